This design comes from an exercise in tuning for small area on the open sky130 flow, not from production work.
Only simulation tests tie the RTL to the original design; equivalence was not proved.
Order is by start time. A run may have started before the one above it ended, and the first run may already hold edits.
Some runs may be left out. An edit can pass the tests and still lose a function that they never use.

$ cat design/flow/config.mk
export PLATFORM = sky130hd
export DESIGN_NAME = ring_noc
export DESIGN_NICKNAME = ring_noc
export VERILOG_FILES = /design/flow/design.v
export SDC_FILE = /design/flow/constraint.sdc
export NUM_CORES = 4
export LEC_CHECK = 0
export CAP_MARGIN = 20
export CORE_MARGIN = 2
export CORE_UTILIZATION = 40
export SLEW_MARGIN = 20
$ cat design/flow/constraint.sdc
create_clock -name core_clock -period 7.0 [get_ports {clk}]
set_input_delay 1.4000 -clock core_clock [delete_from_list [all_inputs] [get_ports {clk}]]
set_output_delay 1.4000 -clock core_clock [all_outputs]
set_load 0.01 [all_outputs]
$ cat design/flow/design.v
package NetworkPkg;
  localparam int NODE_ID_W = 8;    
  localparam int HOPS_W    = 8;
  localparam int BRT_W     = 4;
  localparam int ADDR_W    = 64;
  localparam int PKT_W     = 2 * NODE_ID_W + HOPS_W + BRT_W + ADDR_W;
  typedef struct packed {
    logic [NODE_ID_W-1:0] dest;
    logic [NODE_ID_W-1:0] src;
    logic [HOPS_W-1:0]    hops;
    logic [BRT_W-1:0]     brt;
    logic [ADDR_W-1:0]    addr;
  } pkt_t;
endpackage
module ring_inj_fifo
#(
  parameter int DEPTH = 4
) (
  input  logic clk,
  input  logic rst,
  input  logic push_i,
  input  NetworkPkg::pkt_t din_i,
  input  logic pop_i,
  output NetworkPkg::pkt_t head_o,
  output logic full_o,
  output logic empty_o
);
  localparam int PTR_W = $clog2(DEPTH);
  localparam int CNT_W = $clog2(DEPTH + 1);
  logic [NetworkPkg::PKT_W-1:0] mem_q [DEPTH];
  logic [PTR_W-1:0] wr_ptr_q;
  logic [PTR_W-1:0] rd_ptr_q;
  logic [CNT_W-1:0] count_q;
  logic [CNT_W-1:0] count_d;
  logic             do_push;
  logic             do_pop;
  assign full_o  = (count_q == CNT_W'(DEPTH));
  assign empty_o = (count_q == '0);
  assign do_push = push_i && !full_o;
  assign do_pop  = pop_i && !empty_o;
  assign head_o  = mem_q[rd_ptr_q];
  always_comb begin
    count_d = count_q;
    case ({do_push, do_pop})
      2'b10:   count_d = count_q + CNT_W'(1);
      2'b01:   count_d = count_q - CNT_W'(1);
      default: count_d = count_q;
    endcase
  end
  always_ff @(posedge clk or posedge rst) begin
    if (rst) begin
      wr_ptr_q <= '0;
      rd_ptr_q <= '0;
      count_q  <= '0;
    end else begin
      if (do_push) wr_ptr_q <= wr_ptr_q + PTR_W'(1);
      if (do_pop)  rd_ptr_q <= rd_ptr_q + PTR_W'(1);
      count_q <= count_d;
    end
  end
  always_ff @(posedge clk) begin
    if (do_push) mem_q[wr_ptr_q] <= din_i;
  end
endmodule
module ring_noc
#(
  parameter int NUM_NODES = 8,
  parameter int INJ_DEPTH = 4,
  parameter int IF_W = $clog2(NUM_NODES * (INJ_DEPTH + 1) + 1)
) (
  input  logic                       clk,
  input  logic                       rst,
  input  logic [NUM_NODES*NetworkPkg::PKT_W-1:0] pkt_in,
  input  logic [NUM_NODES-1:0]       pkt_in_valid,
  output logic [NUM_NODES-1:0]       pkt_in_ready,
  output logic [NUM_NODES*NetworkPkg::PKT_W-1:0] pkt_out,
  output logic [NUM_NODES-1:0]       pkt_out_valid,
  output logic                       dest_err,
  output logic [IF_W-1:0]            in_flight,
  output logic [NUM_NODES*32-1:0]    delivered_cnt
);
  logic [NUM_NODES*NetworkPkg::PKT_W-1:0] ring_pkt;
  logic [NUM_NODES-1:0] ring_vld;
  logic [NUM_NODES-1:0] acc_vec;
  logic [NUM_NODES-1:0] bad_vec;
  logic [NUM_NODES-1:0] ej_vec;
  logic [IF_W-1:0]      acc_cnt;
  logic [IF_W-1:0]      ej_cnt;
  logic [IF_W-1:0]      in_flight_q;
  logic [IF_W-1:0]      in_flight_d;
  logic                 dest_err_q;
  for (genvar gi = 0; gi < NUM_NODES; gi++) begin : g_node
    localparam int PREV = (gi + NUM_NODES - 1) % NUM_NODES;
    logic legal;
    logic accept;
    logic fifo_full;
    logic fifo_empty;
    logic eject;
    logic fwd;
    logic pop;
    NetworkPkg::pkt_t push_pkt;
    NetworkPkg::pkt_t head_pkt;
    NetworkPkg::pkt_t in_pkt;
    logic slot_vld_q;
    logic slot_vld_d;
    NetworkPkg::pkt_t slot_q;
    NetworkPkg::pkt_t slot_d;
    logic out_vld_q;
    NetworkPkg::pkt_t out_q;
    NetworkPkg::pkt_t in_req;
    assign in_pkt = ring_pkt[PREV*NetworkPkg::PKT_W +: NetworkPkg::PKT_W];
    assign in_req = pkt_in[gi*NetworkPkg::PKT_W +: NetworkPkg::PKT_W];
    assign legal  = ({24'd0, in_req.dest} < 32'(NUM_NODES));
    assign accept = pkt_in_valid[gi] && !fifo_full;
    always_comb begin
      push_pkt      = in_req;
      push_pkt.src  = NetworkPkg::NODE_ID_W'(gi);
      push_pkt.hops = '0;
    end
    ring_inj_fifo #(.DEPTH(INJ_DEPTH)) u_fifo (
      .clk    (clk),
      .rst    (rst),
      .push_i (accept && legal),
      .din_i  (push_pkt),
      .pop_i  (pop),
      .head_o (head_pkt),
      .full_o (fifo_full),
      .empty_o(fifo_empty)
    );
    assign eject = ring_vld[PREV] && (in_pkt.dest == NetworkPkg::NODE_ID_W'(gi));
    assign fwd   = ring_vld[PREV] && !eject;
    assign pop   = !fwd && !fifo_empty;
    always_comb begin
      slot_vld_d = 1'b0;
      slot_d     = '0;
      if (fwd) begin
        slot_vld_d  = 1'b1;
        slot_d      = in_pkt;
        slot_d.hops = in_pkt.hops + NetworkPkg::HOPS_W'(1);
      end else if (pop) begin
        slot_vld_d  = 1'b1;
        slot_d      = head_pkt;
        slot_d.hops = NetworkPkg::HOPS_W'(1);
      end
    end
    always_ff @(posedge clk or posedge rst) begin
      if (rst) begin
        slot_vld_q <= 1'b0;
        slot_q     <= '0;
        out_vld_q  <= 1'b0;
        out_q      <= '0;
      end else begin
        slot_vld_q <= slot_vld_d;
        slot_q     <= slot_d;
        out_vld_q  <= eject;
        if (eject) out_q <= in_pkt;
      end
    end
    assign ring_pkt[gi*NetworkPkg::PKT_W +: NetworkPkg::PKT_W] = slot_q;
    assign ring_vld[gi]      = slot_vld_q;
    assign pkt_out[gi*NetworkPkg::PKT_W +: NetworkPkg::PKT_W] = out_q;
    assign pkt_out_valid[gi] = out_vld_q;
    assign pkt_in_ready[gi]  = !fifo_full;
    assign acc_vec[gi]       = accept && legal;
    assign bad_vec[gi]       = accept && !legal;
    assign ej_vec[gi]        = eject;
    logic [31:0] dcnt_q;
    always_ff @(posedge clk or posedge rst) begin
      if (rst)        dcnt_q <= '0;
      else if (eject) dcnt_q <= dcnt_q + 32'd1;
    end
    assign delivered_cnt[gi*32 +: 32] = dcnt_q;
  end
  always_comb begin
    acc_cnt = '0;
    ej_cnt  = '0;
    for (int k = 0; k < NUM_NODES; k++) begin
      acc_cnt = acc_cnt + IF_W'(acc_vec[k]);
      ej_cnt  = ej_cnt + IF_W'(ej_vec[k]);
    end
    in_flight_d = in_flight_q + acc_cnt - ej_cnt;
  end
  always_ff @(posedge clk or posedge rst) begin
    if (rst) begin
      in_flight_q <= '0;
      dest_err_q  <= 1'b0;
    end else begin
      in_flight_q <= in_flight_d;
      dest_err_q  <= dest_err_q | (|bad_vec);
    end
  end
  assign in_flight = in_flight_q;
  assign dest_err  = dest_err_q;
endmodule
$ cat design/flow/run.sh
#!/bin/bash
# synth_recipe.tcl (not shown) runs the flow's synth.tcl, then flattens the netlist and writes it again
# the make line also repeats each setting of config.mk as NAME=value (left out here)
make -C /OpenROAD-flow-scripts/flow DESIGN_CONFIG=/design/flow/config.mk WORK_HOME=/design/flow/orfs CLKGATE_MAP_FILE= SYNTH_SCRIPT=/design/flow/synth_recipe.tcl finish
==> impl_summary.txt, run 1 <==
----------------------------------------------------
[Drt]
  Number of remaining DRC errors ... 0
  Total Wirelength ... 581000 um
  Average detailed-routed wire length per instance ... 34.5 um
  Remaining number of nets flagged by the antenna check after routing ... 0
  Drt initial violations ... 10400
  Via count ... 93000
  Drt first pass iters ... 6
  Vias per inst ... 5.52

[Status]
  Run status ... timing/DRC/antenna clean

[Setup path]
  Worst r2r src ... g_node[0].slot_q[86]
  Peak fanout along the critical path ... 5
  Critical Path AT ... 6.98 ns
  Terminus of the critical flop-to-flop path ... in_flight_q[5]
  Critical path startpoint category ... input port
  Reg-to-reg slack, setup ... 1.66 ns
  Required time at the worst-slack endpoint ... 7.89 ns
  Element type at the critical path end ... flop
  Worst reg-to-reg path cell count ... 15
  Worst Path Class, Setup ... input port to flop

[Floorplan]
  Core ar. ... 389000 um^2
  I/O pin total ... 1761
  Width of the die ... 629 um
  Row Count ... 229
  DIE AREA ... 396000 um^2
  Die boundary height ... 629 um
  Effective utilization at floorplan ... 40.2%

[Min path]
  Hold Path Depth ... 2
  Worst hold start ... g_node[7].out_q[79]
  Path category of the worst min-delay check ... flop to flop
  Worst min-delay path endpoint ... g_node[7].out_q[79]

[Synth]
  Synthesis-stage register bit count ... 4239
  Sequential area share after synthesis ... 75.6%
  Cell types occupying the most area after synthesis ... sky130_fd_sc_hd__edfxtp_1 (47%), sky130_fd_sc_hd__dfrtp_1 (29%), sky130_fd_sc_hd__mux4_2 (8.8%), sky130_fd_sc_hd__nand2_1 (5.1%), sky130_fd_sc_hd__a22o_1 (3.4%)
  Cell taking the most area after synthesis ... sky130_fd_sc_hd__edfxtp_1
  Number of flops mapped to enable cells by yosys ... 2432
  Synthesized area ... 156000 um^2
  Yosys warning count ... 2
  Most common library cells after synthesis ... sky130_fd_sc_hd__edfxtp_1 (2432), sky130_fd_sc_hd__nand2_1 (2117), sky130_fd_sc_hd__dfrtp_1 (1807), sky130_fd_sc_hd__a22o_1 (608), sky130_fd_sc_hd__mux4_2 (608)
  Number of cells produced by synthesis ... 9310
  Yosys cell types ... 56
  Most common cell in the netlist ... sky130_fd_sc_hd__edfxtp_1
  Mean Syn Cell Area ... 16.8 um^2
  Top_reg_cell synth ... sky130_fd_sc_hd__edfxtp_1
  Share of Yosys cell area claimed by the top area cell type ... 46.7%
  Async S/R FF share, synth ... 42.6%

[STA]
  Worst Slack Setup Final ... 0.913 ns
  Actual transition at the worst max-transition pin ... 1.13 ns
  Max-Slew Margin vs Limit ... 24.4%
  Number of max-slew violations in the final report ... 0
  Final Setup Violations ... 0
  Worst-case clock skew ... 0.0813 ns
  Unrepaired setup endpoints after global routing ... no
  Final Hold Violating Endpoints ... 0
  Fmax ... 0.164 GHz
  Crit path time final ... 6.09 ns
  Share of the clock period used by the worst path ... 87.0%

[Clock network]
  Post-CTS Resized ... 0
  Cell at the root of the clock tree ... sky130_fd_sc_hd__clkbuf_16
  Source-to-sink clock delay at the later pin of the worst-skew pair ... 0.99 ns
  Inserted Clock Buffers ... 438
  Htree depth ... 5
  Number of hold-repair buffers added at the cts stage ... 0
  Total clock sinks ... 4239
  Maximum clock path buffer count ... 4
  Post-CTS setup repair buffer count ... 0
  Clock-pin slew on the worst setup and hold paths ... 0.06 ns
  Clock tree from TritonCTS ... done

[Run]
  Max-capacitance violation count ... 0

[Cells and area]
  Synthesis-to-layout area growth ... 24.4%
  Proportion of layout cells with a drive suffix above 1 ... 13.9%
  Nets ... 11900

[Global route]
  Initial antenna violation count ... 303
  Total global routing overflow ... 0
  Pin count of the biggest net entering global routing ... 174
  First-pass GRT wire length ... 781000 um
  Global-route usage over all layers ... 28.8%
  Number of global-route vias before repair ... 93000

[Place]
  Placer Congestion ... 0.893
  Port bufs ... 1632
  Worst slack, placed ... -0.102 ns
  HPWL reported at the end of detailed placement ... 426000 um

----------------------------------------------------
area by class of cell:
class / count / area (um^2)
fill: 32500 / 194000
sequential: 4239 / 118000
multi-input combinational: 4534 / 36400
timing repair buffer: 1794 / 17800
clock buffer: 603 / 12300
tap: 5197 / 6500
clock inverter: 223 / 2620
antenna: 160 / 400
inverter: 88 / 352
through the flow:
step | instance area (um^2) | instances | hold WS (ns) | setup TNS (ns) | utilization [%]
2_1_floorplan | 156000 | 9310 | 0.430 | - | -
3_3_place_gp | 179000 | 15800 | 0.449 | -0.183 | 46.1
3_5_place_dp | 179000 | 15900 | 0.452 | -0.102 | 46.1
4_1_cts | 194000 | 16700 | 0.469 | 0 | 49.9
5_1_grt | 194000 | 16800 | 0.485 | 0 | 50.0
6_report | 195000 | 16800 | 0.466 | 0 | 50.0
state kept, by name (all words and copies together), names as in the netlist:
| name | count |
|---|---|
| g_node.u_fifo.mem_q | 2432 |
| g_node.out_q | 736 |
| g_node.slot_q | 736 |
| g_node.dcnt_q | 256 |
| g_node.u_fifo.count_q | 24 |
| g_node.u_fifo.rd_ptr_q | 16 |
| g_node.u_fifo.wr_ptr_q | 16 |
| g_node.out_vld_q | 8 |
| g_node.slot_vld_q | 8 |
| in_flight_q | 6 |
| dest_err_q | 1 |
critical path, cell delays in order:
cell	delay [ns]
sky130_fd_sc_hd__clkdlybuf4s50_1	0.48
sky130_fd_sc_hd__or4_1	0.67
sky130_fd_sc_hd__nor3_2	0.67
sky130_fd_sc_hd__fa_1	0.59
sky130_fd_sc_hd__fa_1	0.51
sky130_fd_sc_hd__fa_1	0.50
sky130_fd_sc_hd__inv_1	0.05
sky130_fd_sc_hd__fa_1	0.47
sky130_fd_sc_hd__inv_1	0.05
sky130_fd_sc_hd__fa_1	0.36
sky130_fd_sc_hd__ha_1	0.24
sky130_fd_sc_hd__fa_1	0.45
sky130_fd_sc_hd__a21o_1	0.18
sky130_fd_sc_hd__a21oi_1	0.20
sky130_fd_sc_hd__xnor2_1	0.14
placed cells by master, fill, tap and decap left out, types with 52 or more instances in the layout:
master	netlist	final
sky130_fd_sc_hd__nand3_1	118	112
sky130_fd_sc_hd__buf_4	10	140
sky130_fd_sc_hd__inv_1	84	81
sky130_fd_sc_hd__edfxtp_1	2432	2432
sky130_fd_sc_hd__mux4_2	608	608
sky130_fd_sc_hd__nor2_1	150	142
sky130_fd_sc_hd__clkbuf_8	0	52
sky130_fd_sc_hd__diode_2	0	160
sky130_fd_sc_hd__clkinv_2	0	79
sky130_fd_sc_hd__clkdlybuf4s50_1	0	1632
sky130_fd_sc_hd__clkbuf_16	0	445
sky130_fd_sc_hd__nand2_1	2117	2117
sky130_fd_sc_hd__and2_1	150	118
sky130_fd_sc_hd__ha_1	63	63
sky130_fd_sc_hd__a22o_1	608	608
sky130_fd_sc_hd__nand4_1	79	79
sky130_fd_sc_hd__clkbuf_1	333	105
sky130_fd_sc_hd__dfrtp_1	1807	1791
sky130_fd_sc_hd__xnor2_1	231	231
sky130_fd_sc_hd__xor2_1	117	117
metal layers:
metal | vias to the layer above | wire [um] | global-route usage, %
li1 | 38000 | - | -
met4 | 126 | 37900 | 16.0
met2 | 4658 | 285000 | 47.9
met5 | - | 807 | 0
met3 | 1213 | 52800 | 7.56
met1 | 49000 | 204000 | 34.2
how the worst max path moves through the flow:
stage / slack (ns) / endpoint / start
after floorplan: -19.47 / dest_err_q / rst
after global placement: -0.18 / in_flight_q[5] / pkt_in[91]
after detailed placement: -0.10 / in_flight_q[5] / pkt_in[91]
after CTS: 0.93 / in_flight_q[5] / pkt_in[91]
after global routing: 0.70 / in_flight_q[5] / pkt_in[89]
final: 0.91 / in_flight_q[5] / pkt_in[91]
cells by family after synthesis:
| logic type | Yosys count | synth area share, % |
|---|---|---|
| simple gates | 2813 | 7.73 |
| mux | 640 | 8.98 |
| fa+ha+maj | 84 | 0.773 |
| flops | 4239 | 75.6 |
| compound gates | 649 | 3.58 |
| xor+xnor | 348 | 1.95 |
| buf+inv | 537 | 1.37 |
Power of run 1 is not shown: the default activity estimate is doubtful for this run.
==> run 2, diff against run 1 <==
==> design/flow/design.v (replaced) <==
package NetworkPkg;
  localparam int NODE_ID_W = 8;    
  localparam int HOPS_W    = 8;
  localparam int BRT_W     = 4;
  localparam int ADDR_W    = 64;
  localparam int PKT_W     = 2 * NODE_ID_W + HOPS_W + BRT_W + ADDR_W;
  localparam int PAY_W     = BRT_W + ADDR_W;    
  typedef struct packed {
    logic [NODE_ID_W-1:0] dest;
    logic [NODE_ID_W-1:0] src;
    logic [HOPS_W-1:0]    hops;
    logic [BRT_W-1:0]     brt;
    logic [ADDR_W-1:0]    addr;
  } pkt_t;
endpackage
module ring_inj_fifo
#(
  parameter int DEPTH = 4,
  parameter int W     = 71
) (
  input  logic             clk,
  input  logic             rst,
  input  logic             push_i,
  input  logic [W-1:0]     din_i,
  input  logic             pop_i,
  output logic [DEPTH-1:0] last_o,
  output logic [DEPTH*W-1:0] mem_o,
  output logic             full_o,
  output logic             empty_o
);
  localparam int PTR_W = $clog2(DEPTH);
  localparam int CNT_W = $clog2(DEPTH + 1);
  logic [W-1:0]     mem_q [DEPTH];
  logic [PTR_W-1:0] wr_ptr_q;
  logic [PTR_W-1:0] rd_ptr_q;
  logic [CNT_W-1:0] count_q;
  logic [DEPTH-1:0] last_q;
  logic             do_push;
  logic             do_pop;
  assign full_o  = (count_q == CNT_W'(DEPTH));
  assign empty_o = (count_q == '0);
  assign do_push = push_i && !full_o;
  assign do_pop  = pop_i && !empty_o;
  assign last_o  = last_q;
  for (genvar k = 0; k < DEPTH; k++) begin : g_mem
    assign mem_o[k*W +: W] = mem_q[k];
  end
  always_ff @(posedge clk or posedge rst) begin
    if (rst) begin
      wr_ptr_q <= '0;
      rd_ptr_q <= '0;
      count_q  <= '0;
      last_q   <= '0;
    end else begin
      if (do_push) wr_ptr_q <= wr_ptr_q + PTR_W'(1);
      if (do_pop)  rd_ptr_q <= rd_ptr_q + PTR_W'(1);
      if (do_push && !do_pop) count_q <= count_q + CNT_W'(1);
      else if (!do_push && do_pop) count_q <= count_q - CNT_W'(1);
      for (int k = 0; k < DEPTH; k++)
        last_q[k] <= do_pop && (rd_ptr_q == PTR_W'(k));
    end
  end
  always_ff @(posedge clk) begin
    if (do_push) mem_q[wr_ptr_q] <= din_i;
  end
endmodule
module ring_noc
#(
  parameter int NUM_NODES = 8,
  parameter int INJ_DEPTH = 4,
  parameter int IF_W = $clog2(NUM_NODES * (INJ_DEPTH + 1) + 1)
) (
  input  logic                       clk,
  input  logic                       rst,
  input  logic [NUM_NODES*NetworkPkg::PKT_W-1:0] pkt_in,
  input  logic [NUM_NODES-1:0]       pkt_in_valid,
  output logic [NUM_NODES-1:0]       pkt_in_ready,
  output logic [NUM_NODES*NetworkPkg::PKT_W-1:0] pkt_out,
  output logic [NUM_NODES-1:0]       pkt_out_valid,
  output logic                       dest_err,
  output logic [IF_W-1:0]            in_flight,
  output logic [NUM_NODES*32-1:0]    delivered_cnt
);
  localparam int ID_W  = $clog2(NUM_NODES);
  localparam int PAY_W = NetworkPkg::PAY_W;
  localparam int FW    = ID_W + PAY_W;         
  logic [NUM_NODES*FW-1:0]    link_dp;    
  logic [NUM_NODES*ID_W-1:0]  link_src;
  logic [NUM_NODES-1:0]       link_vld;
  logic [NUM_NODES-1:0] acc_vec;
  logic [NUM_NODES-1:0] bad_vec;
  logic [NUM_NODES-1:0] ej_vec;
  logic [IF_W-1:0]      acc_cnt;
  logic [IF_W-1:0]      ej_cnt;
  logic [IF_W-1:0]      in_flight_q;
  logic [IF_W-1:0]      in_flight_d;
  logic                 dest_err_q;
  for (genvar gi = 0; gi < NUM_NODES; gi++) begin : g_node
    localparam int PREV = (gi + NUM_NODES - 1) % NUM_NODES;
    logic legal;
    logic accept;
    logic fifo_full;
    logic fifo_empty;
    logic eject;
    logic fwd;
    logic pop;
    NetworkPkg::pkt_t in_req;
    logic [INJ_DEPTH-1:0] last;
    logic [INJ_DEPTH*FW-1:0] mem;
    logic [FW-1:0]    in_dp;
    logic [ID_W-1:0]  in_src;
    logic             fwd_q;      
    logic             out_vld_q;  
    logic [FW-1:0]    rx_dp_q;
    logic [ID_W-1:0]  rx_src_q;
    logic [ID_W-1:0]  out_hops;
    logic [FW-1:0]    sel_dp;
    assign in_dp   = link_dp[PREV*FW +: FW];
    assign in_src  = link_src[PREV*ID_W +: ID_W];
    assign in_req  = pkt_in[gi*NetworkPkg::PKT_W +: NetworkPkg::PKT_W];
    assign legal   = (in_req.dest[NetworkPkg::NODE_ID_W-1:ID_W] == '0);
    assign accept  = pkt_in_valid[gi] && !fifo_full;
    ring_inj_fifo #(.DEPTH(INJ_DEPTH), .W(FW)) u_fifo (
      .clk    (clk),
      .rst    (rst),
      .push_i (accept && legal),
      .din_i  ({in_req.dest[ID_W-1:0], in_req.brt, in_req.addr}),
      .pop_i  (pop),
      .last_o (last),
      .mem_o  (mem),
      .full_o (fifo_full),
      .empty_o(fifo_empty)
    );
    assign eject = link_vld[PREV] && (in_dp[FW-1 -: ID_W] == ID_W'(gi));
    assign fwd   = link_vld[PREV] && !eject;
    assign pop   = !fwd && !fifo_empty;
    always_ff @(posedge clk or posedge rst) begin
      if (rst) begin
        fwd_q     <= 1'b0;
        out_vld_q <= 1'b0;
      end else begin
        fwd_q     <= fwd;
        out_vld_q <= eject;
      end
    end
    always_ff @(posedge clk) begin
      rx_dp_q  <= in_dp;
      rx_src_q <= in_src;
    end
    always_comb begin
      sel_dp = fwd_q ? rx_dp_q : '0;
      for (int k = 0; k < INJ_DEPTH; k++)
        sel_dp = sel_dp | (last[k] ? mem[k*FW +: FW] : '0);
    end
    assign link_dp[gi*FW +: FW]     = sel_dp;
    assign link_src[gi*ID_W +: ID_W] = fwd_q ? rx_src_q : ID_W'(gi);
    assign link_vld[gi]             = fwd_q || (|last);
    assign out_hops = ID_W'(gi) - rx_src_q - ID_W'(1);
    assign pkt_out[gi*NetworkPkg::PKT_W +: NetworkPkg::PKT_W] =
      {NetworkPkg::NODE_ID_W'(gi), NetworkPkg::NODE_ID_W'(rx_src_q),
       NetworkPkg::HOPS_W'(out_hops) + NetworkPkg::HOPS_W'(1),
       rx_dp_q[PAY_W-1:0]};
    assign pkt_out_valid[gi] = out_vld_q;
    assign pkt_in_ready[gi]  = !fifo_full;
    assign acc_vec[gi]       = accept && legal;
    assign bad_vec[gi]       = accept && !legal;
    assign ej_vec[gi]        = eject;
    logic [31:0] dcnt_q;
    always_ff @(posedge clk or posedge rst) begin
      if (rst)        dcnt_q <= '0;
      else if (eject) dcnt_q <= dcnt_q + 32'd1;
    end
    assign delivered_cnt[gi*32 +: 32] = dcnt_q;
  end
  always_comb begin
    acc_cnt = '0;
    ej_cnt  = '0;
    for (int k = 0; k < NUM_NODES; k++) begin
      acc_cnt = acc_cnt + IF_W'(acc_vec[k]);
      ej_cnt  = ej_cnt + IF_W'(ej_vec[k]);
    end
    in_flight_d = in_flight_q + acc_cnt - ej_cnt;
  end
  always_ff @(posedge clk or posedge rst) begin
    if (rst) begin
      in_flight_q <= '0;
      dest_err_q  <= 1'b0;
    end else begin
      in_flight_q <= in_flight_d;
      dest_err_q  <= dest_err_q | (|bad_vec);
    end
  end
  assign in_flight = in_flight_q;
  assign dest_err  = dest_err_q;
endmodule
==> run 2 against run 1 <==
Compared with the run above:
- still clean
- final area is 26% lower
- synthesized cell count fell by 22%
- first-iteration DRC count grew 7.1%
- clock skew shrank 0.023 ns
- non-clock buffer count shrank 183
- hold slack got worse by 0.045 ns
- register-to-register slack got worse by 0.56 ns
- cell count down 25%
==> impl_summary.txt, run 2 <==
----------------------------------------------------
[Synth]
  Most common cell in the netlist ... sky130_fd_sc_hd__edfxtp_1
  Main combinational cell family by area after synthesis ... compound AO/OA/AOI/OAI gates
  Simple-gate share of the synthesized area ... 5.15% (-2.6 points)
  Cell types occupying the most area after synthesis ... sky130_fd_sc_hd__edfxtp_1 (58%), sky130_fd_sc_hd__dfxtp_1 (10%), sky130_fd_sc_hd__dfrtp_1 (7.9%), sky130_fd_sc_hd__a222oi_1 (4.9%), sky130_fd_sc_hd__buf_4 (4.5%)
  Synthesized area ... 117000 um^2 (-25%)
  Cell taking the most area after synthesis ... sky130_fd_sc_hd__edfxtp_1
  Sequential area share after synthesis ... 76.3% (+0.70 points)
  Number of cells produced by synthesis ... 7255 (-22%)
  Most common library cells after synthesis ... sky130_fd_sc_hd__edfxtp_1 (2272), sky130_fd_sc_hd__nand2_1 (704), sky130_fd_sc_hd__buf_4 (694), sky130_fd_sc_hd__dfxtp_1 (592), sky130_fd_sc_hd__a222oi_1 (568)
  Proportion of synthesized area in mux cells ... 0.193% (-8.8 points)
  Mean Syn Cell Area ... 16.1 um^2 (-4.0%)
  Synthesis-stage register bit count ... 3231 (-24%)
  Async S/R FF share, synth ... 11.4% (-31 points)
  Share of synthesized cell area in full adder, half adder and majority cells ... 1.44% (+0.67 points)
  Number of flops mapped to enable cells by yosys ... 2272 (-6.6%)
  Share of Yosys cell area claimed by the top area cell type ... 58.3% (+12 points)
  Parity-gate share of the synthesized area counting xor and xnor cells ... 2.31% (+0.36 points)
  Yosys cell types ... 50 (-11%)
  Top_reg_cell synth ... sky130_fd_sc_hd__edfxtp_1
  Yosys warning count ... 2 (unchanged)
  Compound-cell area share of the yosys netlist ... 8.61% (+5.0 points)

[STA]
  Number of max-slew violations in the final report ... 0 (unchanged)
  Unrepaired setup endpoints after global routing ... no
  Final setup TNS ... 0 ns (unchanged)
  Actual transition at the worst max-transition pin ... 1.20 ns (+0.0650 ns)
  Worst Slack Setup Final ... 1.10 ns (+0.183 ns)
  Final Setup Violations ... 0 (unchanged)
  Fmax ... 0.169 GHz (+3.1%)
  Final Hold Violating Endpoints ... 0 (unchanged)
  Crit path time final ... 5.90 ns (-0.183 ns)
  Worst-case clock skew ... 0.0582 ns (-0.0231 ns)
  Max-Slew Margin vs Limit ... 19.4% (-5.0 points)
  Share of the clock period used by the worst path ... 84.3% (-2.6 points)

[Cells and area]
  Footprint of the flip-flops and latches ... 89400 um^2 (-24%)
  Register with the highest flop count ... g_node.u_fifo.mem_q
  Utilization after layout ... 49.3% (-0.70 points)
  Nets ... 9168 (-23%)
  Registers with the most flip-flops ... g_node.u_fifo.mem_q (2272), g_node.rx_dp_q (568), g_node.dcnt_q (256)
  Commonest non-fill, non-tap cells in the layout ... sky130_fd_sc_hd__edfxtp_1 (2272), sky130_fd_sc_hd__clkdlybuf4s50_1 (1496), sky130_fd_sc_hd__nand2_1 (704)
  Area occupied by multi-input gates ... 21300 um^2 (-41%)
  Proportion of layout cells with a drive suffix above 1 ... 8.78% (-5.1 points)
  Synthesis-to-layout area growth ... 22.6%
  Fill cell total of the finished layout ... 24300 (-25%)
  Most common cell after layout, fill and taps aside ... sky130_fd_sc_hd__edfxtp_1
  Max reg flops ... 2272 (-6.6%)
  Post-Layout Inst Area ... 143000 um^2 (-26%)

[Floorplan]
  Effective utilization at floorplan ... 40.2% (about the same)
  I/O pin total ... 1761 (unchanged)
  Row Count ... 198 (-14%)
  Width of the die ... 545 um (-13%)
  Die boundary height ... 545 um (-13%)
  Core ar. ... 291000 um^2 (-25%)
  DIE AREA ... 297000 um^2 (-25%)

[Clock network]
  Post-CTS Resized ... 0 (unchanged)
  Total clock sinks ... 3231 (-24%)
  Htree depth ... 5 (unchanged)
  Post-CTS setup repair buffer count ... 0 (unchanged)
  Maximum clock path buffer count ... 4 (unchanged)
  Cell at the root of the clock tree ... sky130_fd_sc_hd__clkbuf_16
  Number of hold-repair buffers added at the cts stage ... 0 (unchanged)
  Source-to-sink clock delay at the later pin of the worst-skew pair ... 0.93 ns (-0.06 ns)
  Clock-pin slew on the worst setup and hold paths ... 0.06 ns (about the same)
  Clock tree from TritonCTS ... done
  Inserted Clock Buffers ... 336 (-23%)

[Setup path]
  Crit path buf inv count ... 3 (unchanged)
  Worst Path Class, Setup ... flop to flop
  Crit-path max cell delay ... 0.59 ns (-0.08 ns)
  Required time at the worst-slack endpoint ... 7.85 ns (-0.04 ns)
  Peak fanout along the critical path ... 16 (+11)
  Cell repeated most along the worst path ... sky130_fd_sc_hd__fa_1
  Cell family with most CP delay ... adder cells
  Critical path startpoint category ... flop
  Element type at the critical path end ... flop
  Slowest cell on the critical path ... sky130_fd_sc_hd__fa_1
  Critical Path AT ... 6.75 ns (-0.23 ns)
  Ordered list of cells on the worst path ... buf_4 -> or4_1 -> or2_2 -> nand2_1 -> fa_1 -> fa_1 -> inv_1 -> fa_1 -> inv_1 -> fa_1 -> fa_1 -> ha_1 -> fa_1 -> a21o_1 -> a21oi_1 -> xnor2_1

[Global route]
  Pin count of the biggest net entering global routing ... 154 (-11%)
  Number of global-route vias before repair ... 67500 (-27%)
  Initial antenna violation count ... 229 (-24%)
  Most used routing layer ... met2
  Met1 GRT Util ... 38.3% (+4.1 points)
  First-pass GRT wire length ... 567000 um (-27%)
  Met3 demand-to-capacity share in global routing ... 8.22% (+0.67 points)
  Total global routing overflow ... 0 (unchanged)
  Global-route usage over all layers ... 27.8% (-0.99 points)
  Met2 layer usage reported by global route ... 40.6% (-7.4 points)

[Place]
  Port bufs ... 1496 (-8.3%)
  HPWL reported at the end of detailed placement ... 310000 um (-27%)
  Worst slack, placed ... 0.444 ns (+0.546 ns)
  Area of placed instances ... 132000 um^2 (-26%)
  Placer Congestion ... 0.889 (-0.46%)

[Drt]
  Via count ... 71400 (-23%)
  Remaining number of nets flagged by the antenna check after routing ... 0 (unchanged)
  Number of remaining DRC errors ... 0 (unchanged)
  Vias per inst ... 5.66 (+2.5%)
  Total Wirelength ... 430000 um (-26%)
  Drt initial violations ... 11200 (+7.1%)
  Average detailed-routed wire length per instance ... 34.1 um (-1.1%)
  Drt first pass iters ... 10 (+4)

[Status]
  Run status ... timing/DRC/antenna clean

[Min path]
  Path category of the worst min-delay check ... flop to flop

[Run]
  Max-capacitance violation count ... 0 (unchanged)

----------------------------------------------------
-- run 2: cell types whose count changed after synthesis, sizes merged, moves of 568 or more --
cell    previous run  this run
buf              115       731
a22o             608         0
dfrtp           1807       367
nand2           2117       704
dfxtp              0       592
mux4             608         0
a222oi             0       568
-- run 2: cell type report --
class | count | area share (%)
Antenna cell | 118 | 0.206
Clock buffer | 481 | 6.66
Clock inverter | 146 | 1.06
Inverter | 117 | 0.309
Multi-Input combinational cell | 3003 | 14.9
Sequential cell | 3231 | 62.3
Tap cell | 3900 | 3.40
Timing Repair Buffer | 1611 | 11.2
-- run 2: layer usage --
| layer | part of all wire (%) | wire length, um | up-vias |
|---|---|---|---|
| li1 | - | - | 29600 |
| met1 | 40 | 171000 | 36600 |
| met2 | 44 | 187000 | 4321 |
| met3 | 11 | 49200 | 833 |
| met4 | 4.9 | 21200 | 96 |
| met5 | 0.14 | 604 | - |
-- run 2: worst paths after layout --
check,from,to,slack (ns),cells after the start
worst max-delay path,g_node[7].fwd_q,in_flight_q[5],1.10,16
worst min-delay path,g_node[3].u_fifo.mem_q[1][49],g_node[4].rx_dp_q[49],0.42,2
worst max register to register,g_node[7].fwd_q,in_flight_q[5],1.10,16
worst min register to register,g_node[3].u_fifo.mem_q[1][49],g_node[4].rx_dp_q[49],0.42,2
max in group asynchronous,rst,g_node[5].dcnt_q[15],4.62,4
min in group asynchronous,rst,g_node[1].dcnt_q[25],0.99,2
-- run 2: worst min-delay path: cells and delay by family (launching register included) --
kind / cells / cell delay [ns]
flops: 1 / 0.32
simple gates: 1 / 0.06
compound gates: 1 / 0.05
-- run 2: metrics by stage --
step | hold WS (ns) | instances
floorplan | 0.435 | 7389
global placement | 0.437 | 11900
detailed placement | 0.444 | 11900
CTS | 0.417 | 12500
global route | 0.442 | 12500
finish | 0.420 | 12600
-- run 2: kinds of logic (layout without fill, tap and decap cells) --
| logic type | count (synthesis) | in the layout |
|---|---|---|
| adder cells (fa/ha/maj) | 122 | 122 |
| AO/OA/AOI/OAI | 1158 | 1158 |
| other | 2 | 254 |
| multiplexers | 20 | 20 |
| flip-flops | 3231 | 3231 |
| AND/OR/NAND/NOR | 1259 | 1259 |
| buffers and inverters | 1155 | 2355 |
| XOR/XNOR | 308 | 308 |
Power of run 2 is not shown: the default activity estimate is doubtful for this run.
==> run 3, diff against run 2 <==
--- a/design/flow/config.mk
+++ b/design/flow/config.mk
@@ -8,4 +8,5 @@
 export CAP_MARGIN = 20
 export CORE_MARGIN = 2
-export CORE_UTILIZATION = 40
+export CORE_UTILIZATION = 60
+export CTS_BUF_LIST = sky130_fd_sc_hd__clkbuf_8
 export SLEW_MARGIN = 20
==> run 3 against run 2 <==
Compared with the run above:
- the flow now stops in I/O pin placement (3_2_place_iop)
- synthesized cell count unchanged
- area after synthesis unchanged
==> impl_summary.txt, run 3 <==
----------------------------------------------------
[Synth]
  Most common library cells after synthesis ... sky130_fd_sc_hd__edfxtp_1 (2272), sky130_fd_sc_hd__nand2_1 (704), sky130_fd_sc_hd__buf_4 (694), sky130_fd_sc_hd__dfxtp_1 (592), sky130_fd_sc_hd__a222oi_1 (568)
  Cell taking the most area after synthesis ... sky130_fd_sc_hd__edfxtp_1
  Yosys warning count ... 2 (unchanged)
  Share of Yosys cell area claimed by the top area cell type ... 58.3% (unchanged)
  Most common cell in the netlist ... sky130_fd_sc_hd__edfxtp_1
  Number of cells produced by synthesis ... 7255 (unchanged)
  Top_reg_cell synth ... sky130_fd_sc_hd__edfxtp_1
  Async S/R FF share, synth ... 11.4% (unchanged)
  Mean Syn Cell Area ... 16.1 um^2 (unchanged)
  Sequential area share after synthesis ... 76.3% (unchanged)
  Cell types occupying the most area after synthesis ... sky130_fd_sc_hd__edfxtp_1 (58%), sky130_fd_sc_hd__dfxtp_1 (10%), sky130_fd_sc_hd__dfrtp_1 (7.9%), sky130_fd_sc_hd__a222oi_1 (4.9%), sky130_fd_sc_hd__buf_4 (4.5%)
  Synthesized area ... 117000 um^2 (unchanged)
  Number of flops mapped to enable cells by yosys ... 2272 (unchanged)
  Yosys cell types ... 50 (unchanged)
  Synthesis-stage register bit count ... 3231 (unchanged)

[Floorplan]
  Die boundary height ... 446 um (-18%)
  Row Count ... 162 (-18%)
  Effective utilization at floorplan ... 60.2% (+20 points)
  Width of the die ... 446 um (-18%)

[Status]
  Run status ... did not finish
  Run Error ... [ERROR PPL-0024] Number of IO pins (1761) exceeds maximum number of available positions (1612). Increase the die perimeter from 1782.10um to 2394.96um.
  Failing step ... I/O pin placement (3_2_place_iop)

----------------------------------------------------
## run 3: cell counts after synthesis
Identical to the previous run, type by type.
## run 3: cell families after synthesis
kind of cell	share of synthesized area [%]
flip-flops	76.3
AND/OR/NAND/NOR	5.15
AO/OA/AOI/OAI	8.61
buffers and inverters	5.98
XOR/XNOR	2.31
adder cells (fa/ha/maj)	1.44
multiplexers	0.193
other	0.00642
==> run 4, diff against run 3 <==
==> design/flow/flow/run.sh (new file) <==
#!/bin/bash
set -o pipefail
cp standard.sh standard.sh.txt
export BUFFER_PORTS_ARGS="-buffer_cell sky130_fd_sc_hd__buf_1"
bash standard.sh > standard.log 2>&1
==> design/flow/standard.sh (new file) <==
#!/bin/bash
# synth_recipe.tcl (not shown) runs the flow's synth.tcl, then flattens the netlist and writes it again
# the make line also repeats each setting of config.mk as NAME=value (left out here)
make -C /OpenROAD-flow-scripts/flow DESIGN_CONFIG=/design/flow/config.mk WORK_HOME=/design/flow/orfs CLKGATE_MAP_FILE= SYNTH_SCRIPT=/design/flow/synth_recipe.tcl "${@:-finish}"
--- a/design/flow/config.mk
+++ b/design/flow/config.mk
@@ -8,5 +8,4 @@
 export CAP_MARGIN = 20
 export CORE_MARGIN = 2
-export CORE_UTILIZATION = 60
-export CTS_BUF_LIST = sky130_fd_sc_hd__clkbuf_8
+export CORE_UTILIZATION = 40
 export SLEW_MARGIN = 20
removed: design/flow/run.sh
==> run 4 against run 3 <==
Compared with the run above:
- now clean on timing, DRC and antenna
- synthesized cell count unchanged
- area after synthesis unchanged
==> impl_summary.txt, run 4 <==
----------------------------------------------------
[Synth]
  Most common library cells after synthesis ... sky130_fd_sc_hd__edfxtp_1 (2272), sky130_fd_sc_hd__nand2_1 (704), sky130_fd_sc_hd__buf_4 (694), sky130_fd_sc_hd__dfxtp_1 (592), sky130_fd_sc_hd__a222oi_1 (568)
  Share of Yosys cell area claimed by the top area cell type ... 58.3% (unchanged)
  Synthesized area ... 117000 um^2 (unchanged)
  Top_reg_cell synth ... sky130_fd_sc_hd__edfxtp_1
  Yosys cell types ... 50 (unchanged)
  Cell types occupying the most area after synthesis ... sky130_fd_sc_hd__edfxtp_1 (58%), sky130_fd_sc_hd__dfxtp_1 (10%), sky130_fd_sc_hd__dfrtp_1 (7.9%), sky130_fd_sc_hd__a222oi_1 (4.9%), sky130_fd_sc_hd__buf_4 (4.5%)
  Cell taking the most area after synthesis ... sky130_fd_sc_hd__edfxtp_1
  Number of cells produced by synthesis ... 7255 (unchanged)
  Synthesis-stage register bit count ... 3231 (unchanged)
  Most common cell in the netlist ... sky130_fd_sc_hd__edfxtp_1
  Async S/R FF share, synth ... 11.4% (unchanged)
  Yosys warning count ... 2 (unchanged)
  Sequential area share after synthesis ... 76.3% (unchanged)
  Mean Syn Cell Area ... 16.1 um^2 (unchanged)
  Number of flops mapped to enable cells by yosys ... 2272 (unchanged)

[Drt]
  Routed metal-1 wire length ... 166000 um
  Total Wirelength ... 425000 um
  Vias per inst ... 5.71
  Via count ... 72000
  Remaining number of nets flagged by the antenna check after routing ... 0
  Number of remaining DRC errors ... 0
  Uppermost layer routed ... met5
  Drt first pass iters ... 12
  Detailed-routed wire length on met3 ... 52600 um
  Average detailed-routed wire length per instance ... 33.7 um
  Drt initial violations ... 12100
  Routed wire length on met2 ... 186000 um

[Clock network]
  Post-CTS setup repair buffer count ... 0
  Clock tree from TritonCTS ... done
  Source-to-sink clock delay at the later pin of the worst-skew pair ... 0.91 ns
  Maximum clock path buffer count ... 4
  Cell at the root of the clock tree ... sky130_fd_sc_hd__clkbuf_16
  Total clock sinks ... 3231
  Post-CTS Resized ... 0
  Htree depth ... 5
  Clock-pin slew on the worst setup and hold paths ... 0.06 ns
  Inserted Clock Buffers ... 337
  Number of hold-repair buffers added at the cts stage ... 0

[Cells and area]
  Max reg flops ... 2272
  Most common cell after layout, fill and taps aside ... sky130_fd_sc_hd__edfxtp_1
  Fill cell total of the finished layout ... 25400
  Register with the highest flop count ... g_node.u_fifo.mem_q
  Synthesis-to-layout area growth ... 14.7%
  Area occupied by multi-input gates ... 21300 um^2
  Proportion of layout cells with a drive suffix above 1 ... 8.87%
  Commonest non-fill, non-tap cells in the layout ... sky130_fd_sc_hd__edfxtp_1 (2272), sky130_fd_sc_hd__buf_1 (1496), sky130_fd_sc_hd__nand2_1 (704)
  Nets ... 9166
  Footprint of the flip-flops and latches ... 89400 um^2
  Registers with the most flip-flops ... g_node.u_fifo.mem_q (2272), g_node.rx_dp_q (568), g_node.dcnt_q (256)

[Setup path]
  Critical Path AT ... 6.79 ns
  Worst Path Class, Setup ... flop to flop
  Cell repeated most along the worst path ... sky130_fd_sc_hd__fa_1
  End point of the critical path ... in_flight_q[5]
  Crit-path max cell delay ... 0.71 ns
  Cell family with most CP delay ... adder cells
  Ordered list of cells on the worst path ... a222oi_1 -> nand2_1 -> nor3_2 -> nand2_1 -> fa_1 -> fa_1 -> inv_1 -> fa_1 -> inv_1 -> fa_1 -> fa_1 -> ha_1 -> fa_1 -> a21o_1 -> a21oi_1 -> xnor2_1
  Worst reg-to-reg path cell count ... 16
  Peak fanout along the critical path ... 17
  Origin of the worst setup path ... g_node[7].fwd_q
  Element type at the critical path end ... flop
  Crit path buf inv count ... 2
  Slowest cell on the critical path ... sky130_fd_sc_hd__fa_1
  Levels on crit path ... 16
  Terminus of the critical flop-to-flop path ... in_flight_q[5]
  Reg-to-reg slack, setup ... 1.04 ns
  Critical path startpoint category ... flop
  Required time at the worst-slack endpoint ... 7.83 ns
  Worst r2r src ... g_node[7].fwd_q

[Global route]
  Initial antenna violation count ... 241
  Pin count of the biggest net entering global routing ... 164
  Total global routing overflow ... 0
  Number of global-route vias before repair ... 66800
  Global-route usage over all layers ... 27.4%
  First-pass GRT wire length ... 560000 um

[Floorplan]
  I/O pin total ... 1761
  Row Count ... 198 (+22%)
  Width of the die ... 545 um (+22%)
  Die boundary height ... 545 um (+22%)
  Core ar. ... 291000 um^2
  DIE AREA ... 297000 um^2
  Effective utilization at floorplan ... 40.2% (-20 points)

[STA]
  Unrepaired setup endpoints after global routing ... no
  Max-Slew Margin vs Limit ... 24.1%
  Crit path time final ... 5.96 ns
  Worst-case clock skew ... 0.0469 ns
  Share of the clock period used by the worst path ... 85.1%
  Actual transition at the worst max-transition pin ... 1.13 ns
  Final setup TNS ... 0 ns
  Final Setup Violations ... 0
  Final Hold Violating Endpoints ... 0
  Fmax ... 0.168 GHz
  Number of max-slew violations in the final report ... 0

[Min path]
  Worst hold start ... g_node[2].u_fifo.mem_q[1][40]
  Path category of the worst min-delay check ... flop to flop

[Run]
  Max-capacitance violation count ... 0

[Place]
  HPWL reported at the end of detailed placement ... 308000 um
  Placer Congestion ... 0.902
  Port bufs ... 1496

[Status]
  Run status ... timing/DRC/antenna clean

----------------------------------------------------
## run 4: logic make-up after synthesis
logic type / synth area share, %
buffers and inverters: 5.98
xor gates and xnor gates: 2.31
and+or+nand+nor: 5.15
other: 0.00642
AOI/OAI and AO/OA: 8.61
adders and majority gates: 1.44
DFF: 76.3
muxes: 0.193
## run 4: stage by stage
step / util [%] / std cells / setup WS, ns / cell area (um^2) / hold slack, ns
floorplan: - / 7389 / 0.676 / 117000 / 0.435
global placement: 42.1 / 11900 / 0.755 / 123000 / 0.438
detailed placement: 42.1 / 11900 / 0.706 / 123000 / 0.444
CTS: 46.0 / 12500 / 1.08 / 134000 / 0.442
global route: 46.1 / 12500 / 0.839 / 134000 / 0.465
finish: 46.1 / 12600 / 1.04 / 134000 / 0.442
## run 4: worst min path at each step
stage / cells past startpoint / slack, ns / end
detailed placement: 2 / 0.44 / g_node[3].rx_dp_q[65]
global route: 2 / 0.47 / g_node[5].rx_dp_q[11]
global placement: 2 / 0.44 / g_node[4].rx_dp_q[59]
floorplan: 2 / 0.43 / g_node[0].rx_dp_q[0]
CTS: 2 / 0.44 / g_node[5].rx_dp_q[11]
finish: 2 / 0.44 / g_node[3].rx_dp_q[40]
## run 4: layout make-up
cell class | instances | area share [%]
Antenna cell | 119 | 0.222
Clock buffer | 478 | 7.18
Clock inverter | 146 | 1.21
Inverter | 117 | 0.330
Multi-Input combinational cell | 3003 | 15.9
Sequential cell | 3231 | 66.7
Tap cell | 3900 | 3.64
Timing Repair Buffer | 1608 | 4.88
## run 4: tightest hold or removal path: stages (launching register included)
cell and delay [ns]:
sky130_fd_sc_hd__edfxtp_1 0.32, sky130_fd_sc_hd__a22oi_1 0.06, sky130_fd_sc_hd__nand2_1 0.07
## run 4: layer usage
| metal | up-vias | GRT usage [%] |
|---|---|---|
| met5 | - | 0.162 |
| met4 | 106 | 12.3 |
| met3 | 833 | 8.40 |
| met2 | 4720 | 39.9 |
| met1 | 36800 | 37.5 |
| li1 | 29500 | - |
Power of run 4 is not shown: the default activity estimate is doubtful for this run.
==> run 5, diff against run 4 <==
--- a/design/flow/design.v
+++ b/design/flow/design.v
@@ -167,7 +167,12 @@
     assign ej_vec[gi]        = eject;
     logic [31:0] dcnt_q;
+    logic [31:0] dcnt_t;    
+    assign dcnt_t[0] = eject;
+    for (genvar b = 1; b < 32; b++) begin : g_carry
+      assign dcnt_t[b] = dcnt_t[b-1] && dcnt_q[b-1];
+    end
     always_ff @(posedge clk or posedge rst) begin
       if (rst)        dcnt_q <= '0;
-      else if (eject) dcnt_q <= dcnt_q + 32'd1;
+      else            dcnt_q <= dcnt_q ^ dcnt_t;
     end
     assign delivered_cnt[gi*32 +: 32] = dcnt_q;
==> design/flow/flow/run.sh (replaced) <==
#!/bin/bash
# The standard layout (standard.sh, unchanged synthesis and steps) with
# two layout choices changed:
#  - port buffers are sky130_fd_sc_hd__buf_1 instead of clkdlybuf4s50_1
#    (every input and output port still gets its own buffer);
#  - clock tree: clkbuf_16 only, sink clusters of up to 30 flops within
#    80 um, and no dummy loads.
# ORFS writes each step's full log under orfs/logs/; make's own output goes
# to standard.log.
set -o pipefail
export BUFFER_PORTS_ARGS="-buffer_cell sky130_fd_sc_hd__buf_1"
export CTS_ARGS="-sink_clustering_enable -repair_clock_nets -dont_use_dummy_load -buf_list sky130_fd_sc_hd__clkbuf_16 -sink_clustering_size 30 -sink_clustering_max_diameter 80"
bash standard.sh > standard.log 2>&1
==> run 5 against run 4 <==
Compared with the run above:
- register-to-register slack worse by 0.90 ns
- first-iteration DRC count down 6.6%
- still clean
- via count down 5.5%
- global-route usage up 0.98 points
- routed wire length up 1.3%
- die area down 1.3%
- highest routed layer unchanged
- final area down 5.3%
- setup slack worse by 0.90 ns
==> impl_summary.txt, run 5 <==
----------------------------------------------------
[Drt]
  Drt initial violations ... 11300 (-6.6%)
  Vias per inst ... 5.80 (+1.5%)
  Number of remaining DRC errors ... 0 (unchanged)
  Average detailed-routed wire length per instance ... 36.7 um (+8.8%)
  Total Wirelength ... 430000 um (+1.3%)
  Drt first pass iters ... 13 (+1)
  Via count ... 68100 (-5.5%)
  Remaining number of nets flagged by the antenna check after routing ... 0 (unchanged)

[Clock network]
  Total clock sinks ... 3231 (unchanged)
  Source-to-sink clock delay at the later pin of the worst-skew pair ... 0.91 ns (about the same)
  Htree depth ... 4 (-1)
  Inserted Clock Buffers ... 160 (-53%)
  Maximum clock path buffer count ... 4 (unchanged)
  Clock tree from TritonCTS ... done
  Cell at the root of the clock tree ... sky130_fd_sc_hd__clkbuf_16
  Clock-pin slew on the worst setup and hold paths ... 0.10 ns (+0.04 ns)

[Synth]
  Yosys cell types ... 61 (+22%)
  Synthesized area ... 115000 um^2 (-1.3%)
  Number of flops mapped to enable cells by yosys ... 2272 (unchanged)
  Most common library cells after synthesis ... sky130_fd_sc_hd__edfxtp_1 (2272), sky130_fd_sc_hd__buf_4 (692), sky130_fd_sc_hd__nand2_1 (604), sky130_fd_sc_hd__dfxtp_1 (592), sky130_fd_sc_hd__a222oi_1 (568)
  Mean Syn Cell Area ... 17.0 um^2 (+5.5%)
  Number of cells produced by synthesis ... 6790 (-6.4%)
  Cell types occupying the most area after synthesis ... sky130_fd_sc_hd__edfxtp_1 (59%), sky130_fd_sc_hd__dfxtp_1 (10%), sky130_fd_sc_hd__dfrtp_1 (8.0%), sky130_fd_sc_hd__a222oi_1 (4.9%), sky130_fd_sc_hd__buf_4 (4.5%)
  Cell taking the most area after synthesis ... sky130_fd_sc_hd__edfxtp_1
  Async S/R FF share, synth ... 11.4% (unchanged)
  Share of Yosys cell area claimed by the top area cell type ... 59.1% (+0.76 points)
  Yosys warning count ... 2 (unchanged)
  Sequential area share after synthesis ... 77.3% (+0.99 points)
  Synthesis-stage register bit count ... 3231 (unchanged)
  Top_reg_cell synth ... sky130_fd_sc_hd__edfxtp_1
  Most common cell in the netlist ... sky130_fd_sc_hd__edfxtp_1

[Global route]
  Most used routing layer ... met2
  Met1 GRT Util ... 36.3% (-1.3 points)
  Global-route usage over all layers ... 28.3% (+0.98 points)
  Met2 layer usage reported by global route ... 42.8% (+2.9 points)
  Total global routing overflow ... 0 (unchanged)
  First-pass GRT wire length ... 562000 um (+0.44%)
  Number of global-route vias before repair ... 64300 (-3.7%)
  Pin count of the biggest net entering global routing ... 156 (-4.9%)
  Initial antenna violation count ... 233 (-3.3%)
  Met3 demand-to-capacity share in global routing ... 8.97% (+0.57 points)

[Floorplan]
  DIE AREA ... 293000 um^2 (-1.3%)
  Effective utilization at floorplan ... 40.1% (-0.075 points)
  Die boundary height ... 541 um (-0.64%)
  I/O pin total ... 1761 (unchanged)
  Row Count ... 197 (-0.51%)
  Core ar. ... 288000 um^2 (-1.1%)
  Width of the die ... 541 um (-0.64%)

[Min path]
  Path category of the worst min-delay check ... flop to flop

[Cells and area]
  Proportion of layout cells with a drive suffix above 1 ... 9.22% (+0.36 points)
  Registers with the most flip-flops ... g_node.u_fifo.mem_q (2272), g_node.rx_dp_q (568), g_node.dcnt_q (256)
  Register with the highest flop count ... g_node.u_fifo.mem_q
  Nets ... 8949 (-2.4%)
  Max reg flops ... 2272 (unchanged)
  Commonest non-fill, non-tap cells in the layout ... sky130_fd_sc_hd__edfxtp_1 (2272), sky130_fd_sc_hd__buf_1 (1493), sky130_fd_sc_hd__nand2_1 (604)
  Post-Layout Inst Area ... 127000 um^2 (-5.3%)
  Most common cell after layout, fill and taps aside ... sky130_fd_sc_hd__edfxtp_1
  Fill cell total of the finished layout ... 25400 (-0.043%)
  Synthesis-to-layout area growth ... 10.1%

[STA]
  Number of max-slew violations in the final report ... 0 (unchanged)
  Worst-case clock skew ... 0.138 ns (+0.0907 ns)
  Crit path time final ... 6.86 ns (+0.899 ns)
  Fmax ... 0.146 GHz (-13%)
  Share of the clock period used by the worst path ... 98.0% (+13 points)
  Actual transition at the worst max-transition pin ... 1.16 ns (+0.0261 ns)
  Unrepaired setup endpoints after global routing ... yes
  Max-Slew Margin vs Limit ... 22.9% (-1.2 points)
  Final setup TNS ... 0 ns (unchanged)
  Final Hold Violating Endpoints ... 0 (unchanged)
  Worst hold margin ... 0.386 ns (-0.0568 ns)
  Final Setup Violations ... 0 (unchanged)

[Setup path]
  Peak fanout along the critical path ... 5 (-12)
  Required time at the worst-slack endpoint ... 7.70 ns (-0.13 ns)
  Element type at the critical path end ... flop
  Cell repeated most along the worst path ... sky130_fd_sc_hd__buf_4
  Worst Path Class, Setup ... flop to flop
  End point of the critical path ... g_node[6].u_fifo.last_q[1]
  Critical Path AT ... 7.55 ns (+0.76 ns)
  Worst r2r src ... g_node[5].u_fifo.last_q[3]
  Worst reg-to-reg path cell count ... 46 (+30)
  Slowest cell on the critical path ... sky130_fd_sc_hd__dfrtp_4
  Reg-to-reg slack, setup ... 0.14 ns (-0.90 ns)
  Terminus of the critical flop-to-flop path ... g_node[6].u_fifo.last_q[1]
  Critical path startpoint category ... flop
  Origin of the worst setup path ... g_node[5].u_fifo.last_q[3]
  Crit-path max cell delay ... 0.50 ns (-0.21 ns)

[Place]
  Area of placed instances ... 122000 um^2 (-0.87%)
  Port bufs ... 1496 (unchanged)
  HPWL reported at the end of detailed placement ... 317000 um (+3.2%)
  Placer Congestion ... 0.904 (+0.24%)

[Run]
  Max-capacitance violation count ... 0 (unchanged)

[Status]
  Run status ... timing/DRC/antenna clean

----------------------------------------------------
[run 5: cell count changes after synthesis, moves of 16 or more]
cell	change
sky130_fd_sc_hd__and2_1	-33
sky130_fd_sc_hd__clkbuf_1	-22
sky130_fd_sc_hd__nor2_1	-38
sky130_fd_sc_hd__nand2_1	-100
sky130_fd_sc_hd__inv_1	-21
sky130_fd_sc_hd__nor3_1	-70
sky130_fd_sc_hd__xnor2_1	-149
sky130_fd_sc_hd__and3_1	-24
sky130_fd_sc_hd__and4_1	-16
sky130_fd_sc_hd__nand4_1	-64
sky130_fd_sc_hd__ha_1	+240
sky130_fd_sc_hd__nand3_1	-80
sky130_fd_sc_hd__xor2_1	-98
[run 5: through the flow]
step | worst slack [ns] | cells | util, %
finish | 0.141 | 11700 | 44.2
global route | -0.0700 | 11700 | 44.1
CTS | 0.00288 | 11600 | 43.9
detailed placement | -0.339 | 11400 | 42.2
global placement | -0.221 | 11400 | 42.2
floorplan | 0.158 | 6924 | -
[run 5: how the worst min path moves through the flow]
stage / end / cells past startpoint / slack (ns) / from
final: g_node[4].rx_dp_q[12] / 2 / 0.39 / g_node[3].u_fifo.mem_q[3][12]
after CTS: g_node[4].rx_dp_q[12] / 2 / 0.39 / g_node[3].u_fifo.mem_q[3][12]
after floorplan: g_node[0].rx_dp_q[0] / 2 / 0.43 / g_node[7].u_fifo.mem_q[3][0]
after global routing: g_node[4].rx_dp_q[66] / 2 / 0.41 / g_node[3].u_fifo.mem_q[1][66]
after global placement: g_node[0].rx_dp_q[44] / 2 / 0.43 / g_node[7].u_fifo.mem_q[3][44]
after detailed placement: g_node[0].rx_dp_q[26] / 2 / 0.44 / g_node[7].u_fifo.mem_q[3][26]
[run 5: cells by family (layout without fill, tap and decap cells)]
| logic type | Yosys count | after routing | synth area share [%] |
|---|---|---|---|
| AO/OA/AOI/OAI | 1193 | 1193 | 8.99 |
| XOR/XNOR | 61 | 61 | 0.463 |
| adder cells (fa/ha/maj) | 362 | 362 | 4.06 |
| buffers and inverters | 1114 | 2029 | 5.91 |
| flip-flops | 3231 | 3231 | 77.3 |
| multiplexers | 17 | 17 | 0.169 |
| other | 2 | 250 | 0.00650 |
| AND/OR/NAND/NOR | 810 | 810 | 3.10 |
[run 5: routing by layer]
| metal | vias up | part of all wire [%] | wire, um |
|---|---|---|---|
| met3 | 801 | 12 | 52400 |
| met5 | - | 0.12 | 504 |
| met2 | 4596 | 45 | 193000 |
| met4 | 76 | 6.1 | 26300 |
| li1 | 27800 | - | - |
| met1 | 34800 | 37 | 158000 |
[run 5: worst max-delay path: cells and delay by family, from the launching register on]
| family | cells | cell delay (ns) |
|---|---|---|
| AOI/OAI and AO/OA | 2 | 0.64 |
| DFF | 1 | 0.50 |
| buffers and inverters | 42 | 5.34 |
| and+or+nand+nor | 2 | 0.20 |
[run 5: timing repair]
| item | 4_1_cts | 5_1_grt |
|---|---|---|
| setup buffers | 99 | 13 |
| cloned | 0 | 0 |
| hold buffers | 0 | 0 |
| endpoints found under the setup margin | 17 | 37 |
| resized for setup | 66 | 122 |
| pin swaps | 31 | 38 |
[run 5: layout make-up]
type	count	area [um^2]	area share (%)
tap	3781	4730	3.72
multi-input combinational	2579	20500	16.1
antenna	114	285	0.224
inverter	96	364	0.287
timing repair buffer	1773	7800	6.14
clock buffer	160	4000	3.15
sequential	3231	89400	70.3
Power of run 5 is not shown: the default activity estimate is doubtful for this run.
==> run 6, diff against run 5 <==
--- a/design/flow/design.v
+++ b/design/flow/design.v
@@ -33,5 +33,5 @@
   logic [W-1:0]     mem_q [DEPTH];
   logic [PTR_W-1:0] wr_ptr_q;
-  logic [PTR_W-1:0] rd_ptr_q;
+  logic [PTR_W-1:0] rd_ptr;
   logic [CNT_W-1:0] count_q;
   logic [DEPTH-1:0] last_q;
@@ -46,17 +46,17 @@
     assign mem_o[k*W +: W] = mem_q[k];
   end
+  assign rd_ptr = wr_ptr_q - PTR_W'(count_q);
+  always_ff @(posedge clk) begin
+    if (do_push) wr_ptr_q <= wr_ptr_q + PTR_W'(1);
+  end
   always_ff @(posedge clk or posedge rst) begin
     if (rst) begin
-      wr_ptr_q <= '0;
-      rd_ptr_q <= '0;
       count_q  <= '0;
       last_q   <= '0;
     end else begin
-      if (do_push) wr_ptr_q <= wr_ptr_q + PTR_W'(1);
-      if (do_pop)  rd_ptr_q <= rd_ptr_q + PTR_W'(1);
       if (do_push && !do_pop) count_q <= count_q + CNT_W'(1);
       else if (!do_push && do_pop) count_q <= count_q - CNT_W'(1);
       for (int k = 0; k < DEPTH; k++)
-        last_q[k] <= do_pop && (rd_ptr_q == PTR_W'(k));
+        last_q[k] <= do_pop && (rd_ptr == PTR_W'(k));
     end
   end
@@ -168,7 +168,12 @@
     logic [31:0] dcnt_q;
     logic [31:0] dcnt_t;    
-    assign dcnt_t[0] = eject;
-    for (genvar b = 1; b < 32; b++) begin : g_carry
-      assign dcnt_t[b] = dcnt_t[b-1] && dcnt_q[b-1];
+    logic [8:0]  dcnt_c;    
+    assign dcnt_c[0] = eject;
+    for (genvar j = 0; j < 8; j++) begin : g_blk
+      assign dcnt_c[j+1]  = dcnt_c[j] && (&dcnt_q[4*j +: 4]);
+      assign dcnt_t[4*j] = dcnt_c[j];
+      for (genvar b = 1; b < 4; b++) begin : g_bit
+        assign dcnt_t[4*j+b] = dcnt_t[4*j+b-1] && dcnt_q[4*j+b-1];
+      end
     end
     always_ff @(posedge clk or posedge rst) begin
==> run 6 against run 5 <==
Compared with the run above:
- fmax up 18%
- clock-buffer cell count down 1
- first-iteration DRC count down 2.4%
- critical endpoint is now in_flight_q[5]
- highest routed layer unchanged
==> impl_summary.txt, run 6 <==
----------------------------------------------------
[Setup path]
  Terminus of the critical flop-to-flop path ... in_flight_q[5]
  Critical path startpoint category ... flop
  Ordered list of cells on the worst path ... a222oi_1 -> nand2_1 -> or3_1 -> or2_1 -> fa_1 -> fa_1 -> inv_1 -> fa_1 -> inv_1 -> fa_1 -> fa_1 -> ha_1 -> fa_1 -> a21o_1 -> a21oi_1 -> xnor2_1
  Slowest cell on the critical path ... sky130_fd_sc_hd__dfrtp_4
  Cell repeated most along the worst path ... sky130_fd_sc_hd__fa_1
  Peak fanout along the critical path ... 19 (+14)
  Worst Path Class, Setup ... flop to flop
  Critical Path AT ... 6.60 ns (-0.95 ns)
  Crit-path max cell delay ... 0.65 ns (+0.15 ns)
  Reg-to-reg slack, setup ... 1.19 ns (+1.05 ns)
  Worst r2r src ... g_node[7].fwd_q
  Element type at the critical path end ... flop
  Origin of the worst setup path ... g_node[7].fwd_q
  Cell family with most CP delay ... adder cells
  Worst reg-to-reg path cell count ... 16 (-65%)
  Crit path buf inv count ... 2 (-95%)
  Required time at the worst-slack endpoint ... 7.79 ns (+0.09 ns)

[Clock network]
  Clock-pin slew on the worst setup and hold paths ... 0.11 ns (about the same)
  Htree depth ... 4 (unchanged)
  Maximum clock path buffer count ... 4 (unchanged)
  Source-to-sink clock delay at the later pin of the worst-skew pair ... 0.90 ns (about the same)
  Cell at the root of the clock tree ... sky130_fd_sc_hd__clkbuf_16
  Post-CTS setup repair buffer count ... 0 (-100%)
  Clock tree from TritonCTS ... done
  Number of hold-repair buffers added at the cts stage ... 0 (unchanged)
  Inserted Clock Buffers ... 159 (-0.63%)
  Total clock sinks ... 3215 (-0.50%)
  Post-CTS Resized ... 0 (-100%)

[Min path]
  Worst min-delay path endpoint ... g_node[1].rx_dp_q[50]
  Hold Path Depth ... 2 (unchanged)
  Path category of the worst min-delay check ... flop to flop
  Worst hold start ... g_node[0].u_fifo.mem_q[1][50]

[Synth]
  Top_reg_cell synth ... sky130_fd_sc_hd__edfxtp_1
  Synthesized area ... 115000 um^2 (-0.62%)
  Share of Yosys cell area claimed by the top area cell type ... 59.9% (+0.79 points)
  Cell types occupying the most area after synthesis ... sky130_fd_sc_hd__edfxtp_1 (60%), sky130_fd_sc_hd__dfxtp_1 (10%), sky130_fd_sc_hd__dfrtp_1 (7.3%), sky130_fd_sc_hd__a222oi_1 (4.9%), sky130_fd_sc_hd__buf_4 (4.5%)
  Async S/R FF share, synth ... 10.4% (-0.94 points)
  Number of cells produced by synthesis ... 6808 (+0.27%)
  Cell taking the most area after synthesis ... sky130_fd_sc_hd__edfxtp_1
  Most common library cells after synthesis ... sky130_fd_sc_hd__edfxtp_1 (2288), sky130_fd_sc_hd__buf_4 (692), sky130_fd_sc_hd__nand2_1 (606), sky130_fd_sc_hd__dfxtp_1 (592), sky130_fd_sc_hd__a22oi_1 (565)
  Mean Syn Cell Area ... 16.9 um^2 (-0.88%)
  Number of flops mapped to enable cells by yosys ... 2288 (+0.70%)
  Yosys warning count ... 2 (unchanged)
  Most common cell in the netlist ... sky130_fd_sc_hd__edfxtp_1
  Sequential area share after synthesis ... 77.5% (+0.20 points)
  Yosys cell types ... 45 (-26%)
  Synthesis-stage register bit count ... 3215 (-0.50%)

[STA]
  Number of max-slew violations in the final report ... 0 (unchanged)
  Final setup TNS ... 0 ns (unchanged)
  Max-Slew Margin vs Limit ... 28.2% (+5.3 points)
  Worst Slack Setup Final ... 1.19 ns (+1.05 ns)
  Unrepaired setup endpoints after global routing ... no
  Crit path time final ... 5.81 ns (-1.05 ns)
  Actual transition at the worst max-transition pin ... 1.05 ns (-0.107 ns)
  Worst-case clock skew ... 0.119 ns (-0.0183 ns)
  Fmax ... 0.172 GHz (+18%)
  Final Hold Violating Endpoints ... 0 (unchanged)
  Share of the clock period used by the worst path ... 83.0% (-15 points)
  Final Setup Violations ... 0 (unchanged)

[Cells and area]
  Proportion of layout cells with a drive suffix above 1 ... 4.59% (-4.6 points)
  Footprint of the flip-flops and latches ... 89100 um^2 (-0.36%)
  Registers with the most flip-flops ... g_node.u_fifo.mem_q (2272), g_node.rx_dp_q (568), g_node.dcnt_q (256)
  Synthesis-to-layout area growth ... 8.57%
  Nets ... 8704 (-2.7%)
  Commonest non-fill, non-tap cells in the layout ... sky130_fd_sc_hd__edfxtp_1 (2288), sky130_fd_sc_hd__buf_1 (1496), sky130_fd_sc_hd__nand2_1 (606)
  Most common cell after layout, fill and taps aside ... sky130_fd_sc_hd__edfxtp_1
  Register with the highest flop count ... g_node.u_fifo.mem_q
  Utilization after layout ... 43.7% (-0.50 points)
  Fill cell total of the finished layout ... 25300 (-0.26%)
  Max reg flops ... 2272 (unchanged)
  Area occupied by multi-input gates ... 19700 um^2 (-4.0%)

[Run]
  Max-capacitance violation count ... 0 (unchanged)

[Drt]
  Total Wirelength ... 438000 um (+1.7%)
  Average detailed-routed wire length per instance ... 37.6 um (+2.6%)
  Remaining number of nets flagged by the antenna check after routing ... 0 (unchanged)
  Drt initial violations ... 11000 (-2.4%)
  Vias per inst ... 5.81 (+0.14%)
  Via count ... 67600 (-0.72%)
  Drt first pass iters ... 10 (-3)
  Number of remaining DRC errors ... 0 (unchanged)

[Global route]
  Pin count of the biggest net entering global routing ... 126 (-19%)
  First-pass GRT wire length ... 572000 um (+1.6%)
  Global-route usage over all layers ... 29.0% (+0.65 points)
  Initial antenna violation count ... 227 (-2.6%)
  Number of global-route vias before repair ... 63700 (-0.95%)
  Total global routing overflow ... 0 (unchanged)

[Status]
  Run status ... timing/DRC/antenna clean

[Floorplan]
  Effective utilization at floorplan ... 40.2% (+0.092 points)
  Width of the die ... 540 um (-0.31%)
  I/O pin total ... 1761 (unchanged)
  Row Count ... 196 (-0.51%)
  Die boundary height ... 540 um (-0.31%)
  DIE AREA ... 291000 um^2 (-0.62%)
  Core ar. ... 285000 um^2 (-0.85%)

[Place]
  Port bufs ... 1496 (unchanged)
  HPWL reported at the end of detailed placement ... 329000 um (+3.6%)
  Placer Congestion ... 0.987 (+9.1%)
  Worst slack, placed ... 0.486 ns (+0.825 ns)

----------------------------------------------------
==> run 6: cell types whose count changed in the layout (fill, tap and decap cells not counted), sizes merged, moves of 13 or more <==
cell / change
nor3: +24
ha: -80
inv: -13
dfrtp: -32
nor2: +22
xor2: +59
nor3b: -16
edfxtp: +16
diode: +84
buf: -186
nand4: +57
==> run 6: worst register-to-register path, stage by stage (launching register included) <==
cell and delay (ns):
sky130_fd_sc_hd__dfrtp_4 0.65, sky130_fd_sc_hd__a222oi_1 0.46, sky130_fd_sc_hd__nand2_1 0.17, sky130_fd_sc_hd__or3_1 0.46
sky130_fd_sc_hd__or2_1 0.27, sky130_fd_sc_hd__fa_1 0.51, sky130_fd_sc_hd__fa_1 0.55, sky130_fd_sc_hd__inv_1 0.05
sky130_fd_sc_hd__fa_1 0.49, sky130_fd_sc_hd__inv_1 0.06, sky130_fd_sc_hd__fa_1 0.46, sky130_fd_sc_hd__fa_1 0.41
sky130_fd_sc_hd__ha_1 0.25, sky130_fd_sc_hd__fa_1 0.46, sky130_fd_sc_hd__a21o_1 0.17, sky130_fd_sc_hd__a21oi_1 0.17
sky130_fd_sc_hd__xnor2_1 0.13
==> run 6: logic make-up (layout without fill, tap and decap cells) <==
| group | after synthesis | in the layout | synth area share, % |
|---|---|---|---|
| DFF | 3215 | 3215 | 77.5 |
| AOI/OAI and AO/OA | 1166 | 1166 | 8.83 |
| xor gates and xnor gates | 125 | 125 | 0.954 |
| buffers and inverters | 1097 | 1829 | 5.87 |
| other | 2 | 334 | 0.00654 |
| adders and majority gates | 282 | 282 | 3.21 |
| muxes | 8 | 8 | 0.0785 |
| and+or+nand+nor | 913 | 913 | 3.54 |
==> run 6: area by class of cell <==
class                           count  share of cell area [%]
Timing Repair Buffer             1587                    5.08
Sequential cell                  3215                    71.5
Inverter                           83                   0.253
Multi-Input combinational cell   2630                    15.8
Antenna cell                      198                   0.398
Tap cell                         3762                    3.78
Clock buffer                      159                    3.19
==> run 6: layer usage <==
layer | GRT usage [%] | wire length [um] | vias up
met5 | 0 | 354 | -
met4 | 15.6 | 25200 | 54
met3 | 7.27 | 46300 | 706
met2 | 44.5 | 200000 | 4210
met1 | 37.9 | 165000 | 35000
li1 | - | - | 27600
==> run 6: per-stage QoR <==
step                hold WS [ns]  area [um^2]  instances
floorplan                  0.431       115000       6942
global placement           0.434       120000      11300
detailed placement         0.441       120000      11300
CTS                        0.424       124000      11400
global route               0.460       124000      11500
finish                     0.403       125000      11600
==> run 6: worst max-delay path by stage <==
stage	to	slack, ns	depth (start not counted)
after floorplan	in_flight_q[5]	0.83	14
after global placement	in_flight_q[5]	0.55	15
after detailed placement	in_flight_q[5]	0.49	15
after CTS	in_flight_q[5]	1.16	16
after global routing	in_flight_q[5]	1.02	16
final	in_flight_q[5]	1.19	16
Power of run 6 is not shown: the default activity estimate is doubtful for this run.
==> run 7, diff against run 6 <==
--- a/design/flow/config.mk
+++ b/design/flow/config.mk
@@ -6,6 +6,6 @@
 export NUM_CORES = 4
 export LEC_CHECK = 0
-export CAP_MARGIN = 20
+export CAP_MARGIN = 10
 export CORE_MARGIN = 2
 export CORE_UTILIZATION = 40
-export SLEW_MARGIN = 20
+export SLEW_MARGIN = 10
==> run 7 against run 6 <==
Compared with the run above:
- synthesized cell count unchanged
- clock-buffer cell count unchanged
- fmax up 0.42%
- setup slack improved by 0.024 ns
- area after synthesis did not move
- non-clock buffer count fell by 1
- sequential cell count unchanged
- highest routed layer unchanged
- critical endpoint unchanged
- clock skew up 0.0011 ns
==> impl_summary.txt, run 7 <==
----------------------------------------------------
[Status]
  Run status ... timing/DRC/antenna clean

[Clock network]
  Clock-pin slew on the worst setup and hold paths ... 0.12 ns (about the same)
  Post-CTS setup repair buffer count ... 0 (unchanged)
  Inserted Clock Buffers ... 159 (unchanged)
  Cell at the root of the clock tree ... sky130_fd_sc_hd__clkbuf_16
  Post-CTS Resized ... 0 (unchanged)
  Total clock sinks ... 3215 (unchanged)
  Number of hold-repair buffers added at the cts stage ... 0 (unchanged)
  Clock tree from TritonCTS ... done
  Htree depth ... 4 (unchanged)
  Maximum clock path buffer count ... 4 (unchanged)
  Source-to-sink clock delay at the later pin of the worst-skew pair ... 0.90 ns (about the same)

[Floorplan]
  I/O pin total ... 1761 (unchanged)
  DIE AREA ... 291000 um^2 (unchanged)
  Core ar. ... 285000 um^2 (unchanged)
  Width of the die ... 540 um (unchanged)
  Effective utilization at floorplan ... 40.2% (unchanged)
  Row Count ... 196 (unchanged)
  Die boundary height ... 540 um (unchanged)

[Place]
  Port bufs ... 1496 (unchanged)
  Placer Congestion ... 0.987 (unchanged)
  Area of placed instances ... 120000 um^2 (unchanged)
  HPWL reported at the end of detailed placement ... 329000 um (unchanged)

[Synth]
  Most common cell in the netlist ... sky130_fd_sc_hd__edfxtp_1
  Sequential area share after synthesis ... 77.5% (unchanged)
  Most common library cells after synthesis ... sky130_fd_sc_hd__edfxtp_1 (2288), sky130_fd_sc_hd__buf_4 (692), sky130_fd_sc_hd__nand2_1 (606), sky130_fd_sc_hd__dfxtp_1 (592), sky130_fd_sc_hd__a22oi_1 (565)
  Number of flops mapped to enable cells by yosys ... 2288 (unchanged)
  Synthesis-stage register bit count ... 3215 (unchanged)
  Synthesized area ... 115000 um^2 (unchanged)
  Mean Syn Cell Area ... 16.9 um^2 (unchanged)
  Share of Yosys cell area claimed by the top area cell type ... 59.9% (unchanged)
  Number of cells produced by synthesis ... 6808 (unchanged)
  Top_reg_cell synth ... sky130_fd_sc_hd__edfxtp_1
  Yosys cell types ... 45 (unchanged)
  Yosys warning count ... 2 (unchanged)
  Cell taking the most area after synthesis ... sky130_fd_sc_hd__edfxtp_1
  Cell types occupying the most area after synthesis ... sky130_fd_sc_hd__edfxtp_1 (60%), sky130_fd_sc_hd__dfxtp_1 (10%), sky130_fd_sc_hd__dfrtp_1 (7.3%), sky130_fd_sc_hd__a222oi_1 (4.9%), sky130_fd_sc_hd__buf_4 (4.5%)
  Async S/R FF share, synth ... 10.4% (unchanged)

[Drt]
  Detailed-routed wire length on met3 ... 46000 um (-0.74%)
  Number of remaining DRC errors ... 0 (unchanged)
  Average detailed-routed wire length per instance ... 37.6 um (about the same)
  Routed metal-1 wire length ... 167000 um (+0.65%)
  Drt initial violations ... 11100 (+0.32%)
  Remaining number of nets flagged by the antenna check after routing ... 0 (unchanged)
  Routed wire length on met2 ... 200000 um (-0.25%)
  Total Wirelength ... 438000 um (about the same)
  Vias per inst ... 5.83 (+0.41%)
  Uppermost layer routed ... met5
  Drt first pass iters ... 10 (unchanged)
  Via count ... 67800 (+0.38%)

[STA]
  Unrepaired setup endpoints after global routing ... no
  Number of max-slew violations in the final report ... 0 (unchanged)
  Worst-case clock skew ... 0.120 ns (+0.00107 ns)
  Final setup TNS ... 0 ns (unchanged)
  Final Hold Violating Endpoints ... 0 (unchanged)
  Final Setup Violations ... 0 (unchanged)
  Fmax ... 0.173 GHz (+0.42%)
  Share of the clock period used by the worst path ... 82.6% (-0.35 points)
  Crit path time final ... 5.78 ns (-0.0244 ns)
  Max-Slew Margin vs Limit ... 19.6% (-8.6 points)
  Actual transition at the worst max-transition pin ... 1.18 ns (+0.125 ns)

[Global route]
  Total global routing overflow ... 0 (unchanged)
  Initial antenna violation count ... 227 (unchanged)
  Pin count of the biggest net entering global routing ... 126 (unchanged)
  Global-route usage over all layers ... 29.0% (unchanged)
  First-pass GRT wire length ... 572000 um (unchanged)
  Number of global-route vias before repair ... 63700 (unchanged)

[Cells and area]
  Most common cell after layout, fill and taps aside ... sky130_fd_sc_hd__edfxtp_1
  Fill cell total of the finished layout ... 25300 (-0.0039%)
  Nets ... 8703 (-0.011%)
  Registers with the most flip-flops ... g_node.u_fifo.mem_q (2272), g_node.rx_dp_q (568), g_node.dcnt_q (256)
  Register with the highest flop count ... g_node.u_fifo.mem_q
  Area occupied by multi-input gates ... 19700 um^2 (unchanged)
  Synthesis-to-layout area growth ... 8.56% (about the same)
  Max reg flops ... 2272 (unchanged)
  Post-Layout Inst Area ... 125000 um^2 (about the same)
  Proportion of layout cells with a drive suffix above 1 ... 4.57% (-0.012 points)
  Commonest non-fill, non-tap cells in the layout ... sky130_fd_sc_hd__edfxtp_1 (2288), sky130_fd_sc_hd__buf_1 (1496), sky130_fd_sc_hd__nand2_1 (606)
  Footprint of the flip-flops and latches ... 89100 um^2 (unchanged)

[Run]
  Max-capacitance violation count ... 0 (unchanged)

[Setup path]
  Required time at the worst-slack endpoint ... 7.80 ns (about the same)
  Critical path startpoint category ... flop
  Worst Path Class, Setup ... flop to flop
  Element type at the critical path end ... flop
  Cell repeated most along the worst path ... sky130_fd_sc_hd__fa_1
  Cell family with most CP delay ... adder cells
  Ordered list of cells on the worst path ... a222oi_1 -> nand2_1 -> or3_1 -> or2_1 -> fa_1 -> fa_1 -> inv_1 -> fa_1 -> inv_1 -> fa_1 -> fa_1 -> ha_1 -> fa_1 -> a21o_1 -> a21oi_1 -> xnor2_1
  Reg-to-reg slack, setup ... 1.22 ns (+0.02 ns)
  Peak fanout along the critical path ... 19 (unchanged)
  Slowest cell on the critical path ... sky130_fd_sc_hd__dfrtp_4
  Crit path buf inv count ... 2 (unchanged)
  Critical Path AT ... 6.58 ns (-0.02 ns)
  Crit-path max cell delay ... 0.65 ns (about the same)

[Min path]
  Path category of the worst min-delay check ... flop to flop

----------------------------------------------------
==> run 7: changes by cell type in the layout (fill, tap and decap cells not counted) <==
cell | before | now
sky130_fd_sc_hd__diode_2 | 198 | 196
sky130_fd_sc_hd__buf_4 | 89 | 88
==> run 7: final timing paths <==
path / start / to / cells past startpoint
setup / recovery: g_node[7].fwd_q / in_flight_q[5] / 16
hold / removal: g_node[0].u_fifo.mem_q[1][50] / g_node[1].rx_dp_q[50] / 2
setup reg to reg: g_node[7].fwd_q / in_flight_q[5] / 16
hold reg to reg: g_node[0].u_fifo.mem_q[1][50] / g_node[1].rx_dp_q[50] / 2
max in group asynchronous: rst / g_node[4].u_fifo.last_q[3] / 4
min in group asynchronous: rst / g_node[0].dcnt_q[14] / 2
==> run 7: per-layer routing <==
layer,track usage (%),vias to the layer above
li1,-,27600
met2,44.5,4317
met5,0,-
met3,7.27,714
met4,15.6,54
met1,37.9,35200
==> run 7: final cells by class <==
cell class | count | area share (%)
antenna | 196 | 0.394
clock buffer | 159 | 3.19
inverter | 83 | 0.253
multi-input combinational | 2630 | 15.8
sequential | 3215 | 71.5
tap | 3762 | 3.78
timing repair buffer | 1586 | 5.07
==> run 7: cell families (layout without fill, tap and decap cells) <==
kind of cell             count (synthesis)  in the layout  synth area share (%)
other                                    2            332               0.00654
multiplexers                             8              8                0.0785
XOR/XNOR                               125            125                 0.954
AND/OR/NAND/NOR                        913            913                  3.54
adder cells (fa/ha/maj)                282            282                  3.21
AO/OA/AOI/OAI                         1166           1166                  8.83
buffers and inverters                 1097           1828                  5.87
flip-flops                            3215           3215                  77.5
==> run 7: worst min-delay path, cell delays in order, from the launching register on <==
cell and delay (ns):
sky130_fd_sc_hd__edfxtp_1 0.32, sky130_fd_sc_hd__a22oi_1 0.06, sky130_fd_sc_hd__nand2_1 0.08
==> run 7: per-stage QoR <==
stage / hold WS (ns) / cells / utilization, % / worst slack (ns)
detailed placement: 0.441 / 11300 / 42.1 / 0.486
finish: 0.403 / 11600 / 43.7 / 1.22
floorplan: 0.431 / 6942 / - / 0.832
CTS: 0.424 / 11400 / 43.5 / 1.16
global route: 0.460 / 11500 / 43.6 / 1.02
global placement: 0.434 / 11300 / 42.1 / 0.551
Power of run 7 is not shown: the default activity estimate is doubtful for this run.
==> run 8, diff against run 7 <==
--- a/design/flow/flow/run.sh
+++ b/design/flow/flow/run.sh
@@ -5,5 +5,7 @@
 #    (every input and output port still gets its own buffer);
 #  - clock tree: clkbuf_16 only, sink clusters of up to 30 flops within
-#    80 um, and no dummy loads.
+#    80 um, and no dummy loads;
+#  - constant outputs share the synthesis's tie cell (no per-load tie
+#    cells); repair_design buffers that net as needed.
 # ORFS writes each step's full log under orfs/logs/; make's own output goes
 # to standard.log.
@@ -11,3 +13,4 @@
 export BUFFER_PORTS_ARGS="-buffer_cell sky130_fd_sc_hd__buf_1"
 export CTS_ARGS="-sink_clustering_enable -repair_clock_nets -dont_use_dummy_load -buf_list sky130_fd_sc_hd__clkbuf_16 -sink_clustering_size 30 -sink_clustering_max_diameter 80"
+export SKIP_REPAIR_TIE_FANOUT=1
 bash standard.sh > standard.log 2>&1
--- a/design/flow/config.mk
+++ b/design/flow/config.mk
@@ -6,6 +6,6 @@
 export NUM_CORES = 4
 export LEC_CHECK = 0
-export CAP_MARGIN = 10
+export CAP_MARGIN = 20
 export CORE_MARGIN = 2
 export CORE_UTILIZATION = 40
-export SLEW_MARGIN = 10
+export SLEW_MARGIN = 20
==> run 8 against run 7 <==
Compared with the run above:
- die area did not move
- synthesized cell count unchanged
- hold slack got worse by 0.027 ns
- clock-buffer cell count is 2 lower
- fmax is 1.8% lower
- first-iteration DRC count grew 2.7%
- routed wire length decreased by 1.0%
- largest cell class unchanged
==> impl_summary.txt, run 8 <==
----------------------------------------------------
[Min path]
  Path category of the worst min-delay check ... flop to flop

[STA]
  Final setup TNS ... 0 ns (unchanged)
  Max-Slew Margin vs Limit ... 27.4% (+7.8 points)
  Share of the clock period used by the worst path ... 84.1% (+1.5 points)
  Crit path time final ... 5.89 ns (+0.105 ns)
  Fmax ... 0.170 GHz (-1.8%)
  Final Hold Violating Endpoints ... 0 (unchanged)
  Worst-case clock skew ... 0.112 ns (-0.00795 ns)
  Actual transition at the worst max-transition pin ... 1.08 ns (-0.0914 ns)
  Number of max-slew violations in the final report ... 0 (unchanged)
  Final Setup Violations ... 0 (unchanged)
  Unrepaired setup endpoints after global routing ... no

[Setup path]
  Critical path startpoint category ... flop
  Worst Path Class, Setup ... flop to flop
  Crit path buf inv count ... 2 (unchanged)
  Slowest cell on the critical path ... sky130_fd_sc_hd__dfrtp_4
  Critical Path AT ... 6.61 ns (+0.03 ns)
  Element type at the critical path end ... flop
  Peak fanout along the critical path ... 36 (+17)
  Crit-path max cell delay ... 0.73 ns (+0.08 ns)
  Cell family with most CP delay ... adder cells
  Ordered list of cells on the worst path ... a222oi_1 -> nand2_1 -> or3_1 -> or2_1 -> fa_1 -> fa_1 -> inv_1 -> fa_1 -> inv_1 -> fa_1 -> fa_1 -> ha_1 -> fa_1 -> a21o_1 -> a21oi_1 -> xnor2_1
  Cell repeated most along the worst path ... sky130_fd_sc_hd__fa_1
  Required time at the worst-slack endpoint ... 7.72 ns (-0.08 ns)

[Place]
  Placer Congestion ... 0.975 (-1.2%)
  Port bufs ... 1496 (unchanged)
  HPWL reported at the end of detailed placement ... 325000 um (-1.3%)

[Run]
  Max-capacitance violation count ... 0 (unchanged)

[Floorplan]
  Core ar. ... 285000 um^2 (unchanged)
  Width of the die ... 540 um (unchanged)
  Effective utilization at floorplan ... 40.2% (unchanged)
  DIE AREA ... 291000 um^2 (unchanged)
  Die boundary height ... 540 um (unchanged)
  I/O pin total ... 1761 (unchanged)
  Row Count ... 196 (unchanged)

[Synth]
  Sequential area share after synthesis ... 77.5% (unchanged)
  Synthesis-stage register bit count ... 3215 (unchanged)
  Cell taking the most area after synthesis ... sky130_fd_sc_hd__edfxtp_1
  Mean Syn Cell Area ... 16.9 um^2 (unchanged)
  Number of cells produced by synthesis ... 6808 (unchanged)
  Yosys cell types ... 45 (unchanged)
  Most common library cells after synthesis ... sky130_fd_sc_hd__edfxtp_1 (2288), sky130_fd_sc_hd__buf_4 (692), sky130_fd_sc_hd__nand2_1 (606), sky130_fd_sc_hd__dfxtp_1 (592), sky130_fd_sc_hd__a22oi_1 (565)
  Number of flops mapped to enable cells by yosys ... 2288 (unchanged)
  Async S/R FF share, synth ... 10.4% (unchanged)
  Most common cell in the netlist ... sky130_fd_sc_hd__edfxtp_1
  Top_reg_cell synth ... sky130_fd_sc_hd__edfxtp_1
  Yosys warning count ... 2 (unchanged)
  Synthesized area ... 115000 um^2 (unchanged)
  Share of Yosys cell area claimed by the top area cell type ... 59.9% (unchanged)
  Cell types occupying the most area after synthesis ... sky130_fd_sc_hd__edfxtp_1 (60%), sky130_fd_sc_hd__dfxtp_1 (10%), sky130_fd_sc_hd__dfrtp_1 (7.3%), sky130_fd_sc_hd__a222oi_1 (4.9%), sky130_fd_sc_hd__buf_4 (4.5%)

[Clock network]
  Post-CTS setup repair buffer count ... 0 (unchanged)
  Htree depth ... 4 (unchanged)
  Clock tree from TritonCTS ... done
  Post-CTS Resized ... 0 (unchanged)
  Maximum clock path buffer count ... 4 (unchanged)
  Source-to-sink clock delay at the later pin of the worst-skew pair ... 0.88 ns (-0.02 ns)
  Cell at the root of the clock tree ... sky130_fd_sc_hd__clkbuf_16
  Number of hold-repair buffers added at the cts stage ... 0 (unchanged)
  Clock-pin slew on the worst setup and hold paths ... 0.11 ns (about the same)
  Inserted Clock Buffers ... 157 (-1.3%)
  Total clock sinks ... 3215 (unchanged)

[Cells and area]
  Commonest non-fill, non-tap cells in the layout ... sky130_fd_sc_hd__edfxtp_1 (2288), sky130_fd_sc_hd__buf_1 (1496), sky130_fd_sc_hd__nand2_1 (606)
  Max reg flops ... 2272 (unchanged)
  Registers with the most flip-flops ... g_node.u_fifo.mem_q (2272), g_node.rx_dp_q (568), g_node.dcnt_q (256)
  Most common cell after layout, fill and taps aside ... sky130_fd_sc_hd__edfxtp_1
  Register with the highest flop count ... g_node.u_fifo.mem_q
  Area occupied by multi-input gates ... 19200 um^2 (-2.5%)
  Proportion of layout cells with a drive suffix above 1 ... 4.61% (+0.031 points)
  Nets ... 8564 (-1.6%)
  Utilization after layout ... 43.5% (-0.21 points)
  Synthesis-to-layout area growth ... 8.04%
  Fill cell total of the finished layout ... 25400 (+0.13%)
  Footprint of the flip-flops and latches ... 89100 um^2 (unchanged)

[Drt]
  Drt first pass iters ... 11 (+1)
  Number of remaining DRC errors ... 0 (unchanged)
  Average detailed-routed wire length per instance ... 37.7 um (+0.31%)
  Total Wirelength ... 433000 um (-1.0%)
  Drt initial violations ... 11300 (+2.7%)
  Vias per inst ... 5.88 (+0.79%)
  Remaining number of nets flagged by the antenna check after routing ... 0 (unchanged)
  Via count ... 67500 (-0.55%)

[Global route]
  Initial antenna violation count ... 249 (+9.7%)
  Number of global-route vias before repair ... 63600 (-0.19%)
  Global-route usage over all layers ... 28.6% (-0.35 points)
  Total global routing overflow ... 0 (unchanged)
  Pin count of the biggest net entering global routing ... 138 (+9.5%)
  First-pass GRT wire length ... 565000 um (-1.1%)

[Status]
  Run status ... timing/DRC/antenna clean

----------------------------------------------------
## run 8: worst paths after layout
kind                            cells after the start  slack (ns)                    endpoint                          start
max in group asynchronous                           4        4.98             g_node[6].fwd_q                            rst
worst min register to register                      2        0.38       g_node[1].rx_dp_q[41]  g_node[0].u_fifo.mem_q[1][41]
worst max register to register                     16        1.11              in_flight_q[5]                g_node[7].fwd_q
min in group asynchronous                           3        0.59  g_node[0].u_fifo.last_q[0]                            rst
worst max-delay path                               16        1.11              in_flight_q[5]                g_node[7].fwd_q
worst min-delay path                                2        0.38       g_node[1].rx_dp_q[41]  g_node[0].u_fifo.mem_q[1][41]
## run 8: tightest hold or removal path: cells and delay by family (launching register included)
| kind | cells | cell delay, ns |
|---|---|---|
| DFF | 1 | 0.33 |
| AOI/OAI and AO/OA | 1 | 0.06 |
| and+or+nand+nor | 1 | 0.06 |
## run 8: stage by stage
stage	setup WS, ns	cell area [um^2]	std cells	hold slack (ns)
2_1_floorplan	0.832	115000	6808	0.431
5_1_grt	0.879	124000	11400	0.412
3_3_place_gp	0.505	120000	11100	0.434
4_1_cts	1.10	124000	11300	0.383
6_report	1.11	124000	11500	0.376
3_5_place_dp	0.490	120000	11100	0.440
## run 8: routing by layer
layer / vias up / wire length, um / track usage, %
li1: 27400 / - / -
met1: 34800 / 159000 / 36.6
met2: 4474 / 199000 / 44.2
met3: 720 / 52100 / 8.65
met4: 84 / 23000 / 14.3
met5: - / 575 / 0
## run 8: kinds of logic after synthesis
kind of cell	share of synthesized area [%]
buffers and inverters	5.87
adder cells (fa/ha/maj)	3.21
other	0.00654
AO/OA/AOI/OAI	8.83
multiplexers	0.0785
AND/OR/NAND/NOR	3.54
flip-flops	77.5
XOR/XNOR	0.954
## run 8: layout make-up
class	count	share of cell area, %
Antenna cell	181	0.365
Clock buffer	157	3.17
Inverter	83	0.254
Multi-Input combinational cell	2496	15.5
Sequential cell	3215	71.9
Tap cell	3762	3.80
Timing Repair Buffer	1583	5.09
Power of run 8 is not shown: the default activity estimate is doubtful for this run.
==> run 9, diff against run 8 <==
==> design/flow/flow/run.sh (replaced) <==
#!/bin/bash
# The standard layout (standard.sh, unchanged synthesis and steps) with
# two layout choices changed:
#  - port buffers are sky130_fd_sc_hd__buf_1 instead of clkdlybuf4s50_1
#    (every input and output port still gets its own buffer);
#  - clock tree: clkbuf_16 only, sink clusters of up to 30 flops within
#    80 um, and no dummy loads.
# ORFS writes each step's full log under orfs/logs/; make's own output goes
# to standard.log.
set -o pipefail
export BUFFER_PORTS_ARGS="-buffer_cell sky130_fd_sc_hd__buf_1"
export CTS_ARGS="-sink_clustering_enable -repair_clock_nets -dont_use_dummy_load -buf_list sky130_fd_sc_hd__clkbuf_16 -sink_clustering_size 30 -sink_clustering_max_diameter 80"
bash standard.sh > standard.log 2>&1
--- a/design/flow/config.mk
+++ b/design/flow/config.mk
@@ -9,3 +9,4 @@
 export CORE_MARGIN = 2
 export CORE_UTILIZATION = 40
+export PLACE_DENSITY = 0.75
 export SLEW_MARGIN = 20
==> run 9 against run 8 <==
Compared with the run above:
- setup slack improved by 0.018 ns
- non-clock buffer count increased by 6
- sequential cell count unchanged
- synthesized cell count unchanged
- first-iteration DRC count increased by 14%
- routed wire length increased by 2.4%
- area after synthesis unchanged
- fmax increased by 0.30%
- critical path depth unchanged
==> impl_summary.txt, run 9 <==
----------------------------------------------------
[Status]
  Run status ... timing/DRC/antenna clean

[Cells and area]
  Most common cell after layout, fill and taps aside ... sky130_fd_sc_hd__edfxtp_1
  Proportion of layout cells with a drive suffix above 1 ... 4.60% (-0.0064 points)
  Footprint of the flip-flops and latches ... 89100 um^2 (unchanged)
  Non-filler cells, final ... 11600 (+1.4%)
  Area occupied by multi-input gates ... 19700 um^2 (+2.6%)
  Commonest non-fill, non-tap cells in the layout ... sky130_fd_sc_hd__edfxtp_1 (2288), sky130_fd_sc_hd__buf_1 (1496), sky130_fd_sc_hd__nand2_1 (606)
  Registers with the most flip-flops ... g_node.u_fifo.mem_q (2272), g_node.rx_dp_q (568), g_node.dcnt_q (256)
  Fill cell total of the finished layout ... 25000 (-1.6%)
  Register with the highest flop count ... g_node.u_fifo.mem_q
  Synthesis-to-layout area growth ... 8.61%
  Max reg flops ... 2272 (unchanged)
  Nets ... 8705 (+1.6%)

[Floorplan]
  Effective utilization at floorplan ... 40.2% (unchanged)
  Width of the die ... 540 um (unchanged)
  I/O pin total ... 1761 (unchanged)
  DIE AREA ... 291000 um^2 (unchanged)
  Core ar. ... 285000 um^2 (unchanged)
  Die boundary height ... 540 um (unchanged)
  Row Count ... 196 (unchanged)

[STA]
  Max-Slew Margin vs Limit ... 22.1% (-5.3 points)
  Fmax ... 0.170 GHz (+0.30%)
  Final Setup Violations ... 0 (unchanged)
  Actual transition at the worst max-transition pin ... 1.17 ns (+0.0841 ns)
  Unrepaired setup endpoints after global routing ... no
  Final Hold Violating Endpoints ... 0 (unchanged)
  Share of the clock period used by the worst path ... 83.8% (-0.25 points)
  Worst-case clock skew ... 0.110 ns (-0.00223 ns)
  Number of max-slew violations in the final report ... 0 (unchanged)
  Crit path time final ... 5.87 ns (-0.0179 ns)
  Final setup TNS ... 0 ns (unchanged)
  Worst hold margin ... 0.410 ns (+0.0345 ns)

[Clock network]
  Inserted Clock Buffers ... 158 (+0.64%)
  Clock tree from TritonCTS ... done
  Maximum clock path buffer count ... 4 (unchanged)
  Post-CTS Resized ... 0 (unchanged)
  Clock-pin slew on the worst setup and hold paths ... 0.11 ns (about the same)
  Source-to-sink clock delay at the later pin of the worst-skew pair ... 0.87 ns (about the same)
  Cell at the root of the clock tree ... sky130_fd_sc_hd__clkbuf_16
  Htree depth ... 4 (unchanged)
  Post-CTS setup repair buffer count ... 0 (unchanged)
  Number of hold-repair buffers added at the cts stage ... 0 (unchanged)
  Total clock sinks ... 3215 (unchanged)

[Synth]
  Mean Syn Cell Area ... 16.9 um^2 (unchanged)
  Number of flops mapped to enable cells by yosys ... 2288 (unchanged)
  Most common cell in the netlist ... sky130_fd_sc_hd__edfxtp_1
  Simple-gate share of the synthesized area ... 3.54% (unchanged)
  Share of Yosys cell area claimed by the top area cell type ... 59.9% (unchanged)
  Proportion of synthesized area in mux cells ... 0.0785% (unchanged)
  Synthesis-stage register bit count ... 3215 (unchanged)
  Cell taking the most area after synthesis ... sky130_fd_sc_hd__edfxtp_1
  Async S/R FF share, synth ... 10.4% (unchanged)
  Main combinational cell family by area after synthesis ... compound AO/OA/AOI/OAI gates
  Sequential area share after synthesis ... 77.5% (unchanged)
  Parity-gate share of the synthesized area counting xor and xnor cells ... 0.954% (unchanged)
  Yosys warning count ... 2 (unchanged)
  Most common library cells after synthesis ... sky130_fd_sc_hd__edfxtp_1 (2288), sky130_fd_sc_hd__buf_4 (692), sky130_fd_sc_hd__nand2_1 (606), sky130_fd_sc_hd__dfxtp_1 (592), sky130_fd_sc_hd__a22oi_1 (565)
  Cell types occupying the most area after synthesis ... sky130_fd_sc_hd__edfxtp_1 (60%), sky130_fd_sc_hd__dfxtp_1 (10%), sky130_fd_sc_hd__dfrtp_1 (7.3%), sky130_fd_sc_hd__a222oi_1 (4.9%), sky130_fd_sc_hd__buf_4 (4.5%)
  Synthesized area ... 115000 um^2 (unchanged)
  Compound-cell area share of the yosys netlist ... 8.83% (unchanged)
  Number of cells produced by synthesis ... 6808 (unchanged)
  Top_reg_cell synth ... sky130_fd_sc_hd__edfxtp_1
  Share of synthesized cell area in full adder, half adder and majority cells ... 3.21% (unchanged)
  Yosys cell types ... 45 (unchanged)

[Drt]
  Remaining number of nets flagged by the antenna check after routing ... 0 (unchanged)
  Number of remaining DRC errors ... 0 (unchanged)
  Vias per inst ... 5.92 (+0.74%)
  Drt initial violations ... 12900 (+14%)
  Total Wirelength ... 443000 um (+2.4%)
  Via count ... 68900 (+2.1%)
  Average detailed-routed wire length per instance ... 38.1 um (+0.95%)
  Drt first pass iters ... 14 (+3)

[Global route]
  Number of global-route vias before repair ... 64200 (+0.96%)
  Initial antenna violation count ... 243 (-2.4%)
  First-pass GRT wire length ... 573000 um (+1.5%)
  Global-route usage over all layers ... 29.3% (+0.61 points)
  Total global routing overflow ... 0 (unchanged)
  Pin count of the biggest net entering global routing ... 150 (+8.7%)

[Setup path]
  Required time at the worst-slack endpoint ... 7.75 ns (+0.03 ns)
  Slowest cell on the critical path ... sky130_fd_sc_hd__fa_1
  Worst Path Class, Setup ... flop to flop
  Peak fanout along the critical path ... 23 (-36%)
  Critical Path AT ... 6.62 ns (about the same)
  Critical path startpoint category ... flop
  Cell repeated most along the worst path ... sky130_fd_sc_hd__fa_1
  Ordered list of cells on the worst path ... a222oi_1 -> nand2_1 -> and3_1 -> inv_1 -> fa_1 -> fa_1 -> inv_1 -> fa_1 -> inv_1 -> fa_1 -> fa_1 -> ha_1 -> fa_1 -> a21o_1 -> a21oi_1 -> xnor2_1
  Element type at the critical path end ... flop
  Crit-path max cell delay ... 0.65 ns (-0.08 ns)

[Min path]
  Path category of the worst min-delay check ... flop to flop

[Place]
  Port bufs ... 1496 (unchanged)
  Placed cell count ... 11300 (+1.2%)
  HPWL reported at the end of detailed placement ... 339000 um (+4.5%)
  Placer Congestion ... 1.00 (+2.7%)

[Run]
  Max-capacitance violation count ... 0 (unchanged)

----------------------------------------------------
run 9: cell counts after synthesis:
Identical to the previous run, type by type.
run 9: critical path: cells and delay by family (launching register included):
| kind | cells | cell delay, ns |
|---|---|---|
| adders and majority gates | 7 | 3.23 |
| AOI/OAI and AO/OA | 3 | 0.73 |
| buffers and inverters | 3 | 0.64 |
| DFF | 1 | 0.63 |
| and+or+nand+nor | 2 | 0.40 |
| xor gates and xnor gates | 1 | 0.14 |
run 9: logic make-up (layout without fill, tap and decap cells):
family                     after synthesis  after routing
AOI/OAI and AO/OA                     1166           1166
xor gates and xnor gates               125            125
adders and majority gates              282            282
buffers and inverters                 1097           1830
DFF                                   3215           3215
muxes                                    8              8
other                                    2            335
and+or+nand+nor                        913            913
run 9: final timing paths:
check | cells after the start | end | slack (ns) | startpoint
max in group asynchronous | 4 | g_node[3].u_fifo.last_q[2] | 5.05 | rst
max reg2reg | 16 | in_flight_q[5] | 1.13 | g_node[3].u_fifo.last_q[0]
min | 2 | g_node[6].rx_dp_q[50] | 0.41 | g_node[5].u_fifo.mem_q[1][50]
min in group asynchronous | 2 | g_node[1].dcnt_q[12] | 0.54 | rst
max | 16 | in_flight_q[5] | 1.13 | g_node[3].u_fifo.last_q[0]
min reg2reg | 2 | g_node[6].rx_dp_q[50] | 0.41 | g_node[5].u_fifo.mem_q[1][50]
run 9: cell type report:
class / instances / area share, %
antenna: 199 / 0.400
timing repair buffer: 1589 / 5.13
sequential: 3215 / 71.5
tap: 3762 / 3.78
clock buffer: 158 / 3.17
multi-input combinational: 2630 / 15.8
inverter: 83 / 0.253
run 9: stage by stage:
| step | worst slack, ns | util (%) | instance area [um^2] |
|---|---|---|---|
| final | 1.13 | 43.7 | 125000 |
| after global routing | 0.885 | 43.6 | 124000 |
| after CTS | 1.06 | 43.5 | 124000 |
| after detailed placement | 0.626 | 42.1 | 120000 |
| after global placement | 0.608 | 42.1 | 120000 |
| after floorplan | 0.832 | - | 115000 |
run 9: routing by layer:
metal,part of all wire [%],vias to the layer above,routed length [um],global-route usage [%]
met5,0.15,-,672,0
li1,-,27600,-,-
met2,43,5248,192000,42.8
met1,36,35100,158000,37.2
met3,14,900,60600,9.74
met4,7.3,104,32500,18.8
Power of run 9 is not shown: the default activity estimate is doubtful for this run.
==> run 10, diff against run 9 <==
--- a/design/flow/flow/run.sh
+++ b/design/flow/flow/run.sh
@@ -5,5 +5,7 @@
 #    (every input and output port still gets its own buffer);
 #  - clock tree: clkbuf_16 only, sink clusters of up to 30 flops within
-#    80 um, and no dummy loads.
+#    80 um, and no dummy loads;
+#  - constant outputs share the synthesis's tie cell (no per-load tie
+#    cells); repair_design buffers that net as needed.
 # ORFS writes each step's full log under orfs/logs/; make's own output goes
 # to standard.log.
@@ -11,3 +13,4 @@
 export BUFFER_PORTS_ARGS="-buffer_cell sky130_fd_sc_hd__buf_1"
 export CTS_ARGS="-sink_clustering_enable -repair_clock_nets -dont_use_dummy_load -buf_list sky130_fd_sc_hd__clkbuf_16 -sink_clustering_size 30 -sink_clustering_max_diameter 80"
+export SKIP_REPAIR_TIE_FANOUT=1
 bash standard.sh > standard.log 2>&1
--- a/design/flow/config.mk
+++ b/design/flow/config.mk
@@ -8,5 +8,4 @@
 export CAP_MARGIN = 20
 export CORE_MARGIN = 2
-export CORE_UTILIZATION = 40
-export PLACE_DENSITY = 0.75
+export CORE_UTILIZATION = 45
 export SLEW_MARGIN = 20
==> run 10 against run 9 <==
Compared with the run above:
- sequential cell count stayed put
- via count is 2.1% lower
- hold slack hardly changed
- critical path depth stayed put
- routed wire length is 4.1% lower
- critical path type unchanged
==> impl_summary.txt, run 10 <==
----------------------------------------------------
[Floorplan]
  Row Count ... 185 (-5.6%)
  DIE AREA ... 259000 um^2 (-11%)
  Effective utilization at floorplan ... 45.2% (+5.0 points)
  Width of the die ... 509 um (-5.7%)
  I/O pin total ... 1761 (unchanged)
  Core ar. ... 254000 um^2 (-11%)
  Die boundary height ... 509 um (-5.7%)

[Clock network]
  Htree depth ... 4 (unchanged)
  Clock-pin slew on the worst setup and hold paths ... 0.11 ns (about the same)
  Source-to-sink clock delay at the later pin of the worst-skew pair ... 0.85 ns (-0.02 ns)
  Total clock sinks ... 3215 (unchanged)
  Clock tree from TritonCTS ... done
  Number of hold-repair buffers added at the cts stage ... 0 (unchanged)
  Maximum clock path buffer count ... 3 (-1)
  Post-CTS setup repair buffer count ... 0 (unchanged)
  Post-CTS Resized ... 0 (unchanged)
  Inserted Clock Buffers ... 151 (-4.4%)
  Cell at the root of the clock tree ... sky130_fd_sc_hd__clkbuf_16

[Synth]
  Most common cell in the netlist ... sky130_fd_sc_hd__edfxtp_1
  Yosys warning count ... 2 (unchanged)
  Number of cells produced by synthesis ... 6808 (unchanged)
  Cell types occupying the most area after synthesis ... sky130_fd_sc_hd__edfxtp_1 (60%), sky130_fd_sc_hd__dfxtp_1 (10%), sky130_fd_sc_hd__dfrtp_1 (7.3%), sky130_fd_sc_hd__a222oi_1 (4.9%), sky130_fd_sc_hd__buf_4 (4.5%)
  Async S/R FF share, synth ... 10.4% (unchanged)
  Sequential area share after synthesis ... 77.5% (unchanged)
  Synthesized area ... 115000 um^2 (unchanged)
  Number of flops mapped to enable cells by yosys ... 2288 (unchanged)
  Most common library cells after synthesis ... sky130_fd_sc_hd__edfxtp_1 (2288), sky130_fd_sc_hd__buf_4 (692), sky130_fd_sc_hd__nand2_1 (606), sky130_fd_sc_hd__dfxtp_1 (592), sky130_fd_sc_hd__a22oi_1 (565)
  Share of Yosys cell area claimed by the top area cell type ... 59.9% (unchanged)
  Yosys cell types ... 45 (unchanged)
  Mean Syn Cell Area ... 16.9 um^2 (unchanged)
  Cell taking the most area after synthesis ... sky130_fd_sc_hd__edfxtp_1
  Synthesis-stage register bit count ... 3215 (unchanged)
  Top_reg_cell synth ... sky130_fd_sc_hd__edfxtp_1

[Place]
  Port bufs ... 1496 (unchanged)
  Worst slack, placed ... 0.408 ns (-0.218 ns)
  Placer Congestion ... 0.950 (-5.1%)
  HPWL reported at the end of detailed placement ... 318000 um (-6.3%)

[Cells and area]
  Nets ... 8553 (-1.7%)
  Fill cell total of the finished layout ... 21700 (-13%)
  Commonest non-fill, non-tap cells in the layout ... sky130_fd_sc_hd__edfxtp_1 (2288), sky130_fd_sc_hd__buf_1 (1495), sky130_fd_sc_hd__nand2_1 (606)
  Registers with the most flip-flops ... g_node.u_fifo.mem_q (2272), g_node.rx_dp_q (568), g_node.dcnt_q (256)
  Most common cell after layout, fill and taps aside ... sky130_fd_sc_hd__edfxtp_1
  Register with the highest flop count ... g_node.u_fifo.mem_q
  Max reg flops ... 2272 (unchanged)
  Synthesis-to-layout area growth ... 7.42%
  Proportion of layout cells with a drive suffix above 1 ... 4.49% (-0.11 points)

[STA]
  Fmax ... 0.169 GHz (-1.0%)
  Share of the clock period used by the worst path ... 84.7% (+0.85 points)
  Final Hold Violating Endpoints ... 0 (unchanged)
  Final Setup Violations ... 0 (unchanged)
  Number of max-slew violations in the final report ... 0 (unchanged)
  Crit path time final ... 5.93 ns (+0.0597 ns)
  Final setup TNS ... 0 ns (unchanged)
  Max-Slew Margin vs Limit ... 22.9% (+0.77 points)
  Worst Slack Setup Final ... 1.07 ns (-0.0597 ns)
  Unrepaired setup endpoints after global routing ... no
  Actual transition at the worst max-transition pin ... 1.16 ns (-0.0115 ns)
  Worst-case clock skew ... 0.121 ns (+0.0111 ns)

[Drt]
  Remaining number of nets flagged by the antenna check after routing ... 0 (unchanged)
  Total Wirelength ... 425000 um (-4.1%)
  Vias per inst ... 6.10 (+3.0%)
  Number of remaining DRC errors ... 0 (unchanged)
  Via count ... 67500 (-2.1%)
  Drt first pass iters ... 10 (-4)
  Drt initial violations ... 11000 (-15%)
  Average detailed-routed wire length per instance ... 38.5 um (+0.91%)

[Setup path]
  Crit path buf inv count ... 2 (-1)
  Slowest cell on the critical path ... sky130_fd_sc_hd__dfrtp_4
  Critical Path AT ... 6.66 ns (+0.04 ns)
  Worst Path Class, Setup ... flop to flop
  Peak fanout along the critical path ... 30 (+30%)
  Required time at the worst-slack endpoint ... 7.73 ns (-0.02 ns)
  Cell repeated most along the worst path ... sky130_fd_sc_hd__fa_1
  Ordered list of cells on the worst path ... a222oi_1 -> nand2_1 -> or3_1 -> or2_1 -> fa_1 -> fa_1 -> inv_1 -> fa_1 -> inv_1 -> fa_1 -> fa_1 -> ha_1 -> fa_1 -> a21o_1 -> a21oi_1 -> xnor2_1
  Cell family with most CP delay ... adder cells
  Element type at the critical path end ... flop
  Crit-path max cell delay ... 0.69 ns (+0.04 ns)
  Critical path startpoint category ... flop

[Global route]
  Total global routing overflow ... 0 (unchanged)
  Global-route usage over all layers ... 31.6% (+2.4 points)
  Initial antenna violation count ... 233 (-4.1%)
  Pin count of the biggest net entering global routing ... 139 (-7.3%)
  First-pass GRT wire length ... 550000 um (-4.1%)
  Number of global-route vias before repair ... 62300 (-3.0%)

[Run]
  Max-capacitance violation count ... 0 (unchanged)

[Min path]
  Path category of the worst min-delay check ... flop to flop

[Status]
  Run status ... timing/DRC/antenna clean

----------------------------------------------------
[run 10: cell count changes in the layout (fill, tap and decap cells not counted), sizes merged]
cell / previous run / this run
conb: 136 / 2
diode: 199 / 170
buf: 1589 / 1578
clkbuf: 158 / 151
[run 10: per-layer routing]
metal | share of wire, % | vias up | global-route usage [%] | routed length, um
met5 | 0.14 | - | 0 | 581
met4 | 6.1 | 96 | 16.5 | 25700
met3 | 12 | 800 | 9.12 | 49000
met2 | 45 | 4392 | 48.2 | 193000
met1 | 37 | 34800 | 41.1 | 157000
li1 | - | 27400 | - | -
[run 10: worst register-to-register path, delay by kind of cell (launching register included)]
| kind | cells | cell delay [ns] |
|---|---|---|
| adders and majority gates | 7 | 3.15 |
| xor gates and xnor gates | 1 | 0.13 |
| and+or+nand+nor | 3 | 0.95 |
| DFF | 1 | 0.69 |
| buffers and inverters | 2 | 0.11 |
| AOI/OAI and AO/OA | 3 | 0.80 |
[run 10: path summary, 6_finish.rpt]
kind	end	depth (start not counted)	from	slack [ns]
max in group asynchronous	g_node[1].u_fifo.last_q[1]	3	rst	4.66
worst max-delay path	in_flight_q[5]	16	g_node[7].fwd_q	1.07
worst max register to register	in_flight_q[5]	16	g_node[7].fwd_q	1.07
worst min-delay path	g_node[1].rx_dp_q[32]	2	g_node[0].u_fifo.mem_q[1][32]	0.41
min in group asynchronous	g_node[6].fwd_q	2	rst	0.82
worst min register to register	g_node[1].rx_dp_q[32]	2	g_node[0].u_fifo.mem_q[1][32]	0.41
[run 10: kinds of logic after synthesis]
logic type	count (synthesis)	share of synthesized area, %
buffers and inverters	1097	5.87
AND/OR/NAND/NOR	913	3.54
XOR/XNOR	125	0.954
flip-flops	3215	77.5
AO/OA/AOI/OAI	1166	8.83
adder cells (fa/ha/maj)	282	3.21
other	2	0.00654
multiplexers	8	0.0785
[run 10: area by class of cell]
| class | instances | area [um^2] | share of cell area [%] |
|---|---|---|---|
| diodes | 170 | 425 | 0.345 |
| repair buffers | 1578 | 6260 | 5.08 |
| clock buffers | 151 | 3780 | 3.07 |
| multi-input cells | 2496 | 19200 | 15.6 |
| inverters | 83 | 315 | 0.256 |
| well taps | 3366 | 4210 | 3.42 |
| flip-flops and latches | 3215 | 89100 | 72.3 |
[run 10: metrics by stage]
step	hold WS (ns)	utilization (%)	cell area (um^2)	instances
floorplan	0.431	-	115000	6808
global placement	0.436	46.9	119000	10700
detailed placement	0.441	46.9	119000	10700
CTS	0.411	48.4	123000	10900
global route	0.439	48.5	123000	11000
finish	0.410	48.5	123000	11100
Power of run 10 is not shown: the default activity estimate is doubtful for this run.

## what the ideal ports hide
No port has a modelled driver above. Below, the same layouts with a new extraction and two added sets of constraints. Step 1 sets driving cells, clkbuf_16 on the clock port and buf_2 on the other inputs (assumed; they add their load-dependent delay and slew). Step 2 adds t to the input delays and takes it off the output delays; t is the mean of the earliest and latest rising clock arrival at the registers after step 1. Input paths then give back, and output paths get back, about the clock's delay inside the block. a / b / c = ideal ports / drivers / drivers and shift; a / b = the first two.
run	t, ns	setup slack, ns	worst slew at a driven data input, ns
run 1	1.075	0.913 / 0.929 / -0.146	0.33
run 2	1.002	1.096 / 1.096 / 0.422	0.30
run 4	0.979	1.040 / 1.040 / 0.708	0.31
run 5	0.949	0.141 / 0.141 / 0.141	0.42
run 6	0.926	1.193 / 1.193 / 0.520	0.33
run 7	0.930	1.217 / 1.217 / 0.518	0.33
run 8	0.904	1.113 / 1.113 / 0.525	0.36
run 9	0.907	1.131 / 1.131 / 0.599	0.25
run 10	0.893	1.071 / 1.071 / 0.379	0.27
Met with ideal ports but missed after step 2: setup timing in run 1. The setup slack of run 1, which loses most, moves by +0.016 ns with the drivers and by -1.059 ns with both steps.
